Source: an optimization exercise on an open RTL-to-GDS flow (aim: small area). Production flows keep margins and buffers that such runs may drop.
In this exercise RTL edits were held to simulation tests only and were not proved equivalent to the original.
The runs stand in the order in which they began. Some may have run side by side, so a run need not build on the results above it, and the first need not be the original design.
Not every run is shown, and edits may drop behaviour that the tests do not exercise.
Power figures rest on the tool's default switching activity, not on a simulated workload. The flow treats the clock pin as an ideal source, which a real chip does not have.

==> design/flow/design.v <==
module inst_buffer #(
    parameter int WAY   = 2,
    parameter int DEPTH = 8,
    parameter int PTR_W = $clog2(DEPTH),
    parameter int NW    = $clog2(WAY + 1),
    parameter int PKT_W = 130
) (
    input  logic                 clock,
    input  logic                 reset,
    input  logic                 flush_i,
    input  logic [WAY*PKT_W-1:0] if_packet_i,
    input  logic [NW-1:0]        if_valid_num_i,
    output logic [PTR_W:0]       buffer_free_o,
    input  logic [NW-1:0]        id_ready_num_i,
    output logic [WAY*PKT_W-1:0] id_packet_o,
    output logic [NW-1:0]        id_valid_num_o
);
    localparam int VALID_BIT = PKT_W - 1;
    logic [PKT_W-1:0] entry_q [DEPTH];
    logic [PKT_W-1:0] in_pkt  [WAY];
    logic [PKT_W-1:0] out_pkt [WAY];
    for (genvar g = 0; g < WAY; g++) begin : g_port
        assign in_pkt[g]                     = if_packet_i[g*PKT_W +: PKT_W];
        assign id_packet_o[g*PKT_W +: PKT_W] = out_pkt[g];
    end
    logic [PTR_W:0]   head_q, head_d;
    logic [PTR_W:0]   tail_q, tail_d;
    logic [PTR_W:0]   count_q, count_d;
    logic [NW-1:0]    vnum;
    logic [WAY-1:0]   we;
    logic [PTR_W-1:0] widx [WAY];
    always_comb begin : ctrl
        int cnt, nin, rdy, vo, dq, enq, byp;
        cnt = int'(count_q);
        nin = int'(if_valid_num_i);
        rdy = int'(id_ready_num_i);
        vo = (cnt < WAY) ? cnt : WAY;
        if (flush_i) vo = 0;
        dq  = (vo < rdy) ? vo : rdy;
        enq = (nin < DEPTH - cnt) ? nin : DEPTH - cnt;
        if (flush_i) enq = 0;
        byp = (dq > cnt) ? dq - cnt : 0;
        vnum    = NW'(vo);
        head_d  = head_q + (PTR_W+1)'(dq - byp);
        tail_d  = tail_q + (PTR_W+1)'(enq - byp);
        count_d = count_q + (PTR_W+1)'(enq - byp)
                - (PTR_W+1)'(dq - byp);
        for (int i = 0; i < WAY; i++) begin
            we[i]   = (i >= byp) && (i < enq);
            widx[i] = tail_q[PTR_W-1:0] + PTR_W'(i - byp);
        end
        if (flush_i) begin
            head_d  = '0;
            tail_d  = '0;
            count_d = '0;
        end
    end
    always_comb begin : outp
        id_valid_num_o = vnum;
        buffer_free_o  = (PTR_W+1)'(DEPTH) - count_q;
        for (int i = 0; i < WAY; i++) begin
            out_pkt[i] =
                entry_q[head_q[PTR_W-1:0] + PTR_W'(i)];
            out_pkt[i][VALID_BIT] = (i < int'(vnum));
        end
    end
    always_ff @(posedge clock or posedge reset) begin
        if (reset) begin
            head_q  <= '0;
            tail_q  <= '0;
            count_q <= '0;
        end else begin
            head_q  <= head_d;
            tail_q  <= tail_d;
            count_q <= count_d;
        end
    end
    always_ff @(posedge clock) begin
        for (int i = 0; i < WAY; i++) begin
            if (we[i]) entry_q[widx[i]] <= in_pkt[i];
        end
    end
endmodule
module inst_buffer_top (
    input  logic         clock,
    input  logic         reset,
    input  logic         flush_i,
    input  logic [259:0] if_packet_i,
    input  logic [1:0]   if_valid_num_i,
    input  logic [1:0]   id_ready_num_i,
    output logic [3:0]   buffer_free_o,
    output logic [259:0] id_packet_o,
    output logic [1:0]   id_valid_num_o
);
    inst_buffer #(.WAY(2), .DEPTH(8)) u_buf (
        .clock          (clock),
        .reset          (reset),
        .flush_i        (flush_i),
        .if_packet_i    (if_packet_i),
        .if_valid_num_i (if_valid_num_i),
        .buffer_free_o  (buffer_free_o),
        .id_ready_num_i (id_ready_num_i),
        .id_packet_o    (id_packet_o),
        .id_valid_num_o (id_valid_num_o)
    );
endmodule
==> design/flow/run.sh <==
#!/bin/bash
# synth_recipe.tcl (not shown) runs the flow's synth.tcl, then flattens the netlist and writes it again
# the make line also repeats each setting of config.mk as NAME=value (left out here)
make -C /OpenROAD-flow-scripts/flow DESIGN_CONFIG=/design/flow/config.mk WORK_HOME=/design/flow/orfs CLKGATE_MAP_FILE= SYNTH_SCRIPT=/design/flow/synth_recipe.tcl finish
==> design/flow/config.mk <==
export PLATFORM = sky130hd
export DESIGN_NAME = inst_buffer_top
export DESIGN_NICKNAME = inst_buffer_top
export VERILOG_FILES = /design/flow/design.v
export SDC_FILE = /design/flow/constraint.sdc
export NUM_CORES = 4
export LEC_CHECK = 0
export CAP_MARGIN = 20
export CORE_MARGIN = 2
export CORE_UTILIZATION = 40
export SLEW_MARGIN = 20
==> design/flow/constraint.sdc <==
create_clock -name core_clock -period 6.0 [get_ports {clock}]
set_input_delay 1.2000 -clock core_clock [delete_from_list [all_inputs] [get_ports {clock}]]
set_output_delay 1.2000 -clock core_clock [all_outputs]
set_load 0.01 [all_outputs]
==> flow_metrics.py, run 1 <==
metrics = {
    "outcome": {
        "status": "complete, no violations",
    },
    "floorplan": {
        "core-area_mm2": 0.150,
        "ios": 533,
        "die_w_um": 392,
        "die_area_mm2": 0.154,
        "start_util": 0.402,
        "die_h_um": 392,
        "rows": 142,
    },
    "critical_path": {
        "slowest_delay_ns": 0.57,
        "arrival_ns": 5.85,
        "crit_fanout": 14,
        "end_kind": "flip-flop",
        "cp_cell_sequence": "clkdlybuf4s50_1 > inv_1 > and3_4 > nand2b_1 > a21oi_2 > mux2i_2 > inv_2 > ha_4 > nand2_2 > o32a_1 > nand2b_4 > inv_1 > ha_1 > inv_1 > ha_1 > xor2_1 > xnor2_1 > xor2_1 > a21oi_1 > buf_4 > nand2_4 > buf_12 > buf_12 > mux2_1",
        "cp_slowest_cell": "clkdlybuf4s50_1",
        "cp-start-kind": "input port",
        "crit_type": "in -> reg",
        "cp.required_ns": 6.47,
        "crit_top_cell": "inv_1",
    },
    "placement": {
        "dp_slack_ns": -0.132,
        "dp.final_hpwl_um": 120000,
        "dpl.cell_count": 5862,
        "placed_area_mm2": 0.0708,
        "portBuffers": 530,
        "place_congestion": 0.760,
    },
    "synth": {
        "syn_area_mm2": 0.0602,
        "netlist_instances": 3301,
        "yosys_register_bits": 1042,
        "synth_cell_types": 48,
        "yosys.area.top_type": "edfxtp_1",
        "async_flop_share": 0.00960,
        "synth_edf_count": 1032,
        "syn_nets": 3602,
        "synth_top_flop_cell": "edfxtp_1",
        "yosys-top-cells-area": "edfxtp_1, mux4_2, mux2_2",
        "synth_top_area_share": 0.515,
        "ys_warn_count": 4,
        "avgSynthCellArea_um2": 18.2,
        "synth.yosys.seq_area_share": 0.519,
    },
    "timing": {
        "tns_ns": 0,
        "finClkSkew_ns": 0.0223,
        "worstMarginPinSlew_ns": 1.08,
        "setup_ws_ns": 0.622,
        "hold-worst-slack_ns": 0.668,
        "setup_viol": 0,
        "rsz0062_at_grt": "no",
        "hold_viol": 0,
        "fin_crit_sh": 0.896,
        "final_max_slew_viol_count": 0,
        "max_freq_mhz": 186,
        "fin_crit_ns": 5.38,
        "relSlewSlack": 0.282,
    },
    "cts": {
        "ctsHoldBuffers": 0,
        "cts_resized": 0,
        "clockBufferDepth": 3,
        "htree_levels": 3,
        "cts_tree": "built",
        "post-cts-setup-buffers": 0,
        "clockRootBuffer": "clkbuf_16",
        "worstSkewPairLatency_ns": 0.74,
        "clk_pin_slew_ns": 0.06,
        "cts.sinks": 1042,
        "cts_buffers": 120,
    },
    "power_and_ir_drop": {
        "leakagePower_nw": 24.4,
        "peakVddDrop_mv": 0.426,
        "p_per_area_mw_per_mm2": 625,
        "finalPower_mw": 46.7,
    },
    "global_routing": {
        "grtUsageTotal": 0.232,
        "grt_pass1_vias": 37993,
        "grt_pass1_wl_um": 261000,
        "use_met1": 0.314,
        "gr-max-usage-layer": "met2",
        "antenna_found_initial": 38,
        "grt.overflow.total": 0,
        "grt.met3_usage": 0.0550,
        "grt_max_degree": 139,
        "grt.met2_usage": 0.376,
    },
    "finish": {
        "fill_cells": 12599,
        "drive_above_1_share": 0.461,
        "area_delta_synth_final_pct": 24.2,
        "finalNetCount": 4270,
        "post-route-cell-area_mm2": 0.0747,
        "final_cells": 6093,
        "fin_util": 0.500,
    },
    "drt": {
        "initialDrtViolationCount": 2360,
        "num_vias": 35615,
        "viasPerCell": 5.85,
        "drcViolationCount": 0,
        "antenna_left": 0,
        "drt_wl_total_um": 180000,
        "wl_per_cell_um": 29.6,
        "drtPass1Iterations": 5,
    },
    "flow_run": {
        "cap_violations": 0,
    },
    "min_path": {
        "hold_path_class": "reg -> reg",
    },
}
==> Yosys cell counts (4+ instances only) <==
library cell / instances
xnor2_1: 12
clkbuf_1: 103
o41ai_1: 4
nand2b_1: 6
edfxtp_1: 1032
ha_1: 24
xor2_1: 7
a21oi_1: 7
buf_6: 22
nand2_1: 14
mux2_2: 856
mux4_2: 516
dfrtp_1: 10
fa_1: 10
inv_1: 33
mux2_1: 434
buf_2: 52
o21ai_0: 6
nor2_1: 14
buf_1: 60
buf_4: 27
nor2b_1: 8
==> final cells by class <==
| cell class | instances | area [µm²] | share of cell area |
|---|---|---|---|
| timing repair buffer | 810 | 9180 | 0.123 |
| tap | 2016 | 2520 | 0.0338 |
| sequential | 1042 | 31300 | 0.418 |
| antenna | 11 | 27.5 | 0.000368 |
| clock inverter | 69 | 621 | 0.00830 |
| inverter | 33 | 126 | 0.00169 |
| clock buffer | 150 | 3220 | 0.0431 |
| multi-input combinational | 1962 | 27800 | 0.372 |
==> worst paths after layout <==
| kind | from | end | slack, ns | depth (start not counted) |
|---|---|---|---|---|
| setup / recovery | flush_i | u_buf.entry_q[2][53] | 0.62 | 24 |
| hold / removal | u_buf.tail_q[0] | u_buf.tail_q[0] | 0.67 | 2 |
| setup reg to reg | u_buf.count_q[1] | u_buf.entry_q[2][53] | 0.72 | 23 |
| hold reg to reg | u_buf.tail_q[0] | u_buf.tail_q[0] | 0.67 | 2 |
| max in group asynchronous | reset | u_buf.head_q[0] | 4.92 | 2 |
| min in group asynchronous | reset | u_buf.count_q[3] | 0.74 | 2 |
==> flip-flops by register name, summed over array words and instances, names as in the netlist <==
register and cells:
u_buf.entry_q 1032, u_buf.count_q 4, u_buf.head_q 3, u_buf.tail_q 3
==> report_power, final <==
| group | internal (mW) | total, mW | switching [mW] | leakage (nW) |
|---|---|---|---|---|
| Sequential | 12.3 | 13.7 | 1.43 | 9.49 |
| Combinational | 13.3 | 25.7 | 12.4 | 13.0 |
| Clock | 4.17 | 7.24 | 3.08 | 1.89 |
==> routing by layer <==
metal / wire, µm / vias up
met2: 86600 / 988
li1: - / 15238
met4: 4540 / 56
met3: 11100 / 306
met5: 369 / -
met1: 77500 / 19027
==> cells in the final DEF, fill, tap and decap left out, drive strengths merged, types with 24 or more instances in the layout <==
| cell type | count |
|---|---|
| clkbuf | 150 |
| clkdlybuf4s50 | 530 |
| inv | 38 |
| buf | 280 |
| clkinv | 50 |
| ha | 24 |
| mux2 | 1290 |
| edfxtp | 1032 |
| mux4 | 516 |
==> worst max-delay path, delay by kind of cell <==
| kind | cells | cell delay [ns] |
|---|---|---|
| compound gates | 3 | 0.56 |
| xor+xnor | 3 | 0.60 |
| buf+inv | 8 | 1.42 |
| mux | 2 | 0.67 |
| fa+ha+maj | 3 | 0.74 |
| simple gates | 5 | 0.60 |
==> cells by family (layout without fill, tap and decap cells) <==
logic type | after synthesis | in the layout | synth area share
multiplexers | 1809 | 1809 | 0.435
flip-flops | 1042 | 1042 | 0.519
buffers and inverters | 297 | 1062 | 0.0240
AND/OR/NAND/NOR | 62 | 62 | 0.00562
AO/OA/AOI/OAI | 35 | 35 | 0.00437
adder cells (fa/ha/maj) | 34 | 34 | 0.00832
XOR/XNOR | 20 | 20 | 0.00314
other | 2 | 13 | 0.000125
==> inputs of run 2 (changes only) <==
==> design/flow/design.v (replaced) <==
module inst_buffer #(
    parameter int WAY   = 2,
    parameter int DEPTH = 8,
    parameter int PTR_W = $clog2(DEPTH),
    parameter int NW    = $clog2(WAY + 1),
    parameter int PKT_W = 130
) (
    input  logic                 clock,
    input  logic                 reset,
    input  logic                 flush_i,
    input  logic [WAY*PKT_W-1:0] if_packet_i,
    input  logic [NW-1:0]        if_valid_num_i,
    output logic [PTR_W:0]       buffer_free_o,
    input  logic [NW-1:0]        id_ready_num_i,
    output logic [WAY*PKT_W-1:0] id_packet_o,
    output logic [NW-1:0]        id_valid_num_o
);
    localparam int DW = PKT_W - 1;
    logic [2:0] head_q;
    logic [3:0] cnt_q;
    logic [2:0] tail;
    logic [1:0] vo, dq, enq;
    assign tail = head_q + cnt_q[2:0];
    always_comb begin
        if (flush_i)            vo = 2'd0;
        else if (cnt_q >= 4'd2) vo = 2'd2;
        else                    vo = cnt_q[1:0];
        dq = (id_ready_num_i < vo) ? id_ready_num_i : vo;
        if (flush_i)            enq = 2'd0;
        else if (cnt_q <= 4'd6) enq = if_valid_num_i;
        else if (cnt_q == 4'd7) enq = (if_valid_num_i != 2'd0) ? 2'd1 : 2'd0;
        else                    enq = 2'd0;
    end
    always_ff @(posedge clock or posedge reset) begin
        if (reset) begin
            head_q <= '0;
            cnt_q  <= '0;
        end else if (flush_i) begin
            head_q <= '0;
            cnt_q  <= '0;
        end else begin
            head_q <= head_q + 3'(dq);
            cnt_q  <= cnt_q + 4'(enq) - 4'(dq);
        end
    end
    assign id_valid_num_o = vo;
    assign buffer_free_o  = 4'd8 - cnt_q;
    logic [DW-1:0] in0, in1;
    assign in0 = if_packet_i[0 +: DW];
    assign in1 = if_packet_i[PKT_W +: DW];
    logic [DW-1:0] bank0 [4];
    logic [DW-1:0] bank1 [4];
    logic [DW-1:0] wd0, wd1;
    assign wd0 = tail[0] ? in1 : in0;
    assign wd1 = tail[0] ? in0 : in1;
    logic [2:0] tail1;
    assign tail1 = tail + 3'd1;
    logic [3:0] we0, we1;
    always_comb begin
        for (int r = 0; r < 4; r++) begin
            we0[r] = ((enq != 2'd0) && tail  == {2'(r), 1'b0})
                  || ((enq == 2'd2) && tail1 == {2'(r), 1'b0});
            we1[r] = ((enq != 2'd0) && tail  == {2'(r), 1'b1})
                  || ((enq == 2'd2) && tail1 == {2'(r), 1'b1});
        end
    end
    always_ff @(posedge clock) begin
        for (int r = 0; r < 4; r++) begin
            if (we0[r]) bank0[r] <= wd0;
            if (we1[r]) bank1[r] <= wd1;
        end
    end
    logic [1:0] r0, r1;
    assign r1 = head_q[2:1];
    assign r0 = head_q[2:1] + 2'(head_q[0]);
    logic [DW-1:0] x0, x1;
    assign x0 = bank0[r0];
    assign x1 = bank1[r1];
    assign id_packet_o[0 +: DW]     = head_q[0] ? x1 : x0;
    assign id_packet_o[PKT_W +: DW] = head_q[0] ? x0 : x1;
    assign id_packet_o[DW]          = (vo != 2'd0);
    assign id_packet_o[PKT_W + DW]  = (vo == 2'd2);
endmodule
module inst_buffer_top (
    input  logic         clock,
    input  logic         reset,
    input  logic         flush_i,
    input  logic [259:0] if_packet_i,
    input  logic [1:0]   if_valid_num_i,
    input  logic [1:0]   id_ready_num_i,
    output logic [3:0]   buffer_free_o,
    output logic [259:0] id_packet_o,
    output logic [1:0]   id_valid_num_o
);
    inst_buffer #(.WAY(2), .DEPTH(8)) u_buf (
        .clock          (clock),
        .reset          (reset),
        .flush_i        (flush_i),
        .if_packet_i    (if_packet_i),
        .if_valid_num_i (if_valid_num_i),
        .buffer_free_o  (buffer_free_o),
        .id_ready_num_i (id_ready_num_i),
        .id_packet_o    (id_packet_o),
        .id_valid_num_o (id_valid_num_o)
    );
endmodule
==> flow_metrics.py, run 2 <==
metrics = {
    "outcome": {
        "status": "complete, no violations",
    },
    "timing": {
        "hold_viol": 0,
        "hold-worst-slack_ns": 0.859,
        "max_freq_mhz": 195,
        "fin_crit_ns": 5.12,
        "tns_ns": 0,
        "worstMarginPinSlew_ns": 1.13,
        "setup_viol": 0,
        "rsz0062_at_grt": "no",
        "finClkSkew_ns": 0.0287,
        "setup_ws_ns": 0.879,
        "fin_crit_sh": 0.854,
        "final_max_slew_viol_count": 0,
        "relSlewSlack": 0.247,
    },
    "finish": {
        "regArea_mm2": 0.0312,
        "layout_common_cells": "edfxtp_1, clkdlybuf4s50_1, mux2_2",
        "multi_input_area_mm2": 0.0124,
        "fill_cells": 8808,
        "layout_commonest_cell": "edfxtp_1",
        "drive_above_1_share": 0.368,
        "area_delta_synth_final_pct": 24.5,
        "finalNetCount": 2870,
        "post-route-cell-area_mm2": 0.0548,
    },
    "cts": {
        "ctsHoldBuffers": 0,
        "cts_tree": "built",
        "post-cts-setup-buffers": 0,
        "cts_buffers": 107,
        "htree_levels": 3,
        "worstSkewPairLatency_ns": 0.69,
        "cts_resized": 0,
        "clockBufferDepth": 3,
        "clk_pin_slew_ns": 0.06,
        "cts.sinks": 1039,
        "clockRootBuffer": "clkbuf_16",
    },
    "flow_run": {
        "cap_violations": 0,
    },
    "synth": {
        "synthTopCellsByCount": "edfxtp_1, mux2_2, mux4_2",
        "synth.yosys.seq_area_share": 0.708,
        "yosys_register_bits": 1039,
        "synth_edf_count": 1032,
        "synth_cell_types": 34,
        "ys_warn_count": 3,
        "async_flop_share": 0.00674,
        "syn_nets": 2309,
        "post-synth-top-count-cell": "edfxtp_1",
        "yosys-top-cells-area": "edfxtp_1, mux2_2, mux4_2",
        "syn_area_mm2": 0.0440,
        "synth_top_flop_cell": "edfxtp_1",
        "avgSynthCellArea_um2": 21.8,
        "synth_top_area_share": 0.704,
        "yosys.area.top_type": "edfxtp_1",
        "netlist_instances": 2022,
    },
    "global_routing": {
        "antenna_found_initial": 24,
        "grtUsageTotal": 0.185,
        "grt_max_degree": 147,
        "grt_pass1_vias": 23842,
        "use_met1": 0.225,
        "grt_pass1_wl_um": 153000,
        "grt.overflow.total": 0,
        "gr-max-usage-layer": "met2",
        "grt.met2_usage": 0.326,
        "grt.met3_usage": 0.0447,
    },
    "placement": {
        "place_congestion": 0.745,
        "placed_area_mm2": 0.0513,
        "portBuffers": 530,
        "dp_slack_ns": 1.32,
        "dp.final_hpwl_um": 63300,
    },
    "drt": {
        "num_vias": 22158,
        "viasPerCell": 5.41,
        "initialDrtViolationCount": 1187,
        "antenna_left": 0,
        "wl_per_cell_um": 25.7,
        "drcViolationCount": 0,
        "drtPass1Iterations": 5,
        "drt_wl_total_um": 105000,
    },
    "power_and_ir_drop": {
        "finalPower_mw": 31.5,
        "p_per_area_mw_per_mm2": 575,
        "peakVddDrop_mv": 0.685,
        "leakagePower_nw": 17.3,
    },
    "critical_path": {
        "crit_fanout": 61,
        "slowest_delay_ns": 0.60,
        "cp.depth": 6,
        "cp-start-kind": "flip-flop",
        "path_buf_inv": 2,
        "arrival_ns": 3.92,
        "cp_slowest_cell": "dfrtp_4",
        "crit_family": "buffers and inverters",
        "cp_cell_sequence": "ha_4 > xnor2_2 > buf_12 > mux4_2 > mux2_2 > clkdlybuf4s50_1",
        "cp.required_ns": 4.80,
        "end_kind": "output pin",
        "crit_type": "reg -> out",
        "regToRegSetupSlack_ns": 1.90,
        "reg2reg_depth": 8,
    },
    "floorplan": {
        "die_w_um": 336,
        "ios": 533,
        "core-area_mm2": 0.109,
        "die_area_mm2": 0.113,
        "rows": 121,
        "start_util": 0.404,
        "die_h_um": 336,
    },
    "min_path": {
        "whs_path_depth": 4,
        "hold_path_class": "reg -> reg",
    },
}
run 2: cell types whose count changed in the layout (fill, tap and decap cells not counted), sizes merged, moves of 5 or more:
cell    previous run  this run
ha                24        16
clkbuf           150       124
buf              280        39
mux4             516       258
nor2              14         7
fa                10         4
nand2             14         9
inv               38        17
o22ai              1         6
a21oi              7         1
xor2               7         0
mux2            1290       516
run 2: worst reg2reg max path, cell delays in order, from the launching register on:
cell and delay (ns):
dfrtp_4 0.60, ha_4 0.87, nand2_1 0.35, inv_1 0.18
ha_1 0.29, nor2_1 0.12, nand2_1 0.20, o22ai_4 0.86
buf_12 0.32
run 2: final timing paths:
path	start	endpoint
worst min-delay path	u_buf.cnt_q[3]	u_buf.cnt_q[3]
max in group asynchronous	reset	u_buf.head_q[2]
min in group asynchronous	reset	u_buf.head_q[0]
worst max register to register	u_buf.head_q[0]	u_buf.bank0[0][84]
worst min register to register	u_buf.cnt_q[3]	u_buf.cnt_q[3]
worst max-delay path	u_buf.head_q[0]	id_packet_o[160]
run 2: logic make-up after synthesis:
kind of cell | share of synthesized area
compound gates | 0.00287
xor+xnor | 0.00159
fa+ha+maj | 0.00636
buf+inv | 0.0140
flops | 0.708
mux | 0.264
simple gates | 0.00372
run 2: stage by stage:
stage | utilization | cells
final | 0.503 | 4095
after floorplan | - | 2022
after detailed placement | 0.470 | 3888
after global placement | 0.470 | 3888
after global routing | 0.503 | 4094
after CTS | 0.503 | 4088
run 2: power breakdown:
group / total, mW / switching [mW] / internal [mW]
Combinational: 13.9 / 6.93 / 6.93
Clock: 6.62 / 2.72 / 3.90
Sequential: 11.0 / 0.312 / 10.7
run 2: area by class of cell:
class	instances	share of cell area
Sequential cell	1039	0.569
Multi-Input combinational cell	852	0.226
Timing Repair Buffer	569	0.107
Clock buffer	124	0.0512
Tap cell	1414	0.0323
Clock inverter	76	0.0132
Inverter	14	0.000959
Antenna cell	7	0.000320
run 2: metal layers:
metal,up-vias,wire (µm),part of all wire
met2,608,54300,0.52
met5,-,210,0.0020
met1,11711,41900,0.40
li1,9622,-,-
met4,34,2720,0.026
met3,183,6130,0.058
==> inputs of run 3 (changes only) <==
--- a/design/flow/config.mk
+++ b/design/flow/config.mk
@@ -5,7 +5,9 @@
 export SDC_FILE = /design/flow/constraint.sdc
 export NUM_CORES = 4
 export LEC_CHECK = 0
+export ABC_AREA = 1
 export CAP_MARGIN = 20
 export CORE_MARGIN = 2
 export CORE_UTILIZATION = 40
+export CTS_BUF_LIST = sky130_fd_sc_hd__clkbuf_4
 export SLEW_MARGIN = 20
==> flow_metrics.py, run 3 <==
metrics = {
    "global_routing": {
        "grt.overflow.total": 0,
        "grt_pass1_vias": 33555,
        "grt_max_degree": 171,
        "antenna_found_initial": 4,
        "grtUsageTotal": 0.230,
        "grt_pass1_wl_um": 201000,
    },
    "synth": {
        "netlist_instances": 4294,
        "synth_top_area_share": 0.679,
        "synthTopCellsByCount": "nand2_1, edfxtp_1, nand3_1",
        "syn_area_mm2": 0.0456,
        "yosys_register_bits": 1039,
        "synth.yosys.seq_area_share": 0.683,
        "post-synth-top-count-cell": "nand2_1",
        "async_flop_share": 0.00674,
        "synth_cell_types": 32,
        "yosys-top-cells-area": "edfxtp_1, nand2_1, nand3_1",
        "avgSynthCellArea_um2": 10.6,
        "synth_top_flop_cell": "edfxtp_1",
        "syn_nets": 4581,
        "ys_warn_count": 3,
        "yosys.area.top_type": "edfxtp_1",
        "synth_edf_count": 1032,
    },
    "timing": {
        "rsz0062_at_grt": "no",
        "max_freq_mhz": 175,
        "fin_crit_sh": 0.954,
        "setup_viol": 0,
        "worstMarginPinSlew_ns": 1.05,
        "hold_viol": 0,
        "fin_crit_ns": 5.72,
        "tns_ns": 0,
        "hold-worst-slack_ns": 0.329,
        "relSlewSlack": 0.298,
        "final_max_slew_viol_count": 0,
        "setup_ws_ns": 0.276,
        "finClkSkew_ns": 0.0635,
    },
    "finish": {
        "area_delta_synth_final_pct": 23.1,
        "layout_commonest_cell": "nand2_1",
        "drive_above_1_share": 0.105,
        "fill_cells": 10111,
        "layout_common_cells": "nand2_1, edfxtp_1, clkdlybuf4s50_1",
        "fin_util": 0.498,
        "finalNetCount": 5198,
    },
    "floorplan": {
        "ios": 533,
        "core-area_mm2": 0.113,
        "die_h_um": 342,
        "start_util": 0.405,
        "die_w_um": 342,
        "rows": 123,
        "die_area_mm2": 0.117,
    },
    "cts": {
        "post-cts-setup-buffers": 0,
        "worstSkewPairLatency_ns": 1.15,
        "cts_tree": "built",
        "clk_pin_slew_ns": 0.06,
        "clockRootBuffer": "clkbuf_4",
        "cts.sinks": 1039,
        "clockBufferDepth": 4,
        "cts_buffers": 294,
        "htree_levels": 5,
    },
    "critical_path": {
        "end_kind": "output pin",
        "crit_fanout": 100,
        "cp-start-kind": "flip-flop",
        "arrival_ns": 4.52,
        "crit_top_cell": "nand2_1",
        "cp_slowest_cell": "dfrtp_1",
        "cp_cell_sequence": "ha_4 > inv_1 > nand2_4 > buf_16 > a21oi_4 > buf_12 > nand2_1 > nand3_1 > nand2_1 > clkdlybuf4s50_1",
        "slowest_delay_ns": 0.69,
        "cp.required_ns": 4.80,
        "crit_type": "reg -> out",
    },
    "drt": {
        "initialDrtViolationCount": 2786,
        "drcViolationCount": 0,
        "drtPass1Iterations": 7,
        "viasPerCell": 5.23,
        "drt_wl_total_um": 137000,
        "wl_per_cell_um": 20.7,
        "num_vias": 34490,
        "antenna_left": 0,
    },
    "power_and_ir_drop": {
        "pwr-share-seq": 0.339,
        "finalPower_mw": 34.2,
        "pwr-share-comb": 0.479,
        "peakVddDrop_mv": 0.391,
        "clock_power_share": 0.182,
        "p_per_area_mw_per_mm2": 609,
        "leakagePower_nw": 21.1,
        "power.switching_mw": 13.8,
        "switching_share": 0.403,
        "p_int_mw": 20.4,
    },
    "placement": {
        "place_congestion": 0.776,
        "dp.final_hpwl_um": 78200,
        "dp_slack_ns": 1.26,
        "portBuffers": 530,
    },
    "outcome": {
        "status": "complete, no violations",
    },
    "flow_run": {
        "cap_violations": 0,
    },
    "min_path": {
        "hold_path_class": "in -> async",
    },
}
[run 3: power by group through the flow]
stage               registers (mW)  logic [mW]  clock network, mW
finish                        11.6        16.4               6.23
global route                  11.7        17.8               6.78
CTS                           11.6        16.5               6.40
detailed placement            11.7        16.4                  0
global placement              11.7        16.3                  0
floorplan                     11.9        8.41                  0
[run 3: final timing paths]
path                            startpoint                   to  slack [ns]  depth (start not counted)
max                        u_buf.head_q[1]     id_packet_o[174]        0.28                         10
min                                  reset      u_buf.head_q[0]        0.33                          2
max reg2reg                u_buf.head_q[0]  u_buf.bank1[2][111]        2.28                         11
min reg2reg                u_buf.head_q[2]      u_buf.head_q[2]        0.79                          2
max in group asynchronous            reset      u_buf.head_q[2]        5.41                          2
min in group core_clock    u_buf.head_q[2]      u_buf.head_q[2]        0.79                          2
[run 3: cell families after synthesis]
kind of cell    after synthesis  synth area share
xor+xnor                      4          0.000768
flops                      1039             0.683
buf+inv                     589            0.0523
compound gates              490            0.0587
simple gates               2152             0.199
fa+ha+maj                    20           0.00614
[run 3: final cells by class]
| cell class | count | area [µm²] | share of cell area |
|---|---|---|---|
| antenna | 1 | 2.50 | 0.0000446 |
| clock buffer | 435 | 3270 | 0.0581 |
| inverter | 320 | 1230 | 0.0219 |
| sequential | 1039 | 31200 | 0.555 |
| tap | 1500 | 1880 | 0.0334 |
| clock inverter | 45 | 255 | 0.00454 |
| multi-input combinational | 2666 | 12200 | 0.217 |
| timing repair buffer | 590 | 6160 | 0.110 |
[run 3: what timing repair did]
action                     4_1_cts  5_1_grt
setup endpoints to repair       14       18
resized for setup                2        1
hold buffers                     0        0
[run 3: per-layer routing]
metal  vias to the layer above  wire [µm]  track usage
li1                      16306          -            -
met3                       247      10200       0.0495
met5                         -         44            0
met2                      1368      67500        0.394
met4                         6       3900       0.0896
met1                     16563      55000        0.284
[run 3: worst max-delay path, delay by kind of cell, from the launching register on]
kind | cells | cell delay (ns)
flip-flops | 1 | 0.69
AO/OA/AOI/OAI | 1 | 0.12
buffers and inverters | 4 | 1.34
adder cells (fa/ha/maj) | 1 | 0.23
AND/OR/NAND/NOR | 4 | 0.67
[run 3: stage by stage]
stage | std cells | instance area (µm²)
after floorplan | 4294 | 45600
after global routing | 6596 | 56200
after global placement | 6115 | 52600
after detailed placement | 6115 | 52600
final | 6596 | 56200
after CTS | 6595 | 56200
==> inputs of run 4 (changes only) <==
--- a/design/flow/design.v
+++ b/design/flow/design.v
@@ -16,11 +16,10 @@
     output logic [NW-1:0]        id_valid_num_o
 );
     localparam int DW = PKT_W - 1;
-    logic [2:0] head_q;
+    logic [7:0] head_q;    
+    logic [7:0] tail_q;    
     logic [3:0] cnt_q;
-    logic [2:0] tail;
     logic [1:0] vo, dq, enq;
-    assign tail = head_q + cnt_q[2:0];
     always_comb begin
         if (flush_i)            vo = 2'd0;
         else if (cnt_q >= 4'd2) vo = 2'd2;
@@ -31,15 +30,25 @@
         else if (cnt_q == 4'd7) enq = (if_valid_num_i != 2'd0) ? 2'd1 : 2'd0;
         else                    enq = 2'd0;
     end
+    function automatic logic [7:0] rot(input logic [7:0] v, input logic [1:0] n);
+        case (n)
+            2'd1:    rot = {v[6:0], v[7]};
+            2'd2:    rot = {v[5:0], v[7:6]};
+            default: rot = v;
+        endcase
+    endfunction
     always_ff @(posedge clock or posedge reset) begin
         if (reset) begin
-            head_q <= '0;
+            head_q <= 8'd1;
+            tail_q <= 8'd1;
             cnt_q  <= '0;
         end else if (flush_i) begin
-            head_q <= '0;
+            head_q <= 8'd1;
+            tail_q <= 8'd1;
             cnt_q  <= '0;
         end else begin
-            head_q <= head_q + 3'(dq);
+            head_q <= rot(head_q, dq);
+            tail_q <= rot(tail_q, enq);
             cnt_q  <= cnt_q + 4'(enq) - 4'(dq);
         end
     end
@@ -51,33 +60,38 @@
     logic [DW-1:0] bank0 [4];
     logic [DW-1:0] bank1 [4];
     logic [DW-1:0] wd0, wd1;
-    assign wd0 = tail[0] ? in1 : in0;
-    assign wd1 = tail[0] ? in0 : in1;
-    logic [2:0] tail1;
-    assign tail1 = tail + 3'd1;
-    logic [3:0] we0, we1;
+    logic          t_odd, h_odd;
+    assign t_odd = tail_q[1] | tail_q[3] | tail_q[5] | tail_q[7];
+    assign h_odd = head_q[1] | head_q[3] | head_q[5] | head_q[7];
+    assign wd0 = ~(t_odd ? in1 : in0);
+    assign wd1 = ~(t_odd ? in0 : in1);
+    logic [7:0] we;
+    assign we = ((enq != 2'd0) ? tail_q : 8'd0)
+              | ((enq == 2'd2) ? {tail_q[6:0], tail_q[7]} : 8'd0);
+    always_ff @(posedge clock) begin
+        for (int r = 0; r < 4; r++) begin
+            if (we[2*r])   bank0[r] <= wd0;
+            if (we[2*r+1]) bank1[r] <= wd1;
+        end
+    end
+    logic [3:0] s0, s1;
     always_comb begin
         for (int r = 0; r < 4; r++) begin
-            we0[r] = ((enq != 2'd0) && tail  == {2'(r), 1'b0})
-                  || ((enq == 2'd2) && tail1 == {2'(r), 1'b0});
-            we1[r] = ((enq != 2'd0) && tail  == {2'(r), 1'b1})
-                  || ((enq == 2'd2) && tail1 == {2'(r), 1'b1});
+            s0[r] = head_q[2*r] | head_q[(2*r+7)%8];
+            s1[r] = head_q[2*r] | head_q[2*r+1];
         end
     end
-    always_ff @(posedge clock) begin
+    logic [DW-1:0] x0, x1;
+    always_comb begin
+        x0 = '0;
+        x1 = '0;
         for (int r = 0; r < 4; r++) begin
-            if (we0[r]) bank0[r] <= wd0;
-            if (we1[r]) bank1[r] <= wd1;
+            x0 = x0 | (bank0[r] & {DW{s0[r]}});
+            x1 = x1 | (bank1[r] & {DW{s1[r]}});
         end
     end
-    logic [1:0] r0, r1;
-    assign r1 = head_q[2:1];
-    assign r0 = head_q[2:1] + 2'(head_q[0]);
-    logic [DW-1:0] x0, x1;
-    assign x0 = bank0[r0];
-    assign x1 = bank1[r1];
-    assign id_packet_o[0 +: DW]     = head_q[0] ? x1 : x0;
-    assign id_packet_o[PKT_W +: DW] = head_q[0] ? x0 : x1;
+    assign id_packet_o[0 +: DW]     = ~(h_odd ? x1 : x0);
+    assign id_packet_o[PKT_W +: DW] = ~(h_odd ? x0 : x1);
     assign id_packet_o[DW]          = (vo != 2'd0);
     assign id_packet_o[PKT_W + DW]  = (vo == 2'd2);
 endmodule
==> design/flow/flow/run.sh (new file) <==
#!/bin/bash
# Standard layout, with the port buffers made from the smallest buffer cell.
export BUFFER_PORTS_ARGS="-buffer_cell sky130_fd_sc_hd__buf_1"
bash standard.sh > standard.log 2>&1
==> design/flow/standard.sh (new file) <==
#!/bin/bash
# synth_recipe.tcl (not shown) runs the flow's synth.tcl, then flattens the netlist and writes it again
# the make line also repeats each setting of config.mk as NAME=value (left out here)
make -C /OpenROAD-flow-scripts/flow DESIGN_CONFIG=/design/flow/config.mk WORK_HOME=/design/flow/orfs CLKGATE_MAP_FILE= SYNTH_SCRIPT=/design/flow/synth_recipe.tcl "${@:-finish}"
--- a/design/flow/config.mk
+++ b/design/flow/config.mk
@@ -5,9 +5,7 @@
 export SDC_FILE = /design/flow/constraint.sdc
 export NUM_CORES = 4
 export LEC_CHECK = 0
-export ABC_AREA = 1
 export CAP_MARGIN = 20
 export CORE_MARGIN = 2
 export CORE_UTILIZATION = 40
-export CTS_BUF_LIST = sky130_fd_sc_hd__clkbuf_4
 export SLEW_MARGIN = 20
removed: design/flow/run.sh
==> flow_metrics.py, run 4 <==
metrics = {
    "drt": {
        "wl_per_cell_um": 24.5,
        "initialDrtViolationCount": 2318,
        "wirelength_met1_um": 48700,
        "num_vias": 27865,
        "viasPerCell": 5.65,
        "drtPass1Iterations": 5,
        "wl_met2_um": 60400,
        "drt_wl_total_um": 121000,
        "dr_wl_met3_um": 9050,
        "antenna_left": 0,
        "highest_layer": "met5",
        "drcViolationCount": 0,
    },
    "critical_path": {
        "crit_fanout": 52,
        "arrival_ns": 3.53,
        "slowest_delay_ns": 0.80,
        "end_kind": "output pin",
        "crit_type": "reg -> out",
        "cp_slowest_cell": "or2_4",
        "regToRegSetupSlack_ns": 2.31,
        "reg2reg_depth": 14,
        "crit_family": "simple AND/OR/NAND/NOR gates",
        "cp-start-kind": "flip-flop",
        "cp_cell_sequence": "or2_4 > buf_4 > a22oi_1 > nand3_1 > o21ai_0 > buf_1",
        "timing.rr.start": "u_buf.cnt_q[0]",
        "path_buf_inv": 2,
        "r2r_end": "u_buf.cnt_q[2]",
        "cp.required_ns": 4.80,
    },
    "power_and_ir_drop": {
        "peakVddDrop_mv": 0.510,
        "leakagePower_nw": 17.7,
        "p_per_area_mw_per_mm2": 511,
    },
    "synth": {
        "synth_cell_types": 56,
        "yosys.area.top_type": "edfxtp_1",
        "ys_warn_count": 3,
        "synth_top_flop_cell": "edfxtp_1",
        "avgSynthCellArea_um2": 14.8,
        "yosys_register_bits": 1052,
        "synth_edf_count": 1032,
        "synthTopCellsByCount": "edfxtp_1, a22oi_1, mux2i_1",
        "yosys-top-cells-area": "edfxtp_1, a22oi_1, mux2i_1",
        "netlist_instances": 2948,
        "synth.yosys.seq_area_share": 0.724,
        "syn_area_mm2": 0.0435,
        "post-synth-top-count-cell": "edfxtp_1",
        "async_flop_share": 0.0190,
        "synth_top_area_share": 0.712,
        "syn_nets": 3228,
    },
    "timing": {
        "final_max_slew_viol_count": 0,
        "tns_ns": 0,
        "finClkSkew_ns": 0.0268,
        "setup_ws_ns": 1.27,
        "relSlewSlack": 0.291,
        "worstMarginPinSlew_ns": 1.06,
        "fin_crit_ns": 4.73,
        "setup_viol": 0,
        "fin_crit_sh": 0.788,
        "max_freq_mhz": 211,
        "hold_viol": 0,
        "rsz0062_at_grt": "no",
    },
    "cts": {
        "htree_levels": 3,
        "clockRootBuffer": "clkbuf_16",
        "ctsHoldBuffers": 0,
        "clockBufferDepth": 3,
        "worstSkewPairLatency_ns": 0.68,
        "cts.sinks": 1052,
        "cts_buffers": 109,
        "post-cts-setup-buffers": 0,
        "cts_resized": 0,
        "cts_tree": "built",
        "clk_pin_slew_ns": 0.06,
    },
    "floorplan": {
        "die_w_um": 334,
        "ios": 533,
        "core-area_mm2": 0.108,
        "die_h_um": 334,
        "die_area_mm2": 0.111,
        "rows": 120,
        "start_util": 0.405,
    },
    "global_routing": {
        "antenna_found_initial": 25,
        "grt_pass1_wl_um": 175000,
        "grt_max_degree": 213,
        "grt_pass1_vias": 27416,
        "grtUsageTotal": 0.212,
        "grt.overflow.total": 0,
    },
    "finish": {
        "layout_common_cells": "edfxtp_1, buf_1, a22oi_1",
        "layout_commonest_cell": "edfxtp_1",
        "fill_cells": 9423,
        "drive_above_1_share": 0.0638,
        "area_delta_synth_final_pct": 16.3,
        "multi_input_area_mm2": 0.0112,
        "finalNetCount": 3707,
        "regArea_mm2": 0.0315,
    },
    "min_path": {
        "hold_path_class": "reg -> reg",
        "whs_path_depth": 2,
        "whs_endpoint": "u_buf.head_q[1]",
        "min_from": "u_buf.head_q[0]",
    },
    "outcome": {
        "status": "complete, no violations",
    },
    "placement": {
        "place_congestion": 0.763,
        "dp_slack_ns": 1.92,
        "dp.final_hpwl_um": 70000,
        "portBuffers": 530,
    },
    "flow_run": {
        "cap_violations": 0,
    },
}
## run 4: kinds of logic (layout without fill, tap and decap cells)
group                    after synthesis  after routing  share of synthesized area
XOR/XNOR                               4              4                   0.000805
flip-flops                          1052           1052                      0.724
AND/OR/NAND/NOR                      556            556                     0.0581
buffers and inverters                221            786                     0.0214
multiplexers                         268            268                     0.0617
AO/OA/AOI/OAI                        834            834                      0.130
adder cells (fa/ha/maj)               13             13                    0.00408
other                                  0             13                          0
## run 4: worst max-delay path by stage
stage / startpoint / to / slack (ns) / cells past startpoint
floorplan: flush_i / u_buf.bank0[0][0] / 0.48 / 5
CTS: u_buf.head_q[0] / id_packet_o[209] / 1.17 / 6
global route: u_buf.head_q[0] / id_packet_o[220] / 1.10 / 6
finish: u_buf.head_q[0] / id_packet_o[209] / 1.27 / 6
global placement: flush_i / u_buf.bank0[3][94] / 1.90 / 6
detailed placement: flush_i / u_buf.bank0[3][94] / 1.92 / 6
## run 4: metal layers
metal	up-vias	GRT usage
li1	12767	-
met1	13962	0.263
met2	909	0.367
met3	203	0.0543
met4	24	0.0579
met5	-	0
## run 4: cell type report
cell class / instances / share of cell area
diodes: 13 / 0.000643
flip-flops and latches: 1052 / 0.622
inverters: 12 / 0.000890
clock buffers: 141 / 0.0575
well taps: 1403 / 0.0347
repair buffers: 577 / 0.0520
multi-input cells: 1675 / 0.221
clock inverters: 56 / 0.0111
## run 4: stage by stage
stage	total power, mW	util	hold WS, ns	instance area (µm²)	cells
2_1_floorplan	15.8	-	0.535	43500	2948
3_3_place_gp	19.4	0.438	0.564	47100	4719
3_5_place_dp	19.5	0.438	0.563	47100	4719
4_1_cts	26.1	0.470	0.572	50600	4916
5_1_grt	27.3	0.471	0.603	50600	4924
6_report	25.9	0.471	0.569	50600	4929
## run 4: worst reg2reg max path, delay by kind of cell, from the launching register on
kind | cells | cell delay (ns)
adders and majority gates | 5 | 1.40
AOI/OAI and AO/OA | 1 | 0.38
buffers and inverters | 3 | 0.26
DFF | 1 | 0.47
and+or+nand+nor | 4 | 0.89
xor gates and xnor gates | 1 | 0.16
## run 4: where the power goes
group          switching, mW  internal [mW]
Sequential             0.182           9.47
Clock                   2.74           3.84
Combinational           6.76           2.89
==> inputs of run 5 (changes only) <==
--- a/design/flow/config.mk
+++ b/design/flow/config.mk
@@ -8,4 +8,6 @@
 export CAP_MARGIN = 20
 export CORE_MARGIN = 2
 export CORE_UTILIZATION = 40
+export CTS_CLUSTER_DIAMETER = 100
+export CTS_CLUSTER_SIZE = 20
 export SLEW_MARGIN = 20
==> flow_metrics.py, run 5 <==
metrics = {
    "critical_path": {
        "end_kind": "output pin",
        "slowest_delay_ns": 0.80,
        "crit_type": "reg -> out",
        "arrival_ns": 3.50,
        "cp_cell_sequence": "or2_4 > buf_4 > a22oi_1 > nand3_1 > o21ai_0 > buf_1",
        "cp.required_ns": 4.80,
        "crit_fanout": 52,
        "cp_slowest_cell": "or2_4",
        "cp-start-kind": "flip-flop",
    },
    "flow_run": {
        "cap_violations": 0,
    },
    "drt": {
        "viasPerCell": 5.70,
        "initialDrtViolationCount": 2191,
        "drcViolationCount": 0,
        "drtPass1Iterations": 5,
        "antenna_left": 0,
        "drt_wl_total_um": 120000,
        "wl_per_cell_um": 24.9,
        "num_vias": 27383,
    },
    "cts": {
        "cts_buffers": 59,
        "cts_tree": "built",
        "clockBufferDepth": 3,
        "htree_levels": 2,
        "clk_pin_slew_ns": 0.09,
        "worstSkewPairLatency_ns": 0.67,
        "cts.sinks": 1052,
        "clockRootBuffer": "clkbuf_16",
        "post-cts-setup-buffers": 0,
        "ctsHoldBuffers": 0,
        "cts_resized": 0,
    },
    "synth": {
        "synth_top_area_share": 0.712,
        "syn_area_mm2": 0.0435,
        "synthSimpleGateAreaFrac": 0.0581,
        "netlist_instances": 2948,
        "synthTopCellsByCount": "edfxtp_1, a22oi_1, mux2i_1",
        "ys_warn_count": 3,
        "synth_cell_types": 56,
        "muxShareOfSynthArea": 0.0617,
        "synth_top_flop_cell": "edfxtp_1",
        "synth_comb_area_leader": "compound AO/OA/AOI/OAI gates",
        "yosys_register_bits": 1052,
        "yosys-top-cells-area": "edfxtp_1, a22oi_1, mux2i_1",
        "synth-compound-area-share": 0.130,
        "async_flop_share": 0.0190,
        "synth.yosys.seq_area_share": 0.724,
        "yosys.area.top_type": "edfxtp_1",
        "synthAdderAreaFrac": 0.00408,
        "post-synth-top-count-cell": "edfxtp_1",
        "avgSynthCellArea_um2": 14.8,
        "synth_edf_count": 1032,
        "syn_nets": 3228,
        "synthXorXnorAreaFrac": 0.000805,
    },
    "global_routing": {
        "grt_pass1_wl_um": 173000,
        "grt.overflow.total": 0,
        "antenna_found_initial": 26,
        "grt_max_degree": 213,
        "grtUsageTotal": 0.209,
        "grt_pass1_vias": 26724,
    },
    "timing": {
        "fin_crit_ns": 4.70,
        "worstMarginPinSlew_ns": 1.06,
        "fin_crit_sh": 0.783,
        "rsz0062_at_grt": "no",
        "setup_viol": 0,
        "relSlewSlack": 0.295,
        "max_freq_mhz": 213,
        "hold_viol": 0,
        "final_max_slew_viol_count": 0,
        "finClkSkew_ns": 0.0149,
        "tns_ns": 0,
    },
    "placement": {
        "portBuffers": 530,
        "place_congestion": 0.763,
        "placed_area_mm2": 0.0471,
        "dp.final_hpwl_um": 70000,
    },
    "finish": {
        "layout_common_cells": "edfxtp_1, buf_1, a22oi_1",
        "post-route-cell-area_mm2": 0.0487,
        "drive_above_1_share": 0.0433,
        "layout_commonest_cell": "edfxtp_1",
        "multi_input_area_mm2": 0.0112,
        "regArea_mm2": 0.0315,
        "fill_cells": 9584,
        "fin_util": 0.453,
        "area_delta_synth_final_pct": 12.0,
        "finalNetCount": 3657,
    },
    "floorplan": {
        "die_area_mm2": 0.111,
        "start_util": 0.405,
        "die_w_um": 334,
        "die_h_um": 334,
        "rows": 120,
        "core-area_mm2": 0.108,
        "ios": 533,
    },
    "outcome": {
        "status": "complete, no violations",
    },
    "power_and_ir_drop": {
        "peakVddDrop_mv": 0.511,
        "p_per_area_mw_per_mm2": 479,
        "leakagePower_nw": 16.8,
    },
    "min_path": {
        "hold_path_class": "reg -> reg",
    },
}
-- run 5: cell counts after synthesis --
Identical to the previous run, type by type.
-- run 5: path summary, 6_finish.rpt --
kind                                       from               end  slack (ns)  depth (start not counted)
worst max-delay path            u_buf.head_q[0]  id_packet_o[209]        1.30                          6
worst min-delay path            u_buf.head_q[0]   u_buf.head_q[1]        0.58                          2
worst max register to register   u_buf.cnt_q[0]    u_buf.cnt_q[2]        2.30                         14
worst min register to register  u_buf.head_q[0]   u_buf.head_q[1]        0.58                          2
max in group asynchronous                 reset   u_buf.head_q[3]        4.83                          2
min in group asynchronous                 reset    u_buf.cnt_q[2]        0.64                          2
-- run 5: layer usage --
| layer | track usage | part of all wire |
|---|---|---|
| met2 | 0.362 | 0.50 |
| met3 | 0.0497 | 0.074 |
| met1 | 0.264 | 0.40 |
| met4 | 0.0495 | 0.019 |
| met5 | 0 | 0.0020 |
-- run 5: through the flow --
stage	setup slack, ns	power, mW	cells	hold WS [ns]
final	1.30	23.4	4804	0.576
after global routing	1.10	24.7	4802	0.608
after CTS	1.17	23.6	4795	0.577
after detailed placement	1.92	19.5	4719	0.563
after global placement	1.90	19.4	4719	0.564
after floorplan	0.476	15.8	2948	0.535
-- run 5: layout make-up --
type | instances | area share
Multi-Input combinational cell | 1675 | 0.230
Timing Repair Buffer | 577 | 0.0540
Antenna cell | 9 | 0.000462
Tap cell | 1403 | 0.0360
Inverter | 12 | 0.000924
Clock inverter | 4 | 0.000745
Clock buffer | 72 | 0.0322
Sequential cell | 1052 | 0.646
-- run 5: where the power goes --
group | total [mW] | switching [mW] | internal (mW) | leakage, nW
registers | 9.64 | 0.182 | 9.46 | 9.62
clock network | 4.08 | 2.25 | 1.83 | 0.780
logic | 9.65 | 6.76 | 2.89 | 6.39
total | 23.4 | 9.19 | 14.2 | 16.8
-- run 5: kinds of logic (layout without fill, tap and decap cells) --
family          Yosys count  after routing
simple gates            556            556
flops                  1052           1052
other cells               0              9
fa+ha+maj                13             13
compound gates          834            834
xor+xnor                  4              4
buf+inv                 221            665
mux                     268            268
-- run 5: critical path, delay by kind of cell (launching register included) --
family,cells,cell delay (ns)
buffers and inverters,2,0.89
AND/OR/NAND/NOR,2,0.94
AO/OA/AOI/OAI,2,0.39
flip-flops,1,0.58
==> inputs of run 6 (changes only) <==
--- a/design/flow/design.v
+++ b/design/flow/design.v
@@ -17,7 +17,7 @@
 );
     localparam int DW = PKT_W - 1;
     logic [7:0] head_q;    
-    logic [7:0] tail_q;    
+    logic [2:0] tail_q;    
     logic [3:0] cnt_q;
     logic [1:0] vo, dq, enq;
     always_comb begin
@@ -40,15 +40,15 @@
     always_ff @(posedge clock or posedge reset) begin
         if (reset) begin
             head_q <= 8'd1;
-            tail_q <= 8'd1;
+            tail_q <= 3'd0;
             cnt_q  <= '0;
         end else if (flush_i) begin
             head_q <= 8'd1;
-            tail_q <= 8'd1;
+            tail_q <= 3'd0;
             cnt_q  <= '0;
         end else begin
             head_q <= rot(head_q, dq);
-            tail_q <= rot(tail_q, enq);
+            tail_q <= tail_q + 3'(enq);
             cnt_q  <= cnt_q + 4'(enq) - 4'(dq);
         end
     end
@@ -61,13 +61,15 @@
     logic [DW-1:0] bank1 [4];
     logic [DW-1:0] wd0, wd1;
     logic          t_odd, h_odd;
-    assign t_odd = tail_q[1] | tail_q[3] | tail_q[5] | tail_q[7];
+    assign t_odd = tail_q[0];
     assign h_odd = head_q[1] | head_q[3] | head_q[5] | head_q[7];
     assign wd0 = ~(t_odd ? in1 : in0);
     assign wd1 = ~(t_odd ? in0 : in1);
-    logic [7:0] we;
-    assign we = ((enq != 2'd0) ? tail_q : 8'd0)
-              | ((enq == 2'd2) ? {tail_q[6:0], tail_q[7]} : 8'd0);
+    logic [7:0] we, t_oh;
+    always_comb
+        for (int e = 0; e < 8; e++) t_oh[e] = (tail_q == 3'(e));
+    assign we = ((enq != 2'd0) ? t_oh : 8'd0)
+              | ((enq == 2'd2) ? {t_oh[6:0], t_oh[7]} : 8'd0);
     always_ff @(posedge clock) begin
         for (int r = 0; r < 4; r++) begin
             if (we[2*r])   bank0[r] <= wd0;
==> design/flow/flow/run.sh (replaced) <==
#!/bin/bash
# Standard layout (standard.sh), with two changes:
#  - the port buffers are made from the smallest buffer cell, buf_1;
#  - clock tree synthesis clusters up to 25 sinks per leaf buffer and
#    inserts no dummy loads.
export BUFFER_PORTS_ARGS="-buffer_cell sky130_fd_sc_hd__buf_1"
export CTS_ARGS="-sink_clustering_enable -repair_clock_nets -dont_use_dummy_load -sink_clustering_size 25 -sink_clustering_max_diameter 100"
bash standard.sh > standard.log 2>&1
--- a/design/flow/config.mk
+++ b/design/flow/config.mk
@@ -7,7 +7,5 @@
 export LEC_CHECK = 0
 export CAP_MARGIN = 20
 export CORE_MARGIN = 2
-export CORE_UTILIZATION = 40
-export CTS_CLUSTER_DIAMETER = 100
-export CTS_CLUSTER_SIZE = 20
+export CORE_UTILIZATION = 70
 export SLEW_MARGIN = 20
==> flow_metrics.py, run 6 <==
metrics = {
    "drt": {
        "drt_wl_total_um": 115000,
        "viasPerCell": 6.92,
        "antenna_left": 0,
        "num_vias": 28716,
        "wl_per_cell_um": 27.8,
        "drtPass1Iterations": 6,
        "initialDrtViolationCount": 3974,
        "drcViolationCount": 0,
    },
    "finish": {
        "post-route-cell-area_mm2": 0.0471,
        "area_delta_synth_final_pct": 9.37,
        "drive_above_1_share": 0.0338,
        "finalNetCount": 3627,
        "layout_common_cells": "edfxtp_1, buf_1, a22oi_1",
        "layout_commonest_cell": "edfxtp_1",
        "fin_util": 0.778,
        "fill_cells": 3586,
    },
    "critical_path": {
        "crit_type": "reg -> out",
        "cp.required_ns": 4.80,
        "timing.rr.start": "u_buf.cnt_q[0]",
        "crit_family": "simple AND/OR/NAND/NOR gates",
        "cp-start-kind": "flip-flop",
        "arrival_ns": 3.44,
        "cp_cell_sequence": "nor4_2 > buf_12 > buf_12 > nand3_1 > o21ai_0 > buf_1",
        "end_kind": "output pin",
        "slowest_delay_ns": 0.98,
        "crit_fanout": 116,
        "critPathLaunch": "u_buf.head_q[3]",
        "crit_top_cell": "buf_12",
        "cp_slowest_cell": "nor4_2",
        "path_buf_inv": 3,
    },
    "synth": {
        "avgSynthCellArea_um2": 14.7,
        "yosys.area.top_type": "edfxtp_1",
        "syn_nets": 3212,
        "syn_area_mm2": 0.0431,
        "synth_top_flop_cell": "edfxtp_1",
        "synthTopCellsByCount": "edfxtp_1, a22oi_1, nand2_1",
        "ys_warn_count": 3,
        "synth_top_area_share": 0.719,
        "synth.yosys.seq_area_share": 0.728,
        "post-synth-top-count-cell": "edfxtp_1",
        "yosys-top-cells-area": "edfxtp_1, a22oi_1, mux2i_1",
        "async_flop_share": 0.0143,
        "synth_edf_count": 1032,
        "netlist_instances": 2930,
        "yosys_register_bits": 1047,
        "synth_cell_types": 43,
    },
    "timing": {
        "relSlewSlack": 0.175,
        "fin_crit_ns": 4.64,
        "hold-worst-slack_ns": 0.592,
        "setup_viol": 0,
        "max_freq_mhz": 215,
        "hold_viol": 0,
        "rsz0062_at_grt": "no",
        "final_max_slew_viol_count": 0,
        "fin_crit_sh": 0.774,
        "finClkSkew_ns": 0.0371,
        "worstMarginPinSlew_ns": 1.24,
    },
    "global_routing": {
        "antenna_found_initial": 33,
        "grtUsageTotal": 0.354,
        "grt.overflow.total": 0,
        "grt_pass1_wl_um": 167000,
        "grt_max_degree": 130,
        "grt_pass1_vias": 28096,
    },
    "floorplan": {
        "die_h_um": 252,
        "core-area_mm2": 0.0606,
        "die_area_mm2": 0.0636,
        "ios": 533,
        "start_util": 0.711,
        "die_w_um": 252,
        "rows": 90,
    },
    "power_and_ir_drop": {
        "leakagePower_nw": 15.3,
        "p_per_area_mw_per_mm2": 442,
        "peakVddDrop_mv": 0.477,
        "finalPower_mw": 20.8,
    },
    "placement": {
        "place_congestion": 0.836,
        "dp.final_hpwl_um": 67100,
        "placed_area_mm2": 0.0459,
        "portBuffers": 530,
    },
    "cts": {
        "cts_buffers": 47,
        "htree_levels": 2,
        "cts.sinks": 1047,
        "worstSkewPairLatency_ns": 0.64,
        "ctsHoldBuffers": 0,
        "post-cts-setup-buffers": 0,
        "cts_tree": "built",
        "clockRootBuffer": "clkbuf_16",
        "cts_resized": 0,
        "clockBufferDepth": 3,
        "clk_pin_slew_ns": 0.09,
    },
    "outcome": {
        "status": "complete, no violations",
    },
    "min_path": {
        "hold_path_class": "reg -> reg",
        "min_from": "u_buf.head_q[2]",
    },
    "flow_run": {
        "cap_violations": 0,
    },
}
-- run 6: changes by cell type after synthesis, sizes merged, moves of 5 or more --
cell    change
nand2      +11
a32oi       -5
o31ai      -15
o211ai      -7
a22o        -8
nor2b       +6
mux2i       -9
-- run 6: cell type report --
class	count	area (µm²)	area share
inverters	15	56.3	0.00119
well taps	782	978	0.0208
multi-input cells	1661	10900	0.232
clock buffers	47	1180	0.0250
diodes	23	57.6	0.00122
flip-flops and latches	1047	31400	0.666
repair buffers	573	2560	0.0544
-- run 6: per-layer routing --
layer | global-route usage | routed length [µm] | up-vias
met2 | 0.572 | 55900 | 1670
met3 | 0.0818 | 12900 | 276
met4 | 0.153 | 4480 | 28
li1 | - | - | 12407
met1 | 0.468 | 41900 | 14335
met5 | 0 | 187 | -
-- run 6: report_power, final --
part / switching, mW / internal (mW) / leakage [nW] / total (mW)
logic: 5.78 / 2.36 / 5.15 / 8.14
registers: 0.221 / 9.02 / 9.57 / 9.24
clock network: 2.06 / 1.41 / 0.579 / 3.46
total: 8.05 / 12.8 / 15.3 / 20.8
-- run 6: worst min-delay path: stages (launching register included) --
cell     delay (ns)
dfrtp_1        0.43
nand2_1        0.08
a21oi_1        0.05
-- run 6: final timing paths --
path / slack (ns) / cells past startpoint / endpoint
hold reg to reg: 0.59 / 2 / u_buf.head_q[2]
min in group asynchronous: 0.64 / 2 / u_buf.cnt_q[0]
setup / recovery: 1.36 / 6 / id_packet_o[196]
hold / removal: 0.59 / 2 / u_buf.head_q[2]
setup reg to reg: 2.19 / 15 / u_buf.cnt_q[2]
max in group asynchronous: 4.89 / 2 / u_buf.tail_q[0]
-- run 6: per-stage QoR --
stage,setup slack (ns),setup TNS (ns),cells
finish,1.36,0,4148
global route,1.20,0,4139
CTS,1.43,0,4125
detailed placement,1.46,0,4078
global placement,1.56,0,4078
floorplan,-1.90,-853.67,2930
-- run 6: cells by family (layout without fill, tap and decap cells) --
logic type / Yosys count / count (layout) / synth area share
DFF: 1047 / 1047 / 0.728
AOI/OAI and AO/OA: 803 / 803 / 0.125
and+or+nand+nor: 579 / 579 / 0.0602
muxes: 258 / 258 / 0.0599
buffers and inverters: 222 / 635 / 0.0211
adders and majority gates: 15 / 15 / 0.00488
xor gates and xnor gates: 6 / 6 / 0.00122
other: 0 / 23 / 0
==> inputs of run 7 (changes only) <==
==> design/flow/flow/run.sh (replaced) <==
#!/bin/bash
# Standard layout (standard.sh), with two changes:
#  - the port buffers are made from the smallest buffer cell, buf_1;
#  - clock tree synthesis clusters up to 25 sinks per leaf buffer and
#    inserts no dummy loads.
export BUFFER_PORTS_ARGS="-buffer_cell sky130_fd_sc_hd__buf_1"
export CTS_ARGS="-sink_clustering_enable -repair_clock_nets -dont_use_dummy_load -sink_clustering_size 30 -sink_clustering_max_diameter 100"
bash standard.sh > standard.log 2>&1
==> flow_metrics.py, run 7 <==
metrics = {
    "outcome": {
        "status": "complete, no violations",
    },
    "critical_path": {
        "cp-start-kind": "flip-flop",
        "cp_slowest_cell": "nor4_2",
        "crit_fanout": 116,
        "arrival_ns": 3.45,
        "slowest_delay_ns": 0.94,
        "crit_type": "reg -> out",
        "crit_top_cell": "buf_12",
        "end_kind": "output pin",
        "cp.required_ns": 4.80,
        "cp_cell_sequence": "nor4_2 > buf_12 > buf_12 > nand3_1 > o21ai_0 > buf_1",
    },
    "cts": {
        "cts_tree": "built",
        "ctsHoldBuffers": 0,
        "htree_levels": 2,
        "cts.sinks": 1047,
        "worstSkewPairLatency_ns": 0.63,
        "post-cts-setup-buffers": 0,
        "cts_resized": 0,
        "cts_buffers": 40,
        "clk_pin_slew_ns": 0.11,
        "clockBufferDepth": 3,
        "clockRootBuffer": "clkbuf_16",
    },
    "global_routing": {
        "grt_pass1_wl_um": 167000,
        "grt_pass1_vias": 28140,
        "grt_max_degree": 130,
        "antenna_found_initial": 31,
        "grtUsageTotal": 0.355,
        "grt.overflow.total": 0,
    },
    "finish": {
        "layout_common_cells": "edfxtp_1, buf_1, a22oi_1",
        "area_delta_synth_final_pct": 9.03,
        "multi_input_area_mm2": 0.0109,
        "drive_above_1_share": 0.0321,
        "fill_cells": 3600,
        "regArea_mm2": 0.0314,
        "finalNetCount": 3621,
        "layout_commonest_cell": "edfxtp_1",
    },
    "timing": {
        "tns_ns": 0,
        "fin_crit_ns": 4.65,
        "final_max_slew_viol_count": 0,
        "finClkSkew_ns": 0.0279,
        "hold-worst-slack_ns": 0.601,
        "rsz0062_at_grt": "no",
        "fin_crit_sh": 0.774,
        "max_freq_mhz": 215,
        "setup_ws_ns": 1.35,
        "worstMarginPinSlew_ns": 1.08,
        "relSlewSlack": 0.279,
        "hold_viol": 0,
        "setup_viol": 0,
    },
    "floorplan": {
        "core-area_mm2": 0.0606,
        "die_w_um": 252,
        "die_area_mm2": 0.0636,
        "rows": 90,
        "ios": 533,
        "die_h_um": 252,
        "start_util": 0.711,
    },
    "synth": {
        "avgSynthCellArea_um2": 14.7,
        "ys_warn_count": 3,
        "synth_edf_count": 1032,
        "async_flop_share": 0.0143,
        "synthTopCellsByCount": "edfxtp_1, a22oi_1, nand2_1",
        "yosys.area.top_type": "edfxtp_1",
        "synth_top_flop_cell": "edfxtp_1",
        "yosys-top-cells-area": "edfxtp_1, a22oi_1, mux2i_1",
        "syn_nets": 3212,
        "synth.yosys.seq_area_share": 0.728,
        "yosys_register_bits": 1047,
        "post-synth-top-count-cell": "edfxtp_1",
        "syn_area_mm2": 0.0431,
        "synth_top_area_share": 0.719,
        "synth_cell_types": 43,
        "netlist_instances": 2930,
    },
    "power_and_ir_drop": {
        "clock_power_share": 0.157,
        "leakagePower_nw": 15.2,
        "p_int_mw": 12.6,
        "pwr-share-seq": 0.448,
        "peakVddDrop_mv": 0.385,
        "pwr-share-comb": 0.395,
        "power.switching_mw": 8.01,
        "p_per_area_mw_per_mm2": 438,
        "switching_share": 0.389,
    },
    "drt": {
        "drt_wl_total_um": 115000,
        "drcViolationCount": 0,
        "viasPerCell": 6.89,
        "num_vias": 28540,
        "initialDrtViolationCount": 3903,
        "antenna_left": 0,
        "drtPass1Iterations": 10,
        "wl_per_cell_um": 27.9,
    },
    "placement": {
        "dp_slack_ns": 1.46,
        "portBuffers": 530,
        "dp.final_hpwl_um": 67100,
        "place_congestion": 0.836,
    },
    "min_path": {
        "hold_path_class": "reg -> reg",
    },
    "flow_run": {
        "cap_violations": 0,
    },
}
==> run 7: cell counts after synthesis <==
Identical to the previous run, type by type.
==> run 7: final cells by class <==
class	count	area share
repair buffers	574	0.0551
well taps	782	0.0208
diodes	23	0.00123
flip-flops and latches	1047	0.668
clock buffers	40	0.0213
multi-input cells	1661	0.233
inverters	15	0.00120
==> run 7: per-layer routing <==
| metal | part of all wire | vias up | GRT usage |
|---|---|---|---|
| li1 | - | 12379 | - |
| met1 | 0.35 | 14144 | 0.464 |
| met2 | 0.49 | 1710 | 0.575 |
| met3 | 0.11 | 279 | 0.0813 |
| met4 | 0.044 | 28 | 0.162 |
| met5 | 0.0016 | - | 0 |
==> run 7: path summary, 6_finish.rpt <==
kind                                 start               end  slack [ns]  cells past startpoint
max                        u_buf.head_q[3]  id_packet_o[105]        1.35                      6
min                        u_buf.head_q[2]   u_buf.head_q[2]        0.60                      2
max reg2reg                 u_buf.cnt_q[0]    u_buf.cnt_q[2]        2.21                     15
min reg2reg                u_buf.head_q[2]   u_buf.head_q[2]        0.60                      2
max in group asynchronous            reset   u_buf.tail_q[0]        4.91                      2
min in group asynchronous            reset   u_buf.head_q[7]        0.63                      2
==> run 7: cell families (layout without fill, tap and decap cells) <==
group                      count (synthesis)  in the layout  share of synthesized area
DFF                                     1047           1047                      0.728
AOI/OAI and AO/OA                        803            803                      0.125
and+or+nand+nor                          579            579                     0.0602
muxes                                    258            258                     0.0599
buffers and inverters                    222            629                     0.0211
adders and majority gates                 15             15                    0.00488
xor gates and xnor gates                   6              6                    0.00122
other                                      0             23                          0
==> run 7: worst max-delay path: cells and delay by family, from the launching register on <==
family | cells | cell delay, ns
simple gates | 2 | 1.09
compound gates | 1 | 0.11
flops | 1 | 0.48
buf+inv | 3 | 1.06
==> run 7: power by group through the flow <==
stage                     clock [mW]  sequential, mW  combinational (mW)
after floorplan                    0            9.37                4.89
after global placement             0            9.35                7.77
after detailed placement           0            9.39                7.98
after CTS                       3.23            9.23                8.03
after global routing            3.46            9.28                8.73
final                           3.23            9.23                8.13
==> run 7: metrics by stage <==
stage	instance area (µm²)	util	cells	total power [mW]
final	47000	0.775	4142	20.6
after global routing	47000	0.775	4134	21.5
after CTS	46900	0.774	4118	20.5
after detailed placement	45900	0.757	4078	17.4
after global placement	45900	0.757	4078	17.1
after floorplan	43100	-	2930	14.3
==> inputs of run 8 (changes only) <==
==> design/flow/flow/run.sh (replaced) <==
#!/bin/bash
# Standard layout (standard.sh), with two changes:
#  - the port buffers are made from the smallest buffer cell, buf_1;
#  - clock tree synthesis clusters up to 25 sinks per leaf buffer and
#    inserts no dummy loads.
export BUFFER_PORTS_ARGS="-buffer_cell sky130_fd_sc_hd__buf_1"
export CTS_ARGS="-sink_clustering_enable -repair_clock_nets -dont_use_dummy_load -sink_clustering_size 25 -sink_clustering_max_diameter 100"
bash standard.sh > standard.log 2>&1
--- a/design/flow/config.mk
+++ b/design/flow/config.mk
@@ -7,5 +7,5 @@
 export LEC_CHECK = 0
 export CAP_MARGIN = 20
 export CORE_MARGIN = 2
-export CORE_UTILIZATION = 70
+export CORE_UTILIZATION = 80
 export SLEW_MARGIN = 20
==> flow_metrics.py, run 8 <==
metrics = {
    "outcome": {
        "status": "complete, no violations",
    },
    "drt": {
        "initialDrtViolationCount": 4674,
        "highest_layer": "met5",
        "wl_per_cell_um": 29.9,
        "drtPass1Iterations": 8,
        "drcViolationCount": 0,
        "wl_met2_um": 57900,
        "wirelength_met1_um": 38600,
        "drt_wl_total_um": 121000,
        "viasPerCell": 7.41,
        "num_vias": 30112,
        "dr_wl_met3_um": 17700,
        "antenna_left": 0,
    },
    "power_and_ir_drop": {
        "switching_share": 0.396,
        "peakVddDrop_mv": 0.516,
        "power.switching_mw": 8.34,
        "p_per_area_mw_per_mm2": 449,
        "clock_power_share": 0.165,
        "pwr-share-comb": 0.396,
        "p_int_mw": 12.7,
        "leakagePower_nw": 15.3,
        "pwr-share-seq": 0.439,
    },
    "timing": {
        "rsz0062_at_grt": "no",
        "final_max_slew_viol_count": 0,
        "fin_crit_ns": 4.94,
        "worstMarginPinSlew_ns": 1.18,
        "hold-worst-slack_ns": 0.628,
        "setup_viol": 0,
        "relSlewSlack": 0.216,
        "hold_viol": 0,
        "max_freq_mhz": 202,
        "fin_crit_sh": 0.823,
        "finClkSkew_ns": 0.0144,
        "tns_ns": 0,
    },
    "finish": {
        "layout_commonest_cell": "edfxtp_1",
        "fin_util": 0.878,
        "layout_common_cells": "edfxtp_1, buf_1, a22oi_1",
        "area_delta_synth_final_pct": 9.04,
        "drive_above_1_share": 0.0341,
        "finalNetCount": 3628,
        "fill_cells": 2301,
        "final_cells": 4066,
        "post-route-cell-area_mm2": 0.0470,
    },
    "synth": {
        "post-synth-top-count-cell": "edfxtp_1",
        "synth_cell_types": 43,
        "synth.yosys.seq_area_share": 0.728,
        "synth_edf_count": 1032,
        "synth_top_flop_cell": "edfxtp_1",
        "yosys.area.top_type": "edfxtp_1",
        "yosys-top-cells-area": "edfxtp_1, a22oi_1, mux2i_1",
        "synthTopCellsByCount": "edfxtp_1, a22oi_1, nand2_1",
        "syn_area_mm2": 0.0431,
        "syn_nets": 3212,
        "ys_warn_count": 3,
        "async_flop_share": 0.0143,
        "avgSynthCellArea_um2": 14.7,
        "yosys_register_bits": 1047,
        "synth_top_area_share": 0.719,
        "netlist_instances": 2930,
    },
    "critical_path": {
        "cp.required_ns": 4.80,
        "cp_slowest_cell": "buf_4",
        "crit_family": "buffers and inverters",
        "crit_type": "reg -> out",
        "cp_cell_sequence": "nor4_2 > buf_4 > o21ai_0 > buf_1",
        "slowest_delay_ns": 0.92,
        "end_kind": "output pin",
        "arrival_ns": 3.74,
        "path_buf_inv": 2,
        "crit_fanout": 120,
        "cp-start-kind": "flip-flop",
    },
    "cts": {
        "htree_levels": 2,
        "cts_tree": "built",
        "worstSkewPairLatency_ns": 0.62,
        "clockRootBuffer": "clkbuf_16",
        "cts_resized": 0,
        "clk_pin_slew_ns": 0.10,
        "cts.sinks": 1047,
        "ctsHoldBuffers": 0,
        "post-cts-setup-buffers": 0,
        "clockBufferDepth": 3,
        "cts_buffers": 47,
    },
    "flow_run": {
        "cap_violations": 0,
    },
    "min_path": {
        "hold_path_class": "in -> async",
    },
    "placement": {
        "dpl.cell_count": 3993,
        "dp.final_hpwl_um": 70000,
        "portBuffers": 530,
        "placed_area_mm2": 0.0457,
        "place_congestion": 0.814,
    },
    "floorplan": {
        "die_h_um": 236,
        "rows": 85,
        "ios": 533,
        "core-area_mm2": 0.0535,
        "start_util": 0.805,
        "die_area_mm2": 0.0557,
        "die_w_um": 236,
    },
    "global_routing": {
        "grtUsageTotal": 0.430,
        "antenna_found_initial": 38,
        "grt_max_degree": 162,
        "grt_pass1_vias": 29824,
        "grt_pass1_wl_um": 177000,
        "grt.overflow.total": 0,
    },
}
## run 8: cell families after synthesis
logic type / count (synthesis) / share of synthesized area
XOR/XNOR: 6 / 0.00122
AND/OR/NAND/NOR: 579 / 0.0602
AO/OA/AOI/OAI: 803 / 0.125
multiplexers: 258 / 0.0599
adder cells (fa/ha/maj): 15 / 0.00488
flip-flops: 1047 / 0.728
buffers and inverters: 222 / 0.0211
## run 8: layout make-up
cell class                 count  area [µm²]  area share
antenna                       26        65.1     0.00138
clock buffer                  47        1180      0.0250
timing repair buffer         574        2520      0.0536
tap                          696         871      0.0185
inverter                      15        56.3     0.00120
multi-input combinational   1661       10900       0.232
sequential                  1047       31400       0.668
## run 8: power groups by stage
stage	Combinational (mW)	Sequential (mW)	Clock [mW]
floorplan	4.89	9.37	0
global placement	7.62	9.34	0
detailed placement	7.95	9.40	0
CTS	8.05	9.24	3.44
global route	8.80	9.29	3.68
finish	8.35	9.25	3.47
## run 8: metal layers
metal / GRT usage / vias to the layer above
li1: - / 12410
met1: 0.544 / 14482
met2: 0.679 / 2695
met3: 0.126 / 493
met4: 0.237 / 32
met5: 0 / -
## run 8: worst register-to-register path: stages (launching register included)
cell     delay, ns
dfrtp_1       0.46
inv_1         0.12
ha_1          0.21
or3b_4        0.39
nor2b_1       0.18
inv_1         0.13
ha_1          0.16
or3b_2        0.12
o31a_1        0.60
inv_1         0.11
ha_1          0.30
inv_1         0.05
ha_1          0.24
fa_1          0.45
xnor2_1       0.17
nor2_1        0.05
## run 8: final timing paths
check	startpoint	end	slack [ns]	cells after the start
max	u_buf.head_q[3]	id_packet_o[83]	1.06	4
min	reset	u_buf.cnt_q[2]	0.63	2
max reg2reg	u_buf.cnt_q[0]	u_buf.cnt_q[2]	2.14	15
min reg2reg	u_buf.head_q[2]	u_buf.head_q[2]	0.64	2
max in group asynchronous	reset	u_buf.tail_q[0]	4.92	2
min in group core_clock	u_buf.head_q[2]	u_buf.head_q[2]	0.64	2
## run 8: stage by stage
step                      power, mW  setup WS, ns
after floorplan                14.3         -1.90
after global placement         17.0          1.53
after detailed placement       17.3          1.36
after CTS                      20.7          1.34
after global routing           21.8         0.993
final                          21.1          1.06
==> inputs of run 9 (changes only) <==
==> design/flow/flow/run.sh (replaced) <==
#!/bin/bash
# Standard layout (standard.sh), with these changes:
#  - the port buffers are made from the smallest buffer cell, buf_1;
#  - placement-time buffering (timing-driven global placement and
#    repair_design) may not use the large buffers and inverters listed in
#    small_buffers.tcl, so fanout trees are built from buf_2/buf_4;
#  - clock tree synthesis clusters up to 30 sinks per leaf buffer and
#    inserts no dummy loads.
here=$(pwd)
export BUFFER_PORTS_ARGS="-buffer_cell sky130_fd_sc_hd__buf_1"
export PRE_GLOBAL_PLACE_TCL=$here/flow/small_buffers.tcl
export PRE_RESIZE_TCL=$here/flow/small_buffers.tcl
export CTS_ARGS="-sink_clustering_enable -repair_clock_nets -dont_use_dummy_load -sink_clustering_size 30 -sink_clustering_max_diameter 100"
bash standard.sh > standard.log 2>&1
==> design/flow/flow/small_buffers.tcl (new file) <==
set_dont_use {sky130_fd_sc_hd__buf_6 sky130_fd_sc_hd__buf_8 sky130_fd_sc_hd__buf_12 sky130_fd_sc_hd__buf_16 sky130_fd_sc_hd__bufbuf_8 sky130_fd_sc_hd__bufbuf_16 sky130_fd_sc_hd__clkbuf_8 sky130_fd_sc_hd__clkbuf_16 sky130_fd_sc_hd__bufinv_8 sky130_fd_sc_hd__bufinv_16 sky130_fd_sc_hd__inv_8 sky130_fd_sc_hd__inv_12 sky130_fd_sc_hd__inv_16 sky130_fd_sc_hd__clkinv_8 sky130_fd_sc_hd__clkinv_16 sky130_fd_sc_hd__clkdlybuf4s*}
--- a/design/flow/config.mk
+++ b/design/flow/config.mk
@@ -7,5 +7,5 @@
 export LEC_CHECK = 0
 export CAP_MARGIN = 20
 export CORE_MARGIN = 2
-export CORE_UTILIZATION = 80
+export CORE_UTILIZATION = 70
 export SLEW_MARGIN = 20
==> flow_metrics.py, run 9 <==
metrics = {
    "outcome": {
        "status": "complete, no violations",
    },
    "cts": {
        "clk_pin_slew_ns": 0.11,
        "post-cts-setup-buffers": 0,
        "cts_tree": "built",
        "worstSkewPairLatency_ns": 0.62,
        "cts.sinks": 1047,
        "clockRootBuffer": "clkbuf_16",
        "ctsHoldBuffers": 0,
        "cts_resized": 0,
        "clockBufferDepth": 3,
        "htree_levels": 2,
        "cts_buffers": 40,
    },
    "timing": {
        "fin_crit_sh": 0.793,
        "relSlewSlack": 0.227,
        "fin_crit_ns": 4.76,
        "max_freq_mhz": 210,
        "worstMarginPinSlew_ns": 1.16,
        "final_max_slew_viol_count": 0,
        "rsz0062_at_grt": "no",
        "finClkSkew_ns": 0.0138,
        "setup_viol": 0,
        "hold_viol": 0,
    },
    "synth": {
        "yosys_register_bits": 1047,
        "synth_top_area_share": 0.719,
        "muxShareOfSynthArea": 0.0599,
        "synthTopCellsByCount": "edfxtp_1, a22oi_1, nand2_1",
        "yosys-top-cells-area": "edfxtp_1, a22oi_1, mux2i_1",
        "syn_nets": 3212,
        "synth_edf_count": 1032,
        "syn_area_mm2": 0.0431,
        "synth_top_flop_cell": "edfxtp_1",
        "async_flop_share": 0.0143,
        "synth_cell_types": 43,
        "ys_warn_count": 3,
        "synthAdderAreaFrac": 0.00488,
        "synth.yosys.seq_area_share": 0.728,
        "yosys.area.top_type": "edfxtp_1",
        "synthSimpleGateAreaFrac": 0.0602,
        "avgSynthCellArea_um2": 14.7,
        "synth_comb_area_leader": "compound AO/OA/AOI/OAI gates",
        "post-synth-top-count-cell": "edfxtp_1",
        "synth-compound-area-share": 0.125,
        "netlist_instances": 2930,
        "synthXorXnorAreaFrac": 0.00122,
    },
    "critical_path": {
        "crit_type": "reg -> out",
        "timing.rr.start": "u_buf.cnt_q[0]",
        "cp.required_ns": 4.80,
        "slowest_delay_ns": 0.87,
        "crit_top_cell": "buf_1",
        "end_kind": "output pin",
        "cp-start-kind": "flip-flop",
        "reg2reg_depth": 15,
        "cp-endpoint": "id_packet_o[229]",
        "regToRegSetupSlack_ns": 2.13,
        "crit_fanout": 56,
        "r2r_end": "u_buf.cnt_q[2]",
        "cp_slowest_cell": "buf_1",
        "arrival_ns": 3.56,
        "critPathLaunch": "u_buf.head_q[5]",
        "cp_cell_sequence": "or2_4 > buf_1 > a22oi_1 > nand3_1 > o21ai_0 > buf_1",
    },
    "drt": {
        "drcViolationCount": 0,
        "drt_wl_total_um": 116000,
        "wl_met2_um": 55900,
        "wirelength_met1_um": 42100,
        "drtPass1Iterations": 8,
        "viasPerCell": 6.90,
        "dr_wl_met3_um": 13200,
        "highest_layer": "met5",
        "initialDrtViolationCount": 3831,
        "wl_per_cell_um": 27.8,
        "num_vias": 28768,
        "antenna_left": 0,
    },
    "global_routing": {
        "grt_max_degree": 100,
        "grtUsageTotal": 0.358,
        "grt.overflow.total": 0,
        "antenna_found_initial": 10,
        "grt_pass1_wl_um": 168000,
        "grt_pass1_vias": 28037,
    },
    "power_and_ir_drop": {
        "peakVddDrop_mv": 0.376,
        "p_per_area_mw_per_mm2": 440,
        "leakagePower_nw": 15.3,
    },
    "placement": {
        "portBuffers": 530,
        "place_congestion": 0.854,
        "dpl.cell_count": 4127,
        "dp.final_hpwl_um": 74200,
    },
    "floorplan": {
        "start_util": 0.711,
        "rows": 90,
        "die_h_um": 252,
        "die_w_um": 252,
        "ios": 533,
        "die_area_mm2": 0.0636,
        "core-area_mm2": 0.0606,
    },
    "finish": {
        "final_cells": 4171,
        "layout_common_cells": "edfxtp_1, buf_1, a22oi_1",
        "area_delta_synth_final_pct": 8.80,
        "fill_cells": 3624,
        "drive_above_1_share": 0.0411,
        "finalNetCount": 3669,
        "layout_commonest_cell": "edfxtp_1",
        "fin_util": 0.774,
    },
    "flow_run": {
        "cap_violations": 0,
    },
    "min_path": {
        "hold_path_class": "reg -> reg",
    },
}
run 9: cell types whose count changed in the layout (fill, tap and decap cells not counted), sizes merged:
cell    before  now
diode       26    4
buf        574  622
clkbuf      47   40
run 9: area by class of cell:
type / count / area [µm²] / area share
Sequential cell: 1047 / 31400 / 0.669
Multi-Input combinational cell: 1661 / 10900 / 0.233
Timing Repair Buffer: 622 / 2540 / 0.0542
Clock buffer: 40 / 1000 / 0.0214
Tap cell: 782 / 978 / 0.0209
Inverter: 15 / 56.3 / 0.00120
Antenna cell: 4 / 10.0 / 0.000214
run 9: stage by stage:
stage / TNS, ns / hold WS, ns / total power, mW / setup slack, ns / cell area, µm²
after floorplan: -853.67 / 0.535 / 14.3 / -1.90 / 43100
after global placement: 0 / 0.578 / 17.2 / 1.54 / 45900
after detailed placement: 0 / 0.578 / 17.4 / 1.43 / 45900
after CTS: 0 / 0.599 / 20.5 / 1.27 / 46900
after global routing: 0 / 0.640 / 21.5 / 1.09 / 46900
final: 0 / 0.593 / 20.6 / 1.24 / 46900
run 9: cells by family after synthesis:
logic type / count (synthesis)
flip-flops: 1047
XOR/XNOR: 6
multiplexers: 258
AND/OR/NAND/NOR: 579
adder cells (fa/ha/maj): 15
buffers and inverters: 222
AO/OA/AOI/OAI: 803
run 9: worst min-delay path by stage:
stage | cells after the start | slack (ns) | end | startpoint
after detailed placement | 2 | 0.58 | u_buf.head_q[2] | u_buf.head_q[2]
after CTS | 2 | 0.60 | u_buf.head_q[2] | u_buf.head_q[2]
after floorplan | 2 | 0.53 | u_buf.head_q[2] | u_buf.head_q[2]
final | 2 | 0.59 | u_buf.head_q[2] | u_buf.head_q[2]
after global placement | 2 | 0.58 | u_buf.head_q[2] | u_buf.head_q[2]
after global routing | 2 | 0.64 | u_buf.head_q[2] | reset
run 9: report_power, final:
part | switching [mW] | total (mW) | internal (mW)
combinational | 5.88 | 8.17 | 2.30
sequential | 0.224 | 9.24 | 9.01
clock | 2.00 | 3.21 | 1.21
run 9: worst max-delay path, delay by kind of cell (launching register included):
family	cells	cell delay (ns)
flip-flops	1	0.48
AND/OR/NAND/NOR	2	0.97
AO/OA/AOI/OAI	2	0.43
buffers and inverters	2	1.05
run 9: layer usage:
| metal | vias to the layer above | track usage |
|---|---|---|
| met5 | - | 0 |
| met4 | 12 | 0.147 |
| met3 | 241 | 0.0767 |
| met2 | 1819 | 0.579 |
| met1 | 14230 | 0.480 |
| li1 | 12466 | - |
==> inputs of run 10 (changes only) <==
--- a/design/flow/flow/run.sh
+++ b/design/flow/flow/run.sh
@@ -1,12 +1,22 @@
 #!/bin/bash
-# Standard layout (standard.sh), with these changes:
+# Standard layout (standard.sh, including its synthesis script),
+# with these changes:
+#  - ABC maps the logic with flow/abc_map.script, ORFS's speed script
+#    without its buffering and sizing passes (the 6 ns clock leaves plenty
+#    of slack); ORFS's scripts are copied to ./scripts with only that file
+#    replaced, and SCRIPTS_DIR points there;
 #  - the port buffers are made from the smallest buffer cell, buf_1;
 #  - placement-time buffering (timing-driven global placement and
 #    repair_design) may not use the large buffers and inverters listed in
 #    small_buffers.tcl, so fanout trees are built from buf_2/buf_4;
 #  - clock tree synthesis clusters up to 30 sinks per leaf buffer and
 #    inserts no dummy loads.
+set -e
 here=$(pwd)
+rm -rf scripts
+cp -r "$FLOW_HOME/scripts" scripts
+cp flow/abc_map.script scripts/abc_speed.script
+export SCRIPTS_DIR=$here/scripts
 export BUFFER_PORTS_ARGS="-buffer_cell sky130_fd_sc_hd__buf_1"
 export PRE_GLOBAL_PLACE_TCL=$here/flow/small_buffers.tcl
 export PRE_RESIZE_TCL=$here/flow/small_buffers.tcl
==> design/flow/flow/abc_map.script (new file) <==
&get -n
&st
&syn2
&dch
&nf
&put
==> flow_metrics.py, run 10 <==
metrics = {
    "outcome": {
        "status": "complete, no violations",
    },
    "synth": {
        "synthTopCellsByCount": "edfxtp_1, nand2_1, mux2i_1",
        "post-synth-top-count-cell": "edfxtp_1",
        "syn_nets": 2862,
        "netlist_instances": 2580,
        "yosys_register_bits": 1047,
        "synth_top_area_share": 0.748,
        "syn_area_mm2": 0.0414,
        "async_flop_share": 0.0143,
        "synth_edf_count": 1032,
        "avgSynthCellArea_um2": 16.1,
        "yosys.area.top_type": "edfxtp_1",
        "ys_warn_count": 3,
        "synth.yosys.seq_area_share": 0.757,
        "synth_cell_types": 33,
        "yosys-top-cells-area": "edfxtp_1, mux2i_1, a222oi_1",
        "synth_top_flop_cell": "edfxtp_1",
    },
    "timing": {
        "hold_viol": 0,
        "final_max_slew_viol_count": 0,
        "finClkSkew_ns": 0.0187,
        "worstMarginPinSlew_ns": 1.02,
        "fin_crit_sh": 0.808,
        "tns_ns": 0,
        "max_freq_mhz": 206,
        "setup_ws_ns": 1.15,
        "hold-worst-slack_ns": 0.501,
        "relSlewSlack": 0.319,
        "setup_viol": 0,
        "rsz0062_at_grt": "no",
        "fin_crit_ns": 4.85,
    },
    "global_routing": {
        "grt_pass1_vias": 25845,
        "grt.overflow.total": 0,
        "grt_max_degree": 110,
        "grtUsageTotal": 0.338,
        "grt_pass1_wl_um": 152000,
        "gr-max-usage-layer": "met2",
        "grt.met2_usage": 0.553,
        "grt.met3_usage": 0.0599,
        "use_met1": 0.461,
        "antenna_found_initial": 10,
    },
    "cts": {
        "cts_buffers": 40,
        "clockRootBuffer": "clkbuf_16",
        "ctsHoldBuffers": 0,
        "htree_levels": 2,
        "worstSkewPairLatency_ns": 0.61,
        "cts.sinks": 1047,
        "clk_pin_slew_ns": 0.10,
        "clockBufferDepth": 3,
        "cts_resized": 0,
        "post-cts-setup-buffers": 0,
        "cts_tree": "built",
    },
    "finish": {
        "fill_cells": 3344,
        "finalNetCount": 3545,
        "drive_above_1_share": 0.0445,
        "layout_commonest_cell": "edfxtp_1",
        "fin_util": 0.785,
        "multi_input_area_mm2": 0.0101,
        "regArea_mm2": 0.0314,
        "layout_common_cells": "edfxtp_1, buf_1, nand2_1",
        "post-route-cell-area_mm2": 0.0462,
        "area_delta_synth_final_pct": 11.4,
    },
    "critical_path": {
        "arrival_ns": 3.65,
        "crit_fanout": 49,
        "end_kind": "output pin",
        "cp.required_ns": 4.80,
        "cp-start-kind": "flip-flop",
        "slowest_delay_ns": 0.67,
        "cp_slowest_cell": "a21boi_0",
        "cp_cell_sequence": "or2_4 > buf_4 > a222oi_1 > a21boi_0 > nor2_1 > a21oi_1 > buf_1",
        "crit_type": "reg -> out",
    },
    "floorplan": {
        "core-area_mm2": 0.0588,
        "die_w_um": 247,
        "ios": 533,
        "die_area_mm2": 0.0611,
        "start_util": 0.705,
        "die_h_um": 247,
        "rows": 89,
    },
    "power_and_ir_drop": {
        "leakagePower_nw": 15.1,
        "peakVddDrop_mv": 0.539,
        "p_per_area_mw_per_mm2": 434,
    },
    "placement": {
        "dp.final_hpwl_um": 70100,
        "placed_area_mm2": 0.0451,
        "place_congestion": 0.904,
        "portBuffers": 530,
        "dp_slack_ns": 1.40,
    },
    "drt": {
        "drtPass1Iterations": 13,
        "drt_wl_total_um": 106000,
        "wl_per_cell_um": 26.1,
        "antenna_left": 0,
        "drcViolationCount": 0,
        "num_vias": 27366,
        "initialDrtViolationCount": 3948,
        "viasPerCell": 6.77,
    },
    "flow_run": {
        "cap_violations": 0,
    },
    "min_path": {
        "hold_path_class": "reg -> reg",
    },
}
==> run 10: cell count changes in the layout (fill, tap and decap cells not counted), sizes merged, moves of 20 or more <==
cell / delta
nand3: -181
buf: +20
o21ai: -126
a222oi: +258
nor2: +53
a21boi: +47
a22oi: -516
a21oi: +204
nand2: +121
==> run 10: metal layers <==
layer  part of all wire  wire length, µm
met1               0.36            37900
met2               0.50            52500
met3               0.11            11600
met4              0.033             3510
met5            0.00041               43
==> run 10: area by class of cell <==
type,count,share of cell area
antenna,9,0.000488
clock buffer,40,0.0217
inverter,15,0.00122
sequential,1047,0.680
tap,773,0.0210
multi-input combinational,1517,0.219
timing repair buffer,642,0.0569
==> run 10: cells by family after synthesis <==
kind of cell	share of synthesized area
fa+ha+maj	0.00507
buf+inv	0.00154
xor+xnor	0.00106
flops	0.757
simple gates	0.0547
mux	0.0643
compound gates	0.116
==> run 10: final timing paths <==
check / from / to / slack, ns / depth (start not counted)
max: u_buf.head_q[3] / id_packet_o[197] / 1.15 / 7
min: u_buf.head_q[0] / u_buf.head_q[0] / 0.50 / 2
max reg2reg: u_buf.cnt_q[3] / u_buf.bank0[2][7] / 2.14 / 8
min reg2reg: u_buf.head_q[0] / u_buf.head_q[0] / 0.50 / 2
max in group asynchronous: reset / u_buf.head_q[0] / 5.15 / 2
min in group asynchronous: reset / u_buf.cnt_q[3] / 0.53 / 2
==> run 10: through the flow <==
step                      total power [mW]  cells
after global routing                  21.0   4039
after CTS                             20.0   4034
after global placement                16.7   3994
after detailed placement              16.9   3994
after floorplan                       14.2   2580
final                                 20.0   4043
==> run 10: worst max-delay path: cells and delay by family, from the launching register on <==
family,cells,cell delay [ns]
buffers and inverters,2,0.57
AO/OA/AOI/OAI,3,1.27
flip-flops,1,0.47
AND/OR/NAND/NOR,2,0.64
==> run 10: where the power goes <==
part / switching (mW) / total, mW / internal, mW / leakage (nW)
Clock: 1.97 / 3.18 / 1.21 / 0.493
Combinational: 5.42 / 7.62 / 2.20 / 5.02
Sequential: 0.217 / 9.23 / 9.01 / 9.56
==> inputs of run 11 (changes only) <==
==> design/flow/design.v (replaced) <==
module inst_buffer #(
    parameter int WAY   = 2,
    parameter int DEPTH = 8,
    parameter int PTR_W = $clog2(DEPTH),
    parameter int NW    = $clog2(WAY + 1),
    parameter int PKT_W = 130
) (
    input  logic                 clock,
    input  logic                 reset,
    input  logic                 flush_i,
    input  logic [WAY*PKT_W-1:0] if_packet_i,
    input  logic [NW-1:0]        if_valid_num_i,
    output logic [PTR_W:0]       buffer_free_o,
    input  logic [NW-1:0]        id_ready_num_i,
    output logic [WAY*PKT_W-1:0] id_packet_o,
    output logic [NW-1:0]        id_valid_num_o
);
    localparam int DW = PKT_W - 1;
    logic       h_odd_q;   
    logic [3:0] h_row_q;   
    logic [2:0] tail_q;    
    logic [3:0] free_q;    
    logic [1:0] vo, dq, enq;
    logic       h_carry;
    always_comb begin
        if (flush_i)             vo = 2'd0;
        else if (free_q[3])      vo = 2'd0;
        else if (free_q == 4'd7) vo = 2'd1;
        else                     vo = 2'd2;
        dq = (id_ready_num_i < vo) ? id_ready_num_i : vo;
        if (flush_i)              enq = 2'd0;
        else if (free_q >= 4'd2)  enq = if_valid_num_i;
        else if (free_q == 4'd1)  enq = (if_valid_num_i != 2'd0) ? 2'd1 : 2'd0;
        else                      enq = 2'd0;
        h_carry = dq[1] | (dq[0] & h_odd_q);
    end
    always_ff @(posedge clock or posedge reset) begin
        if (reset) begin
            h_odd_q <= 1'b0;
            h_row_q <= 4'd1;
            tail_q  <= 3'd0;
            free_q  <= 4'd8;
        end else if (flush_i) begin
            h_odd_q <= 1'b0;
            h_row_q <= 4'd1;
            tail_q  <= 3'd0;
            free_q  <= 4'd8;
        end else begin
            h_odd_q <= h_odd_q ^ dq[0];
            h_row_q <= h_carry ? {h_row_q[2:0], h_row_q[3]} : h_row_q;
            tail_q  <= tail_q + 3'(enq);
            free_q  <= free_q - 4'(enq) + 4'(dq);
        end
    end
    assign id_valid_num_o = vo;
    assign buffer_free_o  = free_q;
    logic [DW-1:0] in0, in1;
    assign in0 = if_packet_i[0 +: DW];
    assign in1 = if_packet_i[PKT_W +: DW];
    logic [DW-1:0] bank0 [4];
    logic [DW-1:0] bank1 [4];
    logic [DW-1:0] wd0, wd1;
    assign wd0 = ~(tail_q[0] ? in1 : in0);
    assign wd1 = ~(tail_q[0] ? in0 : in1);
    logic [7:0] we, t_oh;
    always_comb
        for (int e = 0; e < 8; e++) t_oh[e] = (tail_q == 3'(e));
    assign we = ((enq != 2'd0) ? t_oh : 8'd0)
              | ((enq == 2'd2) ? {t_oh[6:0], t_oh[7]} : 8'd0);
    always_ff @(posedge clock) begin
        for (int r = 0; r < 4; r++) begin
            if (we[2*r])   bank0[r] <= wd0;
            if (we[2*r+1]) bank1[r] <= wd1;
        end
    end
    logic [3:0] s0, s1;
    assign s1 = h_row_q;
    assign s0 = h_odd_q ? {h_row_q[2:0], h_row_q[3]} : h_row_q;
    logic [DW-1:0] x0, x1;
    always_comb begin
        x0 = '0;
        x1 = '0;
        for (int r = 0; r < 4; r++) begin
            x0 = x0 | (bank0[r] & {DW{s0[r]}});
            x1 = x1 | (bank1[r] & {DW{s1[r]}});
        end
    end
    assign id_packet_o[0 +: DW]     = ~(h_odd_q ? x1 : x0);
    assign id_packet_o[PKT_W +: DW] = ~(h_odd_q ? x0 : x1);
    assign id_packet_o[DW]          = (vo != 2'd0);
    assign id_packet_o[PKT_W + DW]  = (vo == 2'd2);
endmodule
module inst_buffer_top (
    input  logic         clock,
    input  logic         reset,
    input  logic         flush_i,
    input  logic [259:0] if_packet_i,
    input  logic [1:0]   if_valid_num_i,
    input  logic [1:0]   id_ready_num_i,
    output logic [3:0]   buffer_free_o,
    output logic [259:0] id_packet_o,
    output logic [1:0]   id_valid_num_o
);
    inst_buffer #(.WAY(2), .DEPTH(8)) u_buf (
        .clock          (clock),
        .reset          (reset),
        .flush_i        (flush_i),
        .if_packet_i    (if_packet_i),
        .if_valid_num_i (if_valid_num_i),
        .buffer_free_o  (buffer_free_o),
        .id_ready_num_i (id_ready_num_i),
        .id_packet_o    (id_packet_o),
        .id_valid_num_o (id_valid_num_o)
    );
endmodule
==> flow_metrics.py, run 11 <==
metrics = {
    "outcome": {
        "status": "complete, no violations",
    },
    "floorplan": {
        "die_area_mm2": 0.0609,
        "rows": 88,
        "core-area_mm2": 0.0580,
        "start_util": 0.711,
        "ios": 533,
        "die_w_um": 247,
        "die_h_um": 247,
    },
    "critical_path": {
        "arrival_ns": 4.11,
        "cp.required_ns": 4.80,
        "reg2reg_depth": 5,
        "regToRegSetupSlack_ns": 2.21,
        "crit_fanout": 75,
        "cp-start-kind": "flip-flop",
        "crit_type": "reg -> out",
        "end_kind": "output pin",
    },
    "timing": {
        "setup_ws_ns": 0.685,
        "max_freq_mhz": 188,
        "fin_crit_sh": 0.886,
        "setup_viol": 0,
        "finClkSkew_ns": 0.0324,
        "worstMarginPinSlew_ns": 1.12,
        "fin_crit_ns": 5.31,
        "relSlewSlack": 0.251,
        "hold_viol": 0,
        "final_max_slew_viol_count": 0,
        "rsz0062_at_grt": "no",
    },
    "power_and_ir_drop": {
        "p_int_mw": 11.7,
        "p_per_area_mw_per_mm2": 388,
        "switching_share": 0.340,
        "clock_power_share": 0.179,
        "power.switching_mw": 6.04,
        "pwr-share-seq": 0.515,
        "pwr-share-comb": 0.306,
        "peakVddDrop_mv": 0.327,
        "leakagePower_nw": 14.4,
        "finalPower_mw": 17.8,
    },
    "cts": {
        "ctsHoldBuffers": 0,
        "clockBufferDepth": 3,
        "cts_buffers": 40,
        "cts.sinks": 1044,
        "clk_pin_slew_ns": 0.11,
        "cts_resized": 0,
        "clockRootBuffer": "clkbuf_16",
        "post-cts-setup-buffers": 0,
        "htree_levels": 2,
        "cts_tree": "built",
        "worstSkewPairLatency_ns": 0.62,
    },
    "synth": {
        "post-synth-top-count-cell": "edfxtp_1",
        "netlist_instances": 2546,
        "synth_top_area_share": 0.751,
        "synth_cell_types": 31,
        "synth_edf_count": 1032,
        "yosys.area.top_type": "edfxtp_1",
        "yosys-top-cells-area": "edfxtp_1, a222oi_1, mux2i_1",
        "synth_top_flop_cell": "edfxtp_1",
        "syn_nets": 2826,
        "synthTopCellsByCount": "edfxtp_1, nand2_1, a222oi_1, mux2i_1, nor2_1",
        "avgSynthCellArea_um2": 16.2,
        "async_flop_share": 0.0115,
        "syn_area_mm2": 0.0412,
        "yosys_register_bits": 1044,
        "synth.yosys.seq_area_share": 0.759,
        "ys_warn_count": 3,
    },
    "global_routing": {
        "antenna_found_initial": 14,
        "grtUsageTotal": 0.336,
        "grt_max_degree": 117,
        "grt_pass1_vias": 25633,
        "grt_pass1_wl_um": 151000,
        "grt.overflow.total": 0,
    },
    "finish": {
        "regArea_mm2": 0.0313,
        "fill_cells": 3380,
        "layout_commonest_cell": "edfxtp_1",
        "multi_input_area_mm2": 0.0100,
        "layout_common_cells": "edfxtp_1, buf_1, nand2_1",
        "finalNetCount": 3468,
        "drive_above_1_share": 0.0386,
        "area_delta_synth_final_pct": 11.1,
    },
    "placement": {
        "place_congestion": 0.863,
        "dp.final_hpwl_um": 66400,
        "dp_slack_ns": 1.38,
        "portBuffers": 530,
    },
    "drt": {
        "wirelength_met1_um": 37400,
        "drtPass1Iterations": 13,
        "dr_wl_met3_um": 11800,
        "num_vias": 26910,
        "viasPerCell": 6.79,
        "drcViolationCount": 0,
        "wl_met2_um": 51100,
        "highest_layer": "met5",
        "wl_per_cell_um": 26.2,
        "drt_wl_total_um": 104000,
        "antenna_left": 0,
        "initialDrtViolationCount": 4132,
    },
    "flow_run": {
        "cap_violations": 0,
    },
    "min_path": {
        "hold_path_class": "in -> async",
    },
}
run 11: worst max-delay path, cell delays in order (launching register included):
cell and delay [ns]:
dfrtp_4 1.06, mux2_4 0.66, buf_4 0.70, buf_4 0.43, a222oi_1 0.14, nand2_1 0.21
o21ai_0 0.11, buf_1 0.18
run 11: cell families after synthesis:
logic type / count (synthesis) / share of synthesized area
flops: 1044 / 0.759
simple gates: 557 / 0.0520
buf+inv: 10 / 0.000910
fa+ha+maj: 13 / 0.00449
mux: 263 / 0.0640
xor+xnor: 2 / 0.000425
compound gates: 657 / 0.119
run 11: worst paths after layout:
kind,startpoint,end
worst min-delay path,reset,u_buf.tail_q[0]
worst max register to register,u_buf.tail_q[0],u_buf.bank0[3][34]
worst min register to register,u_buf.free_q[3],u_buf.free_q[3]
max in group asynchronous,reset,u_buf.h_row_q[0]
min in group core_clock,u_buf.free_q[3],u_buf.free_q[3]
worst max-delay path,u_buf.h_row_q[3],id_packet_o[4]
run 11: power by group through the flow:
| stage | Clock, mW | Combinational, mW | Sequential, mW |
|---|---|---|---|
| floorplan | 0 | 3.08 | 9.53 |
| global placement | 0 | 5.20 | 9.27 |
| detailed placement | 0 | 5.37 | 9.32 |
| CTS | 3.20 | 5.38 | 9.15 |
| global route | 3.43 | 5.88 | 9.20 |
| finish | 3.18 | 5.43 | 9.15 |
run 11: layout make-up:
class | count | share of cell area
diodes | 13 | 0.000710
clock buffers | 40 | 0.0218
inverters | 10 | 0.000819
multi-input cells | 1492 | 0.219
flip-flops and latches | 1044 | 0.684
well taps | 765 | 0.0209
repair buffers | 600 | 0.0535
run 11: per-layer routing:
layer | up-vias | global-route usage
met3 | 177 | 0.0487
met4 | 10 | 0.118
li1 | 11752 | -
met2 | 1727 | 0.550
met1 | 13244 | 0.471
met5 | - | 0
run 11: through the flow:
stage               std cells  instance area (µm²)  hold slack [ns]  setup TNS (ns)   util
floorplan                2546                41300            0.637         -598.39      -
global placement         3909                44700            0.647               0  0.771
detailed placement       3910                44700            0.701               0  0.771
CTS                      3950                45700            0.497               0  0.788
global route             3961                45800            0.521               0  0.789
finish                   3964                45800            0.512               0  0.790

==> separate check: timing with driven ports <==
The results above use ideal ports. As a check the final layouts listed here were re-extracted and re-timed, cells and wires unchanged. Step 1 assumes that a clkbuf_16 drives the clock port and a buf_2 every other input. Step 2 adds t to the input delays and takes it off the output delays; t is the mean of the earliest and latest rising clock arrival at the registers after step 1. Input paths then give back, and output paths get back, about the clock's delay inside the block. Slacks: ideal / step 1 / step 2; pairs: ideal / step 1.
run	t (ns)	slack for setup (ns)	hold WS [ns]	slew at the worst register clock pin (ns)
run 1	0.816	0.622 / 0.545 / -0.143	0.668 / 0.668 / 0.668	0.06 / 0.06
run 2	0.746	0.879 / 0.809 / 1.368	0.859 / 0.839 / 0.859	0.06 / 0.06
run 3	1.176	0.276 / 0.210 / 1.386	0.329 / 0.285 / 0.786	0.07 / 0.07
run 4	0.738	1.270 / 1.203 / 1.907	0.569 / 0.569 / 0.569	0.06 / 0.06
run 5	0.734	1.303 / 1.234 / 1.908	0.576 / 0.576 / 0.576	0.09 / 0.09
run 6	0.680	1.356 / 1.291 / 1.408	0.592 / 0.592 / 0.592	0.10 / 0.10
run 7	0.675	1.354 / 1.288 / 1.399	0.601 / 0.588 / 0.601	0.11 / 0.11
run 8	0.685	1.060 / 0.992 / 1.294	0.628 / 0.579 / 0.644	0.10 / 0.10
run 9	0.675	1.244 / 1.173 / 1.366	0.593 / 0.575 / 0.593	0.11 / 0.11
run 10	0.675	1.152 / 1.087 / 1.362	0.501 / 0.479 / 0.501	0.11 / 0.11
run 11	0.665	0.685 / 0.618 / 1.283	0.512 / 0.467 / 0.714	0.11 / 0.11
Met with ideal ports but missed after step 2: setup timing in run 1. The setup slack of run 1, which loses most, moves by -0.077 ns with the drivers and by -0.765 ns with both steps.
